This design comes from an exercise in tuning for small area on the open sky130 flow, not from production work.
Where RTL was checked, it was by simulation tests only, not by an equivalence proof against the original.
The runs stand in the order in which they began. Some may have run side by side, so a run need not build on the results above it, and the first need not be the original design.
Some runs may be left out. An edit can pass the tests and still lose a function that they never use.
Function not checked in run 2: the RTL went through the layout flow alone.
Power figures rest on the tool's default switching activity, not on a simulated workload.

==> design/flow/run.sh <==
#!/bin/bash
# synth_recipe.tcl (not shown) runs the flow's synth.tcl, then flattens the netlist and writes it again
# the make line also repeats each setting of config.mk as NAME=value (left out here)
make -C /OpenROAD-flow-scripts/flow DESIGN_CONFIG=/design/flow/config.mk WORK_HOME=/design/flow/orfs CLKGATE_MAP_FILE= SYNTH_SCRIPT=/design/flow/synth_recipe.tcl finish
==> design/flow/config.mk <==
export PLATFORM = sky130hd
export DESIGN_NAME = gshare_btb_predictor
export DESIGN_NICKNAME = gshare_btb_predictor
export VERILOG_FILES = /design/flow/design.v
export SDC_FILE = /design/flow/constraint.sdc
export NUM_CORES = 4
export LEC_CHECK = 0
export CAP_MARGIN = 20
export CORE_MARGIN = 2
export CORE_UTILIZATION = 40
export SETUP_SLACK_MARGIN = 0.3
export SLEW_MARGIN = 20
==> design/flow/constraint.sdc <==
create_clock -name core_clock -period 8.0 [get_ports {clk}]
set_input_delay 1.6000 -clock core_clock [delete_from_list [all_inputs] [get_ports {clk}]]
set_output_delay 1.6000 -clock core_clock [all_outputs]
set_load 0.01 [all_outputs]
==> design/flow/design.v <==
module gshare_btb_predictor #(
   parameter int HIST_LEN     = 5,
   parameter int BTB_IDX_BITS = 5
) (
   input  logic                clk,
   input  logic                reset,
   input  logic [31:0]         fetch_pc,
   input  logic                fetch_advance,
   output logic                pred_taken,
   output logic [31:0]         pred_next_pc,
   output logic [HIST_LEN-1:0] pred_hist,
   input  logic                upd_valid,
   input  logic [31:0]         upd_pc,
   input  logic                upd_is_branch,
   input  logic                upd_is_jump,
   input  logic                upd_taken,
   input  logic [31:0]         upd_target,
   input  logic [HIST_LEN-1:0] upd_hist,
   input  logic                upd_mispredict,
   output logic [31:0]         mispredict_cnt
);
   localparam int PHT_N = 1 << HIST_LEN;
   localparam int BTB_N = 1 << BTB_IDX_BITS;
   localparam int TAG_W = 30 - BTB_IDX_BITS;
   logic             btb_valid  [BTB_N];
   logic [TAG_W-1:0] btb_tag    [BTB_N];
   logic [31:0]      btb_target [BTB_N];
   logic             btb_jump   [BTB_N];
   logic [1:0]       pht        [PHT_N];
   logic [HIST_LEN-1:0] ghr, ghr_next;
   logic [BTB_IDX_BITS-1:0] f_bidx;
   logic [HIST_LEN-1:0]     f_pidx;
   logic                    f_hit;
   assign f_bidx = fetch_pc[BTB_IDX_BITS+1:2];
   assign f_pidx = fetch_pc[HIST_LEN+1:2] ^ ghr;
   assign f_hit  = btb_valid[f_bidx] && (btb_tag[f_bidx] == fetch_pc[31:BTB_IDX_BITS+2]);
   always_comb begin
      pred_taken = 1'b0;
      if (f_hit)
         pred_taken = btb_jump[f_bidx] ? 1'b1 : pht[f_pidx][1];
   end
   assign pred_next_pc = pred_taken ? btb_target[f_bidx] : fetch_pc + 32'd4;
   assign pred_hist    = ghr;
   logic [BTB_IDX_BITS-1:0] u_bidx;
   logic [HIST_LEN-1:0]     u_pidx;
   logic                    u_btb_wr, u_pht_wr;
   assign u_bidx   = upd_pc[BTB_IDX_BITS+1:2];
   assign u_pidx   = upd_pc[HIST_LEN+1:2] ^ upd_hist;
   assign u_btb_wr = upd_valid && (upd_is_jump || (upd_is_branch && upd_taken));
   assign u_pht_wr = upd_valid && upd_is_branch;
   always_ff @(posedge clk) begin
      if (reset) begin
         for (int i = 0; i < BTB_N; i++) btb_valid[i] <= 1'b0;
      end else if (u_btb_wr) begin
         btb_valid[u_bidx]  <= 1'b1;
         btb_tag[u_bidx]    <= upd_pc[31:BTB_IDX_BITS+2];
         btb_target[u_bidx] <= upd_target;
         btb_jump[u_bidx]   <= upd_is_jump;
      end
   end
   always_ff @(posedge clk) begin
      if (reset) begin
         for (int i = 0; i < PHT_N; i++) pht[i] <= 2'b01;
      end else if (u_pht_wr) begin
         if (upd_taken && pht[u_pidx] != 2'b11)
            pht[u_pidx] <= pht[u_pidx] + 2'b01;
         else if (!upd_taken && pht[u_pidx] != 2'b00)
            pht[u_pidx] <= pht[u_pidx] - 2'b01;
      end
   end
   always_comb begin
      ghr_next = ghr;
      if (upd_valid && upd_mispredict && upd_is_branch)
         ghr_next = {upd_hist[HIST_LEN-2:0], upd_taken};
      else if (upd_valid && upd_mispredict && upd_is_jump)
         ghr_next = upd_hist;
      else if (fetch_advance && f_hit && !btb_jump[f_bidx])
         ghr_next = {ghr[HIST_LEN-2:0], pred_taken};
   end
   logic unused_ok;
   assign unused_ok = &{1'b0, fetch_pc[1:0], upd_pc[1:0]};
   always_ff @(posedge clk) begin
      if (reset) ghr <= '0;
      else       ghr <= ghr_next;
   end
   always_ff @(posedge clk) begin
      if (reset)
         mispredict_cnt <= '0;
      else if (upd_valid && upd_mispredict && mispredict_cnt != 32'hFFFF_FFFF)
         mispredict_cnt <= mispredict_cnt + 32'd1;
   end
endmodule
==> results of run 1 <==
==> metal layers <==
| layer | vias to the layer above | global-route usage | wire, um |
|---|---|---|---|
| met1 | 21400 | 0.2869 | 86650 |
| met3 | 327 | 0.03292 | 13240 |
| met5 | - | 0 | 64 |
| li1 | 16150 | - | - |
| met4 | 10 | 0.06688 | 6585 |
| met2 | 1456 | 0.3529 | 105500 |
==> power groups by stage <==
stage          logic [mW]  registers (mW)  clock network (mW)
4_1_cts              1.23            11.5                9.01
6_report             1.22            11.5                8.87
3_5_place_dp         1.22            11.7                   0
2_1_floorplan       0.676            11.7                   0
5_1_grt              1.29            11.5                9.41
3_3_place_gp         1.20            11.7                   0
==> how the worst max path moves through the flow <==
stage,to,cells past startpoint,slack (ns)
after floorplan,pred_next_pc[13],13,1.73
after global placement,pred_next_pc[8],16,-0.14
after detailed placement,pred_next_pc[8],16,-0.13
after CTS,pred_next_pc[14],16,0.30
after global routing,pred_next_pc[13],14,0.30
final,pred_next_pc[13],15,0.38
==> critical path, cell delays in order <==
cell and delay [ns]:
buf_16 0.20, buf_16 0.22, mux4_2 0.52, a22o_1 0.28
a2111oi_4 0.31, nor3_1 0.11, nor4b_2 0.40, buf_4 0.21
nand4_1 0.15, nor4_1 0.31, nor4b_4 0.33, buf_4 0.21
buf_12 0.19, mux2i_2 0.31, clkdlybuf4s50_1 0.59
==> state kept, by name, summed over array words and instances (netlist names) <==
register,cells
pht,64
mispredict_cnt,32
btb_tag,800
btb_valid,32
btb_target,1024
btb_jump,32
ghr,5
==> final cells by class <==
type / instances / area [um^2] / share of cell area
Antenna cell: 4 / 10.01 / 0.0001104
Inverter: 40 / 157.7 / 0.001739
Sequential cell: 1989 / 59040 / 0.6514
Tap cell: 2624 / 3283 / 0.03622
Clock inverter: 108 / 854.6 / 0.009428
Clock buffer: 255 / 5304 / 0.05852
Multi-Input combinational cell: 1452 / 18340 / 0.2023
Timing Repair Buffer: 359 / 3654 / 0.04031
==> logic make-up after synthesis <==
kind of cell    after synthesis  share of synthesized area
compound gates              283                    0.02634
xor+xnor                     85                   0.009748
fa+ha+maj                     2                  0.0003196
buf+inv                     236                    0.01638
flops                      1989                     0.7540
mux                         675                     0.1683
simple gates                407                    0.02485
==> timing repair <==
item                       CTS  global route
pin swaps                    1             1
setup buffers                1             0
setup endpoints to repair   32            23
hold buffers                 0             0
gates resized for setup     16            14
cloned                       2             0
==> cells in the final DEF, fill, tap and decap left out, drive strengths merged, types with 55 or more instances in the layout <==
master / instances
edfxtp: 1920
nand2: 97
mux4: 511
clkdlybuf4s50: 157
dfxtp: 69
clkbuf: 257
a21oi: 55
buf: 199
clkinv: 86
nor2: 159
mux2i: 155
==> reports/qor.yml, run 1 <==
yosysTopAreaCellShare: 0.7364
drc: 0
critical_path_class: "in2out"
switching_share: 0.2160
gp_congestion: 0.8147
final_util: 0.4653
fin_tns_setup_ns: 0
cts_root_buffer: "clkbuf_16"
endpoint_kind: "output port"
finalHoldViolCount: 0
period_needed_ns: 7.622
synth_commonest_cells: "1920 x edfxtp_1, 507 x mux4_2, 158 x nor2_1, 154 x mux2i_1, 96 x nand2_1"
clk_latency_ns: 0.84
setup_viol: 0
setup_slack_ns: 0.3784
grt_pass1_wl_um: 298500
numPortBuffers: 176
synth_warnings: 1
wl_um: 212000
peakVddDrop_v: 0.0002409
cts_max_level: 4
whs_endpoint: "btb_valid[13]"
yosysSeqAreaShare: 0.7540
netlist_area_mm2: 0.07830
fmax_ghz: 0.1312
drt-initial-drc-count: 4483
reg2regPathDepth: 14
cts_sinks: 1989
grt_usage: 0.2119
relSlewSlack: 0.2243
io_pins: 179
layout-drive-gt1-share: 0.2508
maxSlewViolCount: 0
hp-start: "btb_valid[13]"
crit_arrival_ns: 6.02
start_util: 0.4019
post-route-period-util: 0.9527
hold_path_depth: 2
grt_setup_unrepaired: "no"
syn_to_final_growth_pct: 15.76
fp.dieW_um: 446.4
die_h_um: 446.4
r2r_start: "btb_tag[3][22]"
vias: 39340
placed_area_mm2: 0.08430
power.density_mw_per_mm2: 238.0
worst-path-max-fanout: 33
cts_tree: "done"
p_sw_mw: 4.660
clkTransAtPathRegs_ns: 0.06
synth-seq-cells: 1989
layout.cells.non_filler: 6831
ys.flop_type: "edfxtp_1"
power.total_mw: 21.58
pre_cts_slack_ns: -0.1291
core_mm2: 0.1948
clkPwrFrac: 0.411
start_kind: "primary input"
dp_hpwl_um: 117000
cts-buffers-inserted: 199
synthArstFlopShare: 0
share_comb_of_total_power: 0.056
ant_nets: 0
fill_cells: 16100
clock_path_buffers: 3
die_area_mm2: 0.1993
row_count: 162
crit_start: "fetch_pc[2]"
overflow: 0
worst-r2r-setup-slack_ns: 3.85
required_ns: 6.40
yosysTopAreaCell: "edfxtp_1"
worst_hold_slack_ns: 0.4599
placedCellCount: 6460
r2r_end: "ghr[0]"
yosys.cell_count.top_type: "edfxtp_1"
antenna_found_initial: 15
dr.pass1.iters: 6
first_global_vias: 39610
internal_power_mw: 16.92
wire_per_inst_um: 31.04
skew_ns: 0.04631
final_area_mm2: 0.09064
syn_inst: 3677
synth_area_per_cell_um2: 21.29
synthTopCellsByArea: "edfxtp_1 74%, mux4_2 15%, mux2i_1 2.0%"
synth_cell_type_count: 80
syn_nets: 3788
maxCapViolations: 0
via_per_inst: 5.760
status: "finished clean"
tightestPinTransition_ns: 1.162
final_nets: 4152
leakagePower_nw: 28.24
min_path_type: "reg2reg"
synth_edf_count: 1920
p_seq_frac: 0.533
grt_max_degree: 123
==> run 2: changes to the inputs <==
==> design/flow/design.v (replaced) <==
module gshare_btb_predictor #(
   parameter int HIST_LEN     = 5,
   parameter int BTB_IDX_BITS = 5
) (
   input  logic                clk,
   input  logic                reset,
   input  logic [31:0]         fetch_pc,
   input  logic                fetch_advance,
   output logic                pred_taken,
   output logic [31:0]         pred_next_pc,
   output logic [HIST_LEN-1:0] pred_hist,
   input  logic                upd_valid,
   input  logic [31:0]         upd_pc,
   input  logic                upd_is_branch,
   input  logic                upd_is_jump,
   input  logic                upd_taken,
   input  logic [31:0]         upd_target,
   input  logic [HIST_LEN-1:0] upd_hist,
   input  logic                upd_mispredict,
   output logic [31:0]         mispredict_cnt
);
   localparam int N  = 32;
   localparam int DW = 58;             
   logic ph;
   always_ff @(posedge clk) ph <= ~ph;
   logic [DW-1:0] bx  [N];             
   logic [N-1:0]  bv;                  
   logic [1:0]    px  [N];             
   logic [4:0]    ghr;
   logic [N-1:0] f_sel, fp_sel, u_sel, up_sel;
   logic [4:0]   f_pidx, u_pidx;
   assign f_pidx = fetch_pc[6:2] ^ ghr;
   assign u_pidx = upd_pc[6:2] ^ upd_hist;
   always_comb begin
      for (int i = 0; i < N; i++) begin
         f_sel[i]  = (fetch_pc[6:2] == i[4:0]);
         fp_sel[i] = (f_pidx == i[4:0]);
         u_sel[i]  = (upd_pc[6:2] == i[4:0]);
         up_sel[i] = (u_pidx == i[4:0]);
      end
   end
   localparam int RW = DW + 2;
   logic [RW-1:0] f_col [N];
   logic [RW-1:0] f_sl  [N];
   always_comb begin
      for (int i = 0; i < N; i++) begin
         f_col[i] = {px[i][1], bv[i], bx[i]};
         f_sl[i]  = {fp_sel[i], {(DW+1){f_sel[i]}}};
      end
   end
   logic [RW-1:0] f_grp [11];
   for (genvar g = 0; g < 10; g++) begin : g_rd
      for (genvar j = 0; j < RW; j++) begin : g_bit
         gbp_aoi222 u_aoi (
            .a0(f_col[3*g][j]),   .s0(f_sl[3*g][j]),
            .a1(f_col[3*g+1][j]), .s1(f_sl[3*g+1][j]),
            .a2(f_col[3*g+2][j]), .s2(f_sl[3*g+2][j]),
            .y (f_grp[g][j]));
      end
   end
   assign f_grp[10] = ~((f_col[30] & f_sl[30]) | (f_col[31] & f_sl[31]));
   logic [DW-1:0] f_rx, f_rd;
   logic          f_v, f_pbx, f_pb;
   always_comb begin
      logic [RW-1:0] acc;
      acc = '1;
      for (int g = 0; g < 11; g++) acc = acc & f_grp[g];
      {f_pbx, f_v, f_rx} = ~acc;
   end
   assign f_rd = f_rx ^ {DW{ph}};
   assign f_pb = f_pbx ^ ph;
   logic        f_hit, f_jump;
   logic [31:0] f_tgt;
   assign f_jump = f_rd[57];
   assign f_tgt  = f_rd[56:25];
   assign f_hit  = f_v && (f_rd[24:0] == fetch_pc[31:7]);
   assign pred_taken = f_hit && (f_jump || f_pb);
   logic [31:0] pc4;
   logic [31:2] pc_c;
   always_comb begin
      pc_c[2] = 1'b1;
      for (int i = 3; i < 32; i++) pc_c[i] = pc_c[i-1] & fetch_pc[i-1];
      pc4 = {fetch_pc[31:2] ^ pc_c[31:2], fetch_pc[1:0]};
   end
   assign pred_next_pc = pred_taken ? f_tgt : pc4;
   assign pred_hist    = ghr;
   logic          u_btb_wr, u_pht_wr;
   logic [DW-1:0] b_wd;
   assign u_btb_wr = upd_valid && (upd_is_jump || (upd_is_branch && upd_taken));
   assign u_pht_wr = upd_valid && upd_is_branch;
   assign b_wd     = u_btb_wr ? ({upd_is_jump, upd_target, upd_pc[31:7]} ^ {DW{ph}})
                              : {DW{1'b1}};
   for (genvar i = 0; i < N; i++) begin : g_btb
      logic a, b;
      assign a = u_btb_wr & u_sel[i];
      assign b = ~u_sel[i];
      logic [DW-1:0] nx;
      for (genvar j = 0; j < DW; j++) begin : g_bit
         gbp_o22ai u_c (.x(bx[i][j]), .a(a), .b(b), .d(b_wd[j]), .y(nx[j]));
      end
      always_ff @(posedge clk) begin
         bx[i] <= nx;
         bv[i] <= ~reset & (bv[i] | a);
      end
   end
   logic [1:0] u_cx, u_c, u_n, p_wd;
   always_comb begin
      u_cx = '0;
      for (int i = 0; i < N; i++) u_cx = u_cx | (px[i] & {2{up_sel[i]}});
   end
   assign u_c = u_cx ^ {2{ph}};
   always_comb begin
      u_n = u_c;
      if (upd_taken && u_c != 2'b11) u_n = u_c + 2'b01;
      else if (!upd_taken && u_c != 2'b00) u_n = u_c - 2'b01;
   end
   assign p_wd = reset    ? (2'b01 ^ {2{ph}}) :
                 u_pht_wr ? (u_n ^ {2{ph}}) : 2'b11;
   for (genvar i = 0; i < N; i++) begin : g_pht
      logic a, b;
      assign a = reset | (u_pht_wr & up_sel[i]);
      assign b = ~reset & ~up_sel[i];
      logic [1:0] nx;
      for (genvar j = 0; j < 2; j++) begin : g_bit
         gbp_o22ai u_c (.x(px[i][j]), .a(a), .b(b), .d(p_wd[j]), .y(nx[j]));
      end
      always_ff @(posedge clk)
         px[i] <= nx;
   end
   logic [4:0] ghr_next;
   always_comb begin
      ghr_next = ghr;
      if (upd_valid && upd_mispredict && upd_is_branch)
         ghr_next = {upd_hist[3:0], upd_taken};
      else if (upd_valid && upd_mispredict && upd_is_jump)
         ghr_next = upd_hist;
      else if (fetch_advance && f_hit && !f_jump)
         ghr_next = {ghr[3:0], pred_taken};
   end
   always_ff @(posedge clk) begin
      if (reset) ghr <= '0;
      else       ghr <= ghr_next;
   end
   logic        c_inc;
   logic [32:0] c_c;
   always_comb begin
      c_c[0] = 1'b1;
      for (int i = 1; i < 33; i++) c_c[i] = c_c[i-1] & mispredict_cnt[i-1];
   end
   assign c_inc = upd_valid && upd_mispredict && !c_c[32];
   always_ff @(posedge clk) begin
      if (reset) mispredict_cnt <= '0;
      else       mispredict_cnt <= mispredict_cnt ^ (c_c[31:0] & {32{c_inc}});
   end
   logic unused_ok;
   assign unused_ok = &{1'b0, fetch_pc[1:0], upd_pc[1:0]};
endmodule
module gbp_aoi222 (
   input  logic a0, s0, a1, s1, a2, s2,
   output logic y
);
   assign y = ~((a0 & s0) | (a1 & s1) | (a2 & s2));
endmodule
module gbp_o22ai (
   input  logic x, a, b, d,
   output logic y
);
   assign y = ~((x | a) & (b | d));
endmodule
--- a/design/flow/config.mk
+++ b/design/flow/config.mk
@@ -10,3 +10,6 @@
 export CORE_UTILIZATION = 40
+export CTS_BUF_LIST = sky130_fd_sc_hd__clkbuf_4 sky130_fd_sc_hd__clkbuf_8
+export CTS_CLUSTER_SIZE = 30
 export SETUP_SLACK_MARGIN = 0.3
 export SLEW_MARGIN = 20
+export SYNTH_HIERARCHICAL = 1
==> run 2 against run 1 <==
Compared with the run above: now fails the layout checks on negative setup slack; clock power rose by 6.5%; non-clock buffer count grew 302; design area is 9.2% lower; worst hold slack lost 0.017 ns; first-iteration DRC count is 150% higher; critical endpoint is now pred_next_pc[31]; largest cell class unchanged.
==> reports/qor.yml, run 2 <==
worst-r2r-setup-slack_ns: 4.02
skew_ns: 0.09095
peakVddDrop_v: 0.0001945
critPathMostFrequentCell: "ha_4"
power.total_mw: 25.19
reg2regPathDepth: 12
clk_latency_ns: 1.06
min_path_type: "reg2reg"
multiInputGateArea_mm2: 0.02664
start_util: 0.4032
yosysTopAreaCellShare: 0.6063
synth_cell_type_count: 67
period_needed_ns: 8.352
gp_congestion: 0.9059
maxSlewViolCount: 0
relSlewSlack: 0.1167
max_stage_delay_ns: 0.25
leakagePower_nw: 30.28
post-route-period-util: 1.044
maxCapViolations: 0
synthTopCellsByArea: "dfxtp_1 61%, o22ai_1 18%, a222oi_1 9.2%"
hold_path_depth: 1
hp-start: "px[20][0]"
r2r_start: "bx[3][6]"
fin_tns_setup_ns: -4.080
ant_nets: 0
placed_area_mm2: 0.07486
overflow: 0
r2r_end: "ghr[4]"
pre_cts_slack_ns: -1.062
critical_path_class: "in2out"
io_pins: 179
cts_tree: "done"
syn_to_final_growth_pct: 25.21
grt_usage: 0.3338
numPortBuffers: 176
final_area_mm2: 0.08228
layout_common_cells: "1989 x dfxtp_1, 1921 x o22ai_1, 601 x a222oi_1"
status: "finished with violations"
yosysTopAreaCell: "dfxtp_1"
wl_um: 293700
power.density_mw_per_mm2: 306.2
die_h_um: 409.3
dp_hpwl_um: 170900
violations: "negative setup slack"
yosysSeqAreaShare: 0.6063
via_per_inst: 7.109
grt_setup_unrepaired: "yes"
first_global_vias: 61960
final_nets: 6881
regArea_mm2: 0.03984
cts_root_buffer: "clkbuf_8"
die_area_mm2: 0.1675
worst-path-max-fanout: 2
mostFrequentLayoutCell: "dfxtp_1"
whs_endpoint: "px[20][0]"
yosys.cell_count.top_type: "dfxtp_1"
layout-drive-gt1-share: 0.1768
antenna_found_initial: 11
setup_viol: 21
core_mm2: 0.1630
fill_cells: 14620
syn_inst: 5823
dr.pass1.iters: 13
drt-initial-drc-count: 11190
vias: 64970
row_count: 148
ys.flop_type: "dfxtp_1"
largest_register_ffs: 1856
endpoint_kind: "output port"
synth_edf_count: 0
clock_path_buffers: 4
required_ns: 6.40
finalHoldViolCount: 0
cts-buffers-inserted: 330
clkTransAtPathRegs_ns: 0.05
slowest_stage: "ha_4"
cts_max_level: 5
grt_pass1_wl_um: 421500
synth-seq-cells: 1990
synth_warnings: 17
largest-register: "bx"
drc: 0
syn_nets: 5966
synth_commonest_cells: "1990 x dfxtp_1, 1921 x o22ai_1, 601 x a222oi_1, 240 x nor2_1, 211 x nand2_1"
start_kind: "primary input"
tightestPinTransition_ns: 1.325
synthArstFlopShare: 0
netlist_area_mm2: 0.06571
crit_arrival_ns: 6.75
setup_slack_ns: -0.3523
top_regs: "bx x1856, px x64"
cts_sinks: 1990
worst_hold_slack_ns: 0.4428
synth_area_per_cell_um2: 11.28
fp.dieW_um: 409.3
grt_max_degree: 60
cts_hold_buf: 0
fmax_ghz: 0.1197
wire_per_inst_um: 32.14
==> run 2: timing repair <==
item / 4_1_cts / 5_1_grt
cloned: 0 / 2
resized for setup: 54 / 25
pin swaps: 14 / 23
setup buffers: 0 / 21
endpoints found under the setup margin: 33 / 33
==> run 2: how the worst max path moves through the flow <==
stage                start               end  slack (ns)
4_1_cts        fetch_pc[3]  pred_next_pc[31]       -0.32
3_3_place_gp   fetch_pc[2]  pred_next_pc[31]       -1.07
2_1_floorplan  fetch_pc[2]  pred_next_pc[31]        0.24
5_1_grt        fetch_pc[3]  pred_next_pc[31]       -0.44
3_5_place_dp   fetch_pc[2]  pred_next_pc[31]       -1.06
6_report       fetch_pc[3]  pred_next_pc[31]       -0.35
==> run 2: through the flow <==
step                      utilization  instances
after floorplan                     -       5823
after global placement         0.4589       8551
after detailed placement       0.4594       8555
after CTS                      0.5020       9105
after global routing           0.5048       9135
final                          0.5049       9140
==> run 2: logic make-up after synthesis <==
family                   count (synthesis)  synth area share
AO/OA/AOI/OAI                         2722            0.2964
adder cells (fa/ha/maj)                 34          0.006474
AND/OR/NAND/NOR                        793           0.05794
buffers and inverters                   95          0.006264
multiplexers                            44          0.007293
flip-flops                            1990            0.6063
XOR/XNOR                               145           0.01933
==> run 2: critical path, delay by kind of cell <==
kind | cells | cell delay (ns)
xor gates and xnor gates | 1 | 0.15
buffers and inverters | 2 | 0.24
and+or+nand+nor | 1 | 0.20
adders and majority gates | 28 | 4.50
AOI/OAI and AO/OA | 1 | 0.04
==> run 2: cell type report <==
cell class	instances	share of cell area
timing repair buffer	661	0.07403
inverter	16	0.0007300
clock buffer	506	0.07887
antenna	9	0.0002737
sequential	1990	0.4843
clock inverter	44	0.004927
tap	2175	0.03308
multi-input combinational	3739	0.3238
==> run 2: per-module statistics from Yosys, one instance, submodules excluded <==
module,cells,area [um^2],flip-flops and latches,times used
gbp_aoi222,1,10.01,0,600
gshare_btb_predictor,3303,47690,1990,1
gbp_o22ai,1,6.256,0,1920
==> run 2: power by group <==
part,internal [mW],total (mW),leakage [nW],switching [mW]
clock network,5.36,9.45,3.67,4.10
registers,11.9,13.0,17.2,1.06
logic,1.33,2.74,9.36,1.41
==> run 2: routing by layer <==
| layer | track usage | vias up | part of all wire |
|---|---|---|---|
| met5 | 0.01149 | - | 0.0011 |
| met4 | 0.1737 | 8 | 0.057 |
| met3 | 0.1172 | 1067 | 0.14 |
| met2 | 0.4848 | 5070 | 0.42 |
| met1 | 0.4339 | 31860 | 0.38 |
| li1 | - | 26970 | - |
==> run 3: changes to the inputs <==
--- a/design/flow/design.v
+++ b/design/flow/design.v
@@ -75,3 +75,3 @@
    assign f_tgt  = f_rd[56:25];
-   assign f_hit  = f_v && (f_rd[24:0] == fetch_pc[31:7]);
+   assign f_hit  = f_v && (f_rx[24:0] == (fetch_pc[31:7] ^ {25{ph}}));
    assign pred_taken = f_hit && (f_jump || f_pb);
@@ -81,3 +81,3 @@
       pc_c[2] = 1'b1;
-      for (int i = 3; i < 32; i++) pc_c[i] = pc_c[i-1] & fetch_pc[i-1];
+      for (int i = 3; i < 32; i++) pc_c[i] = &(fetch_pc[31:2] | ~({30{1'b1}} >> (32 - i)));
       pc4 = {fetch_pc[31:2] ^ pc_c[31:2], fetch_pc[1:0]};
==> design/flow/flow/run.sh (new file) <==
#!/bin/bash
# Layout flow: the standard synthesis and ORFS steps, with a leaner clock
# tree (no dummy loads) and smaller port buffers. Each step's output goes to a
# log file of its own in the work folder.
set -euo pipefail

# Standard synthesis, unchanged.
bash standard.sh synth > flow_synth.log 2>&1

# Port buffers: one per port as usual, but the smallest buffer cell.
export BUFFER_PORTS_ARGS="-buffer_cell sky130_fd_sc_hd__buf_1"
# Clock tree: ORFS's default call, without dummy loads.
export CTS_ARGS="-sink_clustering_enable -repair_clock_nets -dont_use_dummy_load"

bash standard.sh floorplan > flow_floorplan.log 2>&1
bash standard.sh place > flow_place.log 2>&1
bash standard.sh cts > flow_cts.log 2>&1
bash standard.sh finish > flow_finish.log 2>&1
==> design/flow/standard.sh (new file) <==
#!/bin/bash
# synth_recipe.tcl (not shown) runs the flow's synth.tcl, then flattens the netlist and writes it again
# the make line also repeats each setting of config.mk as NAME=value (left out here)
make -C /OpenROAD-flow-scripts/flow DESIGN_CONFIG=/design/flow/config.mk WORK_HOME=/design/flow/orfs CLKGATE_MAP_FILE= SYNTH_SCRIPT=/design/flow/synth_recipe.tcl "${@:-finish}"
--- a/design/flow/config.mk
+++ b/design/flow/config.mk
@@ -10,4 +10,2 @@
 export CORE_UTILIZATION = 40
-export CTS_BUF_LIST = sky130_fd_sc_hd__clkbuf_4 sky130_fd_sc_hd__clkbuf_8
-export CTS_CLUSTER_SIZE = 30
 export SETUP_SLACK_MARGIN = 0.3
removed: design/flow/run.sh
==> run 3 against run 2 <==
Compared with the run above: area after synthesis barely moved; critical path depth fell by 13; total power fell by 6.4%; sequential share of layout area rose by 2.5 points; largest power group unchanged; now clean on timing, DRC and antenna; sequential power barely moved; via count fell by 3.0%; worst setup slack improved by 0.69 ns; non-clock buffer count fell by 110; first-iteration DRC count fell by 2.7%; global-route usage fell by 0.89 points; worst hold slack got worse by 0.0030 ns; register-to-register slack got worse by 0.27 ns.
==> reports/qor.yml, run 3 <==
cts-buffers-inserted: 193
start_util: 0.4029
cts_hold_buf: 0
layout-drive-gt1-share: 0.1179
final_nets: 6631
setup_viol: 0
synth_edf_count: 0
layout_common_cells: "1989 x dfxtp_1, 1922 x o22ai_1, 600 x a222oi_1"
mostFrequentLayoutCell: "dfxtp_1"
status: "finished clean"
synth_cell_type_count: 67
synth_commonest_cells: "1990 x dfxtp_1, 1923 x o22ai_1, 600 x a222oi_1, 236 x nor2_1, 223 x nand2_1"
crit_end: "pred_next_pc[4]"
worst-r2r-setup-slack_ns: 3.75
setup_slack_ns: 0.3408
period_needed_ns: 7.659
fp.dieW_um: 409.1
critical_path_class: "in2out"
fin_tns_setup_ns: 0
yosysTopAreaCellShare: 0.6068
vias: 63010
cpLargestDelayFamily: "simple AND/OR/NAND/NOR gates"
yosys.cell_count.top_type: "dfxtp_1"
critPathMostFrequentCell: "buf_4"
final_util: 0.4805
maxCapViolations: 0
power.total_mw: 23.59
crit_arrival_ns: 6.06
core_mm2: 0.1630
die_h_um: 409.1
synthArstFlopShare: 0
skew_ns: 0.08406
gp_congestion: 0.9610
largest-register: "bx"
wl_um: 287300
placed_area_mm2: 0.07239
ant_nets: 0
crit_chain: "clkbuf_4 -> or2_4 -> buf_8 -> nor2_2 -> buf_4 -> a222oi_1 -> nand4_1 -> a2111oi_2 -> buf_4 -> a21oi_1 -> o22ai_2 -> nor4_2 -> buf_4 -> and3_4 -> nand2_2 -> nor3_4 -> buf_4 -> buf_4 -> mux2_1 -> buf_1"
endpoint_kind: "output port"
start_kind: "primary input"
antenna_found_initial: 9
drt-initial-drc-count: 10890
synthTopCellsByArea: "dfxtp_1 61%, o22ai_1 18%, a222oi_1 9.1%"
synth-seq-cells: 1990
wire_per_inst_um: 33.08
crit_start: "fetch_pc[4]"
synth_warnings: 17
largest_register_ffs: 1856
worst-path-max-fanout: 10
netlist_area_mm2: 0.06565
finalHoldViolCount: 0
worst_hold_slack_ns: 0.4398
dp_hpwl_um: 170600
post-route-period-util: 0.9574
first_global_vias: 59170
via_per_inst: 7.254
min_path_type: "reg2reg"
max_stage_delay_ns: 0.96
fill_cells: 14860
leakagePower_nw: 27.45
reg2regPathDepth: 8
clock_path_buffers: 3
grt_setup_unrepaired: "no"
row_count: 148
yosysTopAreaCell: "dfxtp_1"
relSlewSlack: 0.1316
fmax_ghz: 0.1306
syn_nets: 5964
cts_tree: "done"
clkTransAtPathRegs_ns: 0.06
pre_cts_slack_ns: -0.03324
grt_usage: 0.3249
cts_sinks: 1990
syn_to_final_growth_pct: 19.27
grt_pass1_wl_um: 408700
drc: 0
dr.pass1.iters: 12
slowest_stage: "nor2_2"
required_ns: 6.40
top_regs: "bx x1856, px x64"
ys.flop_type: "dfxtp_1"
cts_root_buffer: "clkbuf_16"
synth_area_per_cell_um2: 11.24
placedCellCount: 8428
yosysSeqAreaShare: 0.6068
syn_inst: 5843
die_area_mm2: 0.1674
r2r_end: "ghr[4]"
maxSlewViolCount: 0
peakVddDrop_v: 0.0002294
cts_max_level: 4
r2r_start: "ph"
overflow: 0
power.density_mw_per_mm2: 301.2
tightestPinTransition_ns: 1.303
layout.cells.non_filler: 8686
clk_latency_ns: 0.84
io_pins: 179
cp_num_buf_inv: 8
final_area_mm2: 0.07830
worst-path-stages: 20
numPortBuffers: 176
grt_max_degree: 80
==> run 3: cell families after synthesis <==
family / count (synthesis) / share of synthesized area
XOR/XNOR: 184 / 0.02455
multiplexers: 40 / 0.006251
AND/OR/NAND/NOR: 795 / 0.05712
flip-flops: 1990 / 0.6068
AO/OA/AOI/OAI: 2719 / 0.2965
adder cells (fa/ha/maj): 12 / 0.002287
buffers and inverters: 103 / 0.006442
==> run 3: area by class of cell <==
| class | count | area (um^2) | share of cell area |
|---|---|---|---|
| Antenna cell | 3 | 7.507 | 0.00009587 |
| Clock buffer | 193 | 4830 | 0.06168 |
| Inverter | 18 | 71.32 | 0.0009108 |
| Multi-Input combinational cell | 3756 | 26530 | 0.3387 |
| Sequential cell | 1990 | 39840 | 0.5088 |
| Tap cell | 2175 | 2721 | 0.03475 |
| Timing Repair Buffer | 551 | 4307 | 0.05500 |
==> run 3: worst register-to-register path: cells and delay by family, from the launching register on <==
family                 cells  cell delay (ns)
and+or+nand+nor            3             1.59
DFF                        1             0.73
AOI/OAI and AO/OA          3             0.72
buffers and inverters      2             1.11
==> run 3: worst min path at each step <==
stage / startpoint / endpoint / cells past startpoint
after floorplan: bx[30][14] / bx[30][14] / 1
after global placement: bx[30][14] / bx[30][14] / 1
after detailed placement: bx[30][14] / bx[30][14] / 1
after CTS: bx[30][14] / bx[30][14] / 1
after global routing: bx[11][21] / bx[11][21] / 1
final: bx[30][35] / bx[30][35] / 1
==> run 3: where the power goes <==
part	total [mW]	switching [mW]	internal, mW	leakage (nW)
sequential	13.1	1.11	12.0	17.2
combinational	2.73	1.45	1.28	7.82
clock	7.75	3.55	4.20	2.38
==> run 3: metal layers <==
metal	track usage	share of wire
met5	0.006322	0.00070
met4	0.1698	0.058
met3	0.1126	0.15
met2	0.4599	0.41
met1	0.4335	0.39
==> run 3: per-module statistics from Yosys, one instance, submodules excluded <==
| module | cells inside | cell area [um^2] | flip-flops and latches |
|---|---|---|---|
| gshare_btb_predictor | 3323 | 47630 | 1990 |
| gbp_aoi222 | 1 | 10.01 | 0 |
| gbp_o22ai | 1 | 6.256 | 0 |
==> run 3: timing repair <==
action / 4_1_cts / 5_1_grt
setup buffers: 0 / 48
cloned: 4 / 4
resized for setup: 21 / 81
pin swaps: 6 / 46
endpoints found under the hold margin: 0 / 0
endpoints found under the setup margin: 32 / 32
==> run 4: changes to the inputs <==
--- a/design/flow/flow/run.sh
+++ b/design/flow/flow/run.sh
@@ -12,3 +12,3 @@
 # Clock tree: ORFS's default call, without dummy loads.
-export CTS_ARGS="-sink_clustering_enable -repair_clock_nets -dont_use_dummy_load"
+export CTS_ARGS="-sink_clustering_enable -repair_clock_nets -dont_use_dummy_load -sink_clustering_size 25 -sink_clustering_max_diameter 100"
 
--- a/design/flow/config.mk
+++ b/design/flow/config.mk
@@ -7,7 +7,7 @@
 export LEC_CHECK = 0
-export CAP_MARGIN = 20
+export CAP_MARGIN = 10
 export CORE_MARGIN = 2
-export CORE_UTILIZATION = 40
+export CORE_UTILIZATION = 70
 export SETUP_SLACK_MARGIN = 0.3
-export SLEW_MARGIN = 20
+export SLEW_MARGIN = 10
 export SYNTH_HIERARCHICAL = 1
==> run 4 against run 3 <==
Compared with the run above: now fails the layout checks on max-capacitance violations, max-slew violations; cell count down 13%; via count up 1.6%; fmax down 1.8%; total power down 12%; area after synthesis unchanged; synthesized cell count unchanged; first-iteration DRC count up 28%; clock power down 35%; routed wire length down 8.3%; design area down 5.9%; critical path type unchanged; critical endpoint is now pred_next_pc[23].
==> reports/qor.yml, run 4 <==
layout_common_cells: "1989 x dfxtp_1, 1923 x o22ai_1, 600 x a222oi_1"
layout.cells.non_filler: 7591
top_regs: "bx x1856, px x64"
peakVddDrop_v: 0.0002411
setup_slack_ns: 0.2020
syn_to_final_growth_pct: 12.18
gp_congestion: 1.043
skew_ns: 0.07001
grt_pass1_wl_um: 379500
fmax_ghz: 0.1282
via_per_inst: 8.436
worst_hold_slack_ns: 0.4436
yosys.area_share.simple: 0.05712
synthTopCellsByArea: "dfxtp_1 61%, o22ai_1 18%, a222oi_1 9.1%"
clock_path_buffers: 3
status: "finished with violations"
dr.pass1.iters: 14
grt_max_degree: 77
synth_warnings: 17
numPortBuffers: 176
yosysTopAreaCellShare: 0.6068
post-route-period-util: 0.9748
cts_sinks: 1990
largest_register_ffs: 1856
clk_latency_ns: 0.73
cts_tree: "done"
ant_nets: 0
dp_hpwl_um: 154100
first_global_vias: 59410
drt-initial-drc-count: 13890
synthMuxAreaShare: 0.006251
synth-seq-cells: 1990
regArea_mm2: 0.03984
wire_per_inst_um: 34.72
crit_arrival_ns: 6.20
antenna_found_initial: 13
wl_um: 263500
synth_comb_area_leader: "compound AO/OA/AOI/OAI gates"
synth_xor_area_frac: 0.02455
cts_max_level: 3
period_needed_ns: 7.798
start_util: 0.7045
core_mm2: 0.09319
fill_cells: 6136
yosysTopAreaCell: "dfxtp_1"
synth_compound_area_frac: 0.2965
row_count: 112
maxSlewViolCount: 37
syn_inst: 5843
mostFrequentLayoutCell: "dfxtp_1"
cts-buffers-inserted: 89
synth_edf_count: 0
finalHoldViolCount: 0
multiInputGateArea_mm2: 0.02639
synth_cell_type_count: 67
leakagePower_nw: 25.68
cts_root_buffer: "clkbuf_16"
syn_nets: 5964
min_path_type: "reg2reg"
placed_area_mm2: 0.07040
yosys.cell_count.top_type: "dfxtp_1"
final_area_mm2: 0.07365
power.density_mw_per_mm2: 283.1
endpoint_kind: "output port"
final_nets: 6446
placedCellCount: 7441
setup_viol: 0
die_h_um: 310.2
drc: 0
grt_setup_unrepaired: "yes"
tightestPinTransition_ns: 1.553
overflow: 0
fp.dieW_um: 310.2
worst-path-max-fanout: 11
required_ns: 6.40
netlist_area_mm2: 0.06565
pre_cts_slack_ns: -0.1037
io_pins: 179
vias: 64040
cts_hold_buf: 0
clkTransAtPathRegs_ns: 0.10
die_area_mm2: 0.09625
violations: "max-capacitance violations, max-slew violations"
start_kind: "primary input"
grt_usage: 0.5253
synth_area_per_cell_um2: 11.24
ys.flop_type: "dfxtp_1"
relSlewSlack: -0.04283
yosysSeqAreaShare: 0.6068
synthArstFlopShare: 0
synth_fa_ha_area_frac: 0.002287
maxCapViolations: 3
largest-register: "bx"
critical_path_class: "in2out"
synth_commonest_cells: "1990 x dfxtp_1, 1923 x o22ai_1, 600 x a222oi_1, 236 x nor2_1, 223 x nand2_1"
layout-drive-gt1-share: 0.09031
[run 4: cell count changes in the layout (fill, tap and decap cells not counted), sizes merged]
cell / change
dlymetal6s2s: +1
clkbuf: -105
buf: -77
nor2: -4
diode: +11
[run 4: path summary, 6_finish.rpt]
path | start | to | slack (ns) | cells past startpoint
setup / recovery | fetch_pc[4] | pred_next_pc[23] | 0.20 | 18
setup reg to reg | ph | px[5][0] | 3.96 | 10
hold reg to reg | bx[30][14] | bx[30][14] | 0.44 | 1
hold / removal | bx[30][14] | bx[30][14] | 0.44 | 1
[run 4: worst max-delay path, stage by stage]
cell	delay, ns
buf_2	0.17
or2_4	0.36
buf_4	0.17
nor2_4	0.55
buf_4	0.36
a222oi_1	0.13
nand4_1	0.35
nor2_1	0.14
and3_1	0.22
a2111oi_4	0.20
o2111ai_2	0.18
or4bb_4	0.59
nor3_4	0.25
buf_12	0.18
buf_12	0.18
buf_12	0.13
mux2i_2	0.22
buf_2	0.18
[run 4: logic make-up after synthesis]
logic type                 count (synthesis)
AOI/OAI and AO/OA                       2719
DFF                                     1990
and+or+nand+nor                          795
xor gates and xnor gates                 184
buffers and inverters                    103
muxes                                     40
adders and majority gates                 12
[run 4: final cells by class]
cell class / count / area share
Timing Repair Buffer: 474 / 0.04774
Multi-Input combinational cell: 3752 / 0.3583
Tap cell: 1254 / 0.02130
Sequential cell: 1990 / 0.5410
Antenna cell: 14 / 0.0004757
Clock buffer: 89 / 0.03024
Inverter: 18 / 0.0009684
[run 4: through the flow]
step | total power [mW] | util | setup TNS [ns]
2_1_floorplan | 14.72 | - | 0
3_3_place_gp | 15.56 | 0.7555 | -1.699
3_5_place_dp | 15.81 | 0.7555 | -1.616
4_1_cts | 20.55 | 0.7808 | 0
5_1_grt | 21.45 | 0.7901 | 0
6_report | 20.85 | 0.7903 | 0
[run 4: Yosys stat by module, one instance, submodules excluded]
module	flops+latches	cells inside	area, um^2
gbp_o22ai	0	1	6.256
gshare_btb_predictor	1990	3323	47630
gbp_aoi222	0	1	10.01
[run 4: power breakdown]
part | switching (mW) | internal, mW
clock | 3.00 | 2.00
combinational | 1.48 | 1.26
sequential | 1.14 | 12.0
[run 4: timing repair]
item,in CTS,in global routing
endpoints found under the hold margin,0,0
gates resized for setup,28,102
setup buffers,2,32
gates cloned,1,3
setup endpoints to repair,32,32
pin swaps,5,31
[run 4: routing by layer]
metal  vias to the layer above  track usage  share of wire
li1                      25950            -              -
met1                     30590       0.6730           0.34
met2                      6049       0.7088           0.39
met3                      1430       0.2409           0.18
met4                        14       0.3386          0.081
met5                         -      0.02376         0.0022
==> run 5: changes to the inputs <==
--- a/design/flow/config.mk
+++ b/design/flow/config.mk
@@ -7,7 +7,7 @@
 export LEC_CHECK = 0
-export CAP_MARGIN = 10
+export CAP_MARGIN = 20
 export CORE_MARGIN = 2
-export CORE_UTILIZATION = 70
+export CORE_UTILIZATION = 60
 export SETUP_SLACK_MARGIN = 0.3
-export SLEW_MARGIN = 10
+export SLEW_MARGIN = 20
 export SYNTH_HIERARCHICAL = 1
==> run 5 against run 4 <==
Compared with the run above: the run now finishes clean; routed wire length rose by 4.2%; worst hold slack improved by 0.0025 ns; clock skew fell by 0.021 ns; total power barely moved; highest routed layer unchanged.
==> reports/qor.yml, run 5 <==
status: "finished clean"
dr.pass1.iters: 14
synthTopCellsByArea: "dfxtp_1 61%, o22ai_1 18%, a222oi_1 9.1%"
required_ns: 6.40
die_h_um: 334.8
first_global_vias: 57940
grt_max_degree: 64
yosysSeqAreaShare: 0.6068
cts_hold_buf: 0
ant_nets: 0
power.total_mw: 20.84
final_nets: 6456
dp_hpwl_um: 160600
reg2regPathDepth: 9
row_count: 121
synth_warnings: 17
min_path_type: "reg2reg"
drt-initial-drc-count: 11700
cts-buffers-inserted: 89
synthArstFlopShare: 0
ys.flop_type: "dfxtp_1"
drc: 0
grt_setup_unrepaired: "no"
synth_commonest_cells: "1990 x dfxtp_1, 1923 x o22ai_1, 600 x a222oi_1, 236 x nor2_1, 223 x nand2_1"
via_per_inst: 8.065
start_util: 0.6040
layout-drive-gt1-share: 0.09332
yosys.cell_count.top_type: "dfxtp_1"
overflow: 0
layout_common_cells: "1989 x dfxtp_1, 1923 x o22ai_1, 600 x a222oi_1"
yosysTopAreaCellShare: 0.6068
peakVddDrop_v: 0.0002278
antenna_found_initial: 14
wl_met2_um: 109200
post-route-period-util: 0.9741
critical_path_class: "in2out"
numPortBuffers: 176
maxSlewViolCount: 0
cpLargestDelayFamily: "simple AND/OR/NAND/NOR gates"
cts_max_level: 3
crit_arrival_ns: 6.19
leakagePower_nw: 25.78
finalHoldViolCount: 0
cts_tree: "done"
worst_hold_slack_ns: 0.4461
fp.dieW_um: 334.8
synth_edf_count: 0
wire_per_inst_um: 35.41
cts_sinks: 1990
crit_chain: "buf_6 -> ha_4 -> nand2_4 -> nor2_4 -> buf_4 -> a222oi_1 -> nand4_1 -> a2111oi_4 -> buf_4 -> a21oi_2 -> a2111oi_2 -> o2111ai_1 -> or4bb_4 -> nor3_4 -> buf_6 -> buf_12 -> mux2i_1 -> buf_1"
gp_congestion: 1.015
io_pins: 179
netlist_area_mm2: 0.06565
max_stage_delay_ns: 0.61
core_mm2: 0.1087
synth_cell_type_count: 67
mostFrequentLayoutCell: "dfxtp_1"
grt_usage: 0.4674
top_regs: "bx x1856, px x64"
met3_length_um: 44160
syn_to_final_growth_pct: 12.94
power.density_mw_per_mm2: 281.1
clkTransAtPathRegs_ns: 0.09
cts_root_buffer: "clkbuf_16"
clock_path_buffers: 3
relSlewSlack: 0.1380
endpoint_kind: "output port"
yosysTopAreaCell: "dfxtp_1"
top_layer: "met5"
wl_met1_um: 101100
period_needed_ns: 7.793
skew_ns: 0.04874
fill_cells: 8491
start_kind: "primary input"
tightestPinTransition_ns: 1.290
grt_pass1_wl_um: 392200
largest_register_ffs: 1856
largest-register: "bx"
cp_num_buf_inv: 6
slowest_stage: "or4bb_4"
wl_um: 274700
multiInputGateArea_mm2: 0.02649
hold_path_depth: 1
fmax_ghz: 0.1283
maxCapViolations: 0
synth-seq-cells: 1990
vias: 62570
worst-path-max-fanout: 9
syn_nets: 5964
syn_inst: 5843
regArea_mm2: 0.03984
setup_viol: 0
synth_area_per_cell_um2: 11.24
die_area_mm2: 0.1121
clk_latency_ns: 0.72
worst-path-stages: 18
==> run 5: changes by cell type in the layout (fill, tap and decap cells not counted), sizes merged <==
cell / previous run / this run
diode: 14 / 11
buf: 463 / 477
clkinvlp: 1 / 0
nor2: 238 / 236
dlymetal6s2s: 1 / 0
inv: 17 / 18
clkbuf: 99 / 98
==> run 5: power breakdown <==
| part | internal (mW) | total [mW] | switching [mW] |
|---|---|---|---|
| Combinational | 1.27 | 2.73 | 1.46 |
| Sequential | 12.0 | 13.1 | 1.10 |
| Clock | 2.00 | 5.05 | 3.05 |
==> run 5: layout make-up <==
| type | count | share of cell area |
|---|---|---|
| flip-flops and latches | 1990 | 0.5374 |
| multi-input cells | 3750 | 0.3573 |
| repair buffers | 486 | 0.05017 |
| clock buffers | 89 | 0.03004 |
| well taps | 1414 | 0.02386 |
| inverters | 18 | 0.0009450 |
| diodes | 11 | 0.0003713 |
==> run 5: what timing repair did <==
action | 4_1_cts | 5_1_grt
pin swaps | 4 | 35
setup buffers | 1 | 28
resized for setup | 23 | 75
endpoints found under the setup margin | 32 | 32
cloned | 0 | 5
==> run 5: kinds of logic after synthesis <==
group	Yosys count	share of synthesized area
simple gates	795	0.05712
buf+inv	103	0.006442
mux	40	0.006251
fa+ha+maj	12	0.002287
compound gates	2719	0.2965
xor+xnor	184	0.02455
flops	1990	0.6068
==> run 5: metal layers <==
metal,global-route usage,vias to the layer above
met5,0.02649,-
met4,0.2775,26
met3,0.1708,976
met2,0.6405,5014
met1,0.6257,30630
li1,-,25920
==> run 5: through the flow <==
stage               worst slack (ns)  setup TNS (ns)    util  cells  instance area (um^2)
finish                        0.2075               0  0.6821   7758                 74140
global route                  0.2801               0  0.6820   7752                 74130
floorplan                     0.6054               0       -   5843                 65720
detailed placement          -0.05591         -0.2319  0.6527   7620                 70950
global placement            -0.01249        -0.02357  0.6525   7620                 70930
CTS                           0.3258               0  0.6739   7710                 73250
==> run 5: modules after synthesis (local to each module, per instance) <==
module,area (um^2),cells inside,copies in the design,flip-flops and latches
gbp_aoi222,10.01,1,600,0
gshare_btb_predictor,47630,3323,1,1990
gbp_o22ai,6.256,1,1920,0
==> run 5: final timing paths <==
| path | start | end | slack, ns |
|---|---|---|---|
| max | fetch_pc[3] | pred_next_pc[14] | 0.21 |
| min reg2reg | bx[30][42] | bx[30][42] | 0.45 |
| max reg2reg | ph | ghr[4] | 4.09 |
| min | bx[30][42] | bx[30][42] | 0.45 |
==> run 6: changes to the inputs <==
--- a/design/flow/design.v
+++ b/design/flow/design.v
@@ -23,30 +23,24 @@
    localparam int DW = 58;             
-   logic ph;
-   always_ff @(posedge clk) ph <= ~ph;
-   logic [DW-1:0] bx  [N];             
-   logic [N-1:0]  bv;                  
-   logic [1:0]    px  [N];             
-   logic [4:0]    ghr;
+   localparam int RW = DW + 2;         
+   logic                 ph;           
+   logic [N-1:0][DW-1:0] bx;           
+   logic [N-1:0]         bv;           
+   logic [N-1:0][1:0]    px;           
+   logic [4:0]           ghr;
+   logic [4:0]   f_pidx, u_pidx;
    logic [N-1:0] f_sel, fp_sel, u_sel, up_sel;
-   logic [4:0]   f_pidx, u_pidx;
    assign f_pidx = fetch_pc[6:2] ^ ghr;
    assign u_pidx = upd_pc[6:2] ^ upd_hist;
-   always_comb begin
-      for (int i = 0; i < N; i++) begin
-         f_sel[i]  = (fetch_pc[6:2] == i[4:0]);
-         fp_sel[i] = (f_pidx == i[4:0]);
-         u_sel[i]  = (upd_pc[6:2] == i[4:0]);
-         up_sel[i] = (u_pidx == i[4:0]);
-      end
+   for (genvar i = 0; i < N; i++) begin : g_dec
+      assign f_sel[i]  = (fetch_pc[6:2] == i);
+      assign fp_sel[i] = (f_pidx == i);
+      assign u_sel[i]  = (upd_pc[6:2] == i);
+      assign up_sel[i] = (u_pidx == i);
    end
-   localparam int RW = DW + 2;
-   logic [RW-1:0] f_col [N];
-   logic [RW-1:0] f_sl  [N];
-   always_comb begin
-      for (int i = 0; i < N; i++) begin
-         f_col[i] = {px[i][1], bv[i], bx[i]};
-         f_sl[i]  = {fp_sel[i], {(DW+1){f_sel[i]}}};
-      end
+   logic [N-1:0][RW-1:0] f_col, f_sl;
+   for (genvar i = 0; i < N; i++) begin : g_col
+      assign f_col[i] = {px[i][1], bv[i], bx[i]};
+      assign f_sl[i]  = {fp_sel[i], {(DW+1){f_sel[i]}}};
    end
-   logic [RW-1:0] f_grp [11];
+   logic [10:0][RW-1:0] f_grp;
    for (genvar g = 0; g < 10; g++) begin : g_rd
@@ -61,12 +55,11 @@
    assign f_grp[10] = ~((f_col[30] & f_sl[30]) | (f_col[31] & f_sl[31]));
+   logic [RW-1:0] f_rall;
+   assign f_rall = ~(f_grp[0] & f_grp[1] & f_grp[2] & f_grp[3] & f_grp[4] & f_grp[5] &
+                     f_grp[6] & f_grp[7] & f_grp[8] & f_grp[9] & f_grp[10]);
    logic [DW-1:0] f_rx, f_rd;
-   logic          f_v, f_pbx, f_pb;
-   always_comb begin
-      logic [RW-1:0] acc;
-      acc = '1;
-      for (int g = 0; g < 11; g++) acc = acc & f_grp[g];
-      {f_pbx, f_v, f_rx} = ~acc;
-   end
+   logic          f_v, f_pb;
+   assign f_rx = f_rall[DW-1:0];
+   assign f_v  = f_rall[DW];
+   assign f_pb = f_rall[DW+1] ^ ph;
    assign f_rd = f_rx ^ {DW{ph}};
-   assign f_pb = f_pbx ^ ph;
    logic        f_hit, f_jump;
@@ -77,10 +70,8 @@
    assign pred_taken = f_hit && (f_jump || f_pb);
-   logic [31:0] pc4;
    logic [31:2] pc_c;
-   always_comb begin
-      pc_c[2] = 1'b1;
-      for (int i = 3; i < 32; i++) pc_c[i] = &(fetch_pc[31:2] | ~({30{1'b1}} >> (32 - i)));
-      pc4 = {fetch_pc[31:2] ^ pc_c[31:2], fetch_pc[1:0]};
+   assign pc_c[2] = 1'b1;
+   for (genvar i = 3; i < 32; i++) begin : g_inc
+      assign pc_c[i] = &fetch_pc[i-1:2];
    end
-   assign pred_next_pc = pred_taken ? f_tgt : pc4;
+   assign pred_next_pc = pred_taken ? f_tgt : {fetch_pc[31:2] ^ pc_c[31:2], fetch_pc[1:0]};
    assign pred_hist    = ghr;
@@ -92,2 +83,4 @@
                               : {DW{1'b1}};
+   logic [N-1:0][DW-1:0] bx_n;
+   logic [N-1:0]         bv_n;
    for (genvar i = 0; i < N; i++) begin : g_btb
@@ -96,10 +89,10 @@
       assign b = ~u_sel[i];
-      logic [DW-1:0] nx;
       for (genvar j = 0; j < DW; j++) begin : g_bit
-         gbp_o22ai u_c (.x(bx[i][j]), .a(a), .b(b), .d(b_wd[j]), .y(nx[j]));
+         gbp_o22ai u_c (.x(bx[i][j]), .a(a), .b(b), .d(b_wd[j]), .y(bx_n[i][j]));
       end
-      always_ff @(posedge clk) begin
-         bx[i] <= nx;
-         bv[i] <= ~reset & (bv[i] | a);
-      end
+      assign bv_n[i] = ~reset & (bv[i] | a);
+   end
+   logic [N-1:0][1:0] u_term;
+   for (genvar i = 0; i < N; i++) begin : g_pterm
+      assign u_term[i] = px[i] & {2{up_sel[i]}};
    end
@@ -108,3 +101,3 @@
       u_cx = '0;
-      for (int i = 0; i < N; i++) u_cx = u_cx | (px[i] & {2{up_sel[i]}});
+      for (int i = 0; i < N; i++) u_cx = u_cx | u_term[i];
    end
@@ -116,4 +109,5 @@
    end
-   assign p_wd = reset    ? (2'b01 ^ {2{ph}}) :
+   assign p_wd = reset    ? 2'b10 :
                  u_pht_wr ? (u_n ^ {2{ph}}) : 2'b11;
+   logic [N-1:0][1:0] px_n;
    for (genvar i = 0; i < N; i++) begin : g_pht
@@ -122,8 +116,11 @@
       assign b = ~reset & ~up_sel[i];
-      logic [1:0] nx;
       for (genvar j = 0; j < 2; j++) begin : g_bit
-         gbp_o22ai u_c (.x(px[i][j]), .a(a), .b(b), .d(p_wd[j]), .y(nx[j]));
+         gbp_o22ai u_c (.x(px[i][j]), .a(a), .b(b), .d(p_wd[j]), .y(px_n[i][j]));
       end
-      always_ff @(posedge clk)
-         px[i] <= nx;
+   end
+   always_ff @(posedge clk) begin
+      ph <= ~reset & ~ph;
+      bx <= bx_n;
+      bv <= bv_n;
+      px <= px_n;
    end
@@ -145,5 +142,5 @@
    logic [32:0] c_c;
-   always_comb begin
-      c_c[0] = 1'b1;
-      for (int i = 1; i < 33; i++) c_c[i] = c_c[i-1] & mispredict_cnt[i-1];
+   assign c_c[0] = 1'b1;
+   for (genvar i = 1; i < 33; i++) begin : g_cnt
+      assign c_c[i] = c_c[i-1] & mispredict_cnt[i-1];
    end
==> run 6 against run 5 <==
Compared with the run above: sequential cell count unchanged; sequential power barely moved; total power up 1.7%; register-to-register slack worse by 0.49 ns; clock skew is 0.027 ns higher; area after synthesis increased by 0.23%; cell count grew 1.0%; die area rose by 0.22%; core utilization is 0.29 points higher; via count rose by 1.8%; worst setup slack got worse by 0.017 ns; highest routed layer unchanged.
==> reports/qor.yml, run 6 <==
synth_commonest_cells: "1990 x dfxtp_1, 1923 x o22ai_1, 600 x a222oi_1, 254 x nand2_1, 193 x nor2_1"
clock_path_buffers: 3
gp_congestion: 0.9692
cp_num_buf_inv: 9
dp_hpwl_um: 159800
largest-register: "bx"
leakagePower_nw: 26.19
grt_setup_unrepaired: "no"
min_path_type: "reg2reg"
period_needed_ns: 7.810
crit_arrival_ns: 6.21
power.total_mw: 21.19
yosysTopAreaCellShare: 0.6054
cpLargestDelayFamily: "simple AND/OR/NAND/NOR gates"
largest_register_ffs: 1856
max_stage_delay_ns: 0.57
io_pins: 179
placedCellCount: 7665
crit_chain: "clkbuf_4 -> buf_6 -> or2_4 -> nor2_4 -> buf_4 -> buf_4 -> a222oi_1 -> nand4_1 -> a2111oi_0 -> buf_4 -> xnor2_1 -> and4_1 -> nand3_1 -> nor4_4 -> buf_12 -> buf_12 -> buf_4 -> nand2_1 -> o21ai_0 -> buf_2"
relSlewSlack: 0.1050
worst-r2r-setup-slack_ns: 3.60
r2r_start: "ph"
clk_latency_ns: 0.75
synth_edf_count: 0
grt_usage: 0.4769
start_kind: "primary input"
layout_common_cells: "1989 x dfxtp_1, 1922 x o22ai_1, 600 x a222oi_1"
fin_tns_setup_ns: 0
fmax_ghz: 0.1280
final_nets: 6538
yosys.cell_count.top_type: "dfxtp_1"
clkTransAtPathRegs_ns: 0.10
synth_cell_type_count: 75
status: "finished clean"
cts-buffers-inserted: 89
mostFrequentLayoutCell: "dfxtp_1"
required_ns: 6.40
critical_path_class: "in2out"
crit_end: "pred_next_pc[8]"
tightestPinTransition_ns: 1.333
via_per_inst: 8.127
grt_max_degree: 82
synth_warnings: 7
slowest_stage: "xnor2_1"
wire_per_inst_um: 35.89
endpoint_kind: "output port"
synth_compound_area_frac: 0.3000
cts_root_buffer: "clkbuf_16"
worst-path-stages: 20
ant_nets: 0
skew_ns: 0.07577
crit_start: "fetch_pc[4]"
synth_fa_ha_area_frac: 0.002282
overflow: 0
synth-seq-cells: 1990
reg2regPathDepth: 9
netlist_area_mm2: 0.06580
cts_max_level: 3
critPathMostFrequentCell: "buf_4"
finalHoldViolCount: 0
synth_comb_area_leader: "compound AO/OA/AOI/OAI gates"
cts_sinks: 1990
layout-drive-gt1-share: 0.09945
cts_hold_buf: 0
maxSlewViolCount: 0
ys.flop_type: "dfxtp_1"
worst-path-max-fanout: 9
grt_pass1_wl_um: 398500
fp.dieW_um: 335.2
top_regs: "bx x1856, px x64"
yosysSeqAreaShare: 0.6054
power.density_mw_per_mm2: 284.2
worst_hold_slack_ns: 0.4439
numPortBuffers: 176
maxCapViolations: 0
synthMuxAreaShare: 0.003328
vias: 63690
syn_nets: 5984
peakVddDrop_v: 0.0001972
row_count: 121
yosys.area_share.simple: 0.05807
drt-initial-drc-count: 12380
dr.pass1.iters: 13
syn_inst: 5863
core_mm2: 0.1089
die_h_um: 335.2
synth_area_per_cell_um2: 11.22
layout.cells.non_filler: 7836
drc: 0
start_util: 0.6045
final_util: 0.6850
r2r_end: "ghr[3]"
post-route-period-util: 0.9763
syn_to_final_growth_pct: 13.31
die_area_mm2: 0.1123
cts_tree: "done"
synthArstFlopShare: 0
setup_viol: 0
wl_um: 281200
yosysTopAreaCell: "dfxtp_1"
synth_xor_area_frac: 0.02407
antenna_found_initial: 15
first_global_vias: 58690
synthTopCellsByArea: "dfxtp_1 61%, o22ai_1 18%, a222oi_1 9.1%"
-- run 6: cell types whose count changed after synthesis, sizes merged, moves of 12 or more --
| cell | delta |
|---|---|
| and3 | -12 |
| mux2i | -18 |
| nand2 | +31 |
| nand3 | +15 |
| nor2 | -42 |
| o21a | +26 |
| o21ai | +27 |
-- run 6: worst reg2reg max path, delay by kind of cell (launching register included) --
kind,cells,cell delay (ns)
compound gates,1,0.09
xor+xnor,2,1.28
buf+inv,2,1.00
flops,1,0.73
mux,1,0.27
simple gates,3,0.91
-- run 6: cells by family (layout without fill, tap and decap cells) --
group / after synthesis / in the layout
flip-flops: 1990 / 1990
XOR/XNOR: 180 / 180
adder cells (fa/ha/maj): 12 / 12
multiplexers: 21 / 21
AO/OA/AOI/OAI: 2766 / 2766
AND/OR/NAND/NOR: 792 / 793
buffers and inverters: 102 / 653
other: 0 / 7
-- run 6: timing repair --
| action | in CTS | in global routing |
|---|---|---|
| hold endpoints to repair | 0 | 0 |
| pin swaps | 9 | 27 |
| resized for setup | 19 | 88 |
| setup buffers | 13 | 51 |
| cloned | 1 | 5 |
| setup endpoints to repair | 33 | 33 |
-- run 6: area by class of cell --
class / instances / area, um^2
sequential: 1990 / 39840
fill: 8498 / 34290
multi-input combinational: 3772 / 26470
timing repair buffer: 546 / 4169
clock buffer: 89 / 2227
tap: 1414 / 1769
inverter: 18 / 67.56
antenna: 7 / 17.52
-- run 6: where the power goes --
part           switching, mW  internal, mW
logic                   1.57          1.35
registers               1.14          12.1
clock network           3.08          2.00
total                   5.79          15.4
-- run 6: how the worst min path moves through the flow --
stage             start       end  slack [ns]  cells after the start
6_report       bx[1758]  bx[1758]        0.44                      1
5_1_grt        bx[1675]  bx[1675]        0.46                      1
4_1_cts        bx[1759]  bx[1759]        0.44                      1
3_5_place_dp   bx[1759]  bx[1759]        0.43                      1
3_3_place_gp   bx[1759]  bx[1759]        0.42                      1
2_1_floorplan  bx[1759]  bx[1759]        0.41                      1
-- run 6: metal layers --
metal	wire length (um)	vias to the layer above	global-route usage
li1	-	26150	-
met1	102100	30890	0.6290
met2	110900	5474	0.6589
met3	48540	1157	0.1984
met4	19380	20	0.2586
met5	351	-	0.01607
-- run 6: per-stage QoR --
stage | instance area [um^2] | setup WS [ns]
after CTS | 73570 | 0.3101
after global placement | 71110 | -0.4333
after floorplan | 65870 | 0.3155
final | 74560 | 0.1900
after global routing | 74550 | 0.2729
after detailed placement | 71160 | -0.4006
-- run 6: modules after synthesis (local to each module, per instance) --
module	cell area, um^2	times used	flip-flops and latches
gbp_aoi222	10.01	600	0
gbp_o22ai	6.256	1920	0
gshare_btb_predictor	47780	1	1990
==> run 7: changes to the inputs <==
--- a/design/flow/design.v
+++ b/design/flow/design.v
@@ -78,7 +78,12 @@
    logic          u_btb_wr, u_pht_wr;
-   logic [DW-1:0] b_wd;
+   logic [DW-1:0] b_wv, b_wd;
+   assign b_wv     = {upd_is_jump, upd_target, upd_pc[31:7]};
    assign u_btb_wr = upd_valid && (upd_is_jump || (upd_is_branch && upd_taken));
    assign u_pht_wr = upd_valid && upd_is_branch;
-   assign b_wd     = u_btb_wr ? ({upd_is_jump, upd_target, upd_pc[31:7]} ^ {DW{ph}})
-                              : {DW{1'b1}};
+   logic w_p1, w_p0;
+   assign w_p1 = u_btb_wr & ph;
+   assign w_p0 = u_btb_wr & ~ph;
+   for (genvar j = 0; j < DW; j++) begin : g_wd
+      gbp_mux2i u_wd (.s(b_wv[j]), .a0(w_p0), .a1(w_p1), .y(b_wd[j]));
+   end
    logic [N-1:0][DW-1:0] bx_n;
@@ -166 +171,7 @@
 endmodule
+module gbp_mux2i (
+   input  logic s, a0, a1,
+   output logic y
+);
+   assign y = ~(s ? a1 : a0);
+endmodule
==> run 7 against run 6 <==
Compared with the run above: clock-buffer cell count is 1 higher; cell count is 0.84% lower; non-clock buffer count is 37 lower; synthesized cell count is 0.67% lower; routed wire length is 3.5% lower; combinational power is 6% higher; area after synthesis is 0.11% higher; largest power group unchanged; register-to-register slack better by 0.39 ns; largest cell class unchanged; design area is 0.80% higher; die area is 0.11% higher; critical path depth is 1 lower; still clean on timing, DRC and antenna.
==> reports/qor.yml, run 7 <==
status: "finished clean"
synth-seq-cells: 1990
layout_common_cells: "1989 x dfxtp_1, 1922 x o22ai_1, 601 x a222oi_1"
grt_max_degree: 97
skew_ns: 0.08357
synthTopCellsByArea: "dfxtp_1 60%, o22ai_1 18%, a222oi_1 9.1%"
gp_congestion: 1.001
die_area_mm2: 0.1125
required_ns: 6.40
drt-initial-drc-count: 11400
synth_edf_count: 0
first_global_vias: 58860
cts_hold_buf: 0
cts_tree: "done"
ys.flop_type: "dfxtp_1"
yosys.cell_count.top_type: "dfxtp_1"
synthArstFlopShare: 0
ant_nets: 0
peakVddDrop_v: 0.0002536
worst-r2r-setup-slack_ns: 3.99
synth_area_per_cell_um2: 11.31
clkTransAtPathRegs_ns: 0.09
relSlewSlack: 0.1427
wl_um: 271300
layout-drive-gt1-share: 0.1026
maxSlewViolCount: 0
max_stage_delay_ns: 0.51
final_util: 0.6904
syn_inst: 5824
row_count: 121
fp.dieW_um: 335.3
clock_path_buffers: 3
cts_sinks: 1990
grt_pass1_wl_um: 392000
yosysTopAreaCellShare: 0.6048
die_h_um: 335.3
placed_area_mm2: 0.07188
vias: 62920
critical_path_class: "in2out"
period_needed_ns: 7.688
leakagePower_nw: 26.65
tightestPinTransition_ns: 1.277
final_nets: 6475
syn_to_final_growth_pct: 14.09
cts-buffers-inserted: 90
antenna_found_initial: 6
critPathMostFrequentCell: "buf_4"
largest_register_ffs: 1856
final_area_mm2: 0.07516
syn_nets: 5945
synth_warnings: 7
cts_root_buffer: "clkbuf_16"
start_util: 0.6052
cts_max_level: 3
pre_cts_slack_ns: -0.2429
clk_latency_ns: 0.75
grt_usage: 0.4652
power.total_mw: 21.36
yosysTopAreaCell: "dfxtp_1"
min_path_type: "reg2reg"
maxCapViolations: 0
dp_hpwl_um: 157300
synth_cell_type_count: 67
grt_setup_unrepaired: "yes"
crit_chain: "buf_6 -> inv_1 -> ha_2 -> nand2_2 -> buf_6 -> buf_4 -> nor2_4 -> buf_4 -> buf_4 -> a222oi_1 -> nand4_1 -> a2111oi_0 -> nand2_1 -> and2_1 -> mux2i_1 -> nand2_4 -> bufbuf_16 -> mux2i_1 -> clkbuf_2"
drc: 0
endpoint_kind: "output port"
via_per_inst: 8.098
setup_slack_ns: 0.3120
netlist_area_mm2: 0.06587
io_pins: 179
crit_arrival_ns: 6.09
core_mm2: 0.1089
power.density_mw_per_mm2: 284.2
setup_viol: 0
mostFrequentLayoutCell: "dfxtp_1"
synth_commonest_cells: "1990 x dfxtp_1, 1922 x o22ai_1, 601 x a222oi_1, 242 x nor2_1, 178 x nand2_1"
numPortBuffers: 176
yosysSeqAreaShare: 0.6048
largest-register: "bx"
start_kind: "primary input"
top_regs: "bx x1856, px x64"
wire_per_inst_um: 34.91
fmax_ghz: 0.1301
slowest_stage: "a2111oi_0"
post-route-period-util: 0.9610
worst-path-max-fanout: 17
dr.pass1.iters: 11
finalHoldViolCount: 0
overflow: 0
==> run 7: changes by cell type in the layout (fill, tap and decap cells not counted), sizes merged, moves of 22 or more <==
cell / previous run / this run
nor2: 195 / 243
o21ai: 40 / 18
buf: 533 / 501
mux2i: 14 / 94
o21a: 26 / 1
nand2: 254 / 178
xnor2: 143 / 88
==> run 7: routing by layer <==
| layer | vias up | GRT usage | share of wire |
|---|---|---|---|
| met1 | 30670 | 0.5994 | 0.37 |
| met2 | 5083 | 0.6678 | 0.41 |
| met3 | 1093 | 0.1695 | 0.15 |
| met4 | 12 | 0.2759 | 0.069 |
| li1 | 26060 | - | - |
| met5 | - | 0 | 0.00036 |
==> run 7: final timing paths <==
path | startpoint | end | depth (start not counted)
worst max-delay path | fetch_pc[2] | pred_next_pc[9] | 19
worst min register to register | bx[1771] | bx[1771] | 1
worst max register to register | bx[180] | ghr[3] | 10
worst min-delay path | bx[1771] | bx[1771] | 1
==> run 7: timing repair <==
| action | 4_1_cts | 5_1_grt |
|---|---|---|
| endpoints found under the setup margin | 33 | 32 |
| resized for setup | 41 | 38 |
| pin swaps | 19 | 32 |
| setup buffers | 14 | 15 |
| gates cloned | 3 | 0 |
==> run 7: worst max-delay path: cells and delay by family <==
family / cells / cell delay [ns]
adder cells (fa/ha/maj): 1 / 0.20
AO/OA/AOI/OAI: 2 / 0.85
multiplexers: 2 / 0.53
AND/OR/NAND/NOR: 6 / 1.44
buffers and inverters: 8 / 1.41
==> run 7: cell type report <==
cell class	instances	area [um^2]
sequential	1990	39840
fill	8429	33700
timing repair buffer	509	3887
antenna	4	10.01
inverter	23	86.33
tap	1414	1769
clock buffer	90	2252
multi-input combinational	3740	27310
==> run 7: Yosys stat by module (local to each module, per instance) <==
module | area [um^2] | copies in the design | cells inside
gbp_aoi222 | 10.01 | 600 | 1
gshare_btb_predictor | 47280 | 1 | 3246
gbp_mux2i | 10.01 | 58 | 1
gbp_o22ai | 6.256 | 1920 | 1
==> run 7: cells by family after synthesis <==
family                   share of synthesized area
XOR/XNOR                                   0.01812
adder cells (fa/ha/maj)                   0.002279
AND/OR/NAND/NOR                            0.05563
multiplexers                               0.01576
flip-flops                                  0.6048
buffers and inverters                     0.005907
AO/OA/AOI/OAI                               0.2975
==> run 7: metrics by stage <==
step	hold WS (ns)	TNS (ns)	std cells
2_1_floorplan	0.4134	0	5824
5_1_grt	0.4550	0	7766
3_3_place_gp	0.4245	-0.6695	7622
6_report	0.4433	0	7770
3_5_place_dp	0.4296	-3.924	7628
4_1_cts	0.4432	0	7735
==> run 7: where the power goes <==
group / total, mW / switching (mW) / internal (mW) / leakage, nW
clock: 5.08 / 3.07 / 2.02 / 1.11
combinational: 3.10 / 1.68 / 1.42 / 8.30
sequential: 13.2 / 1.14 / 12.0 / 17.2
==> run 8: changes to the inputs <==
==> design/flow/design.v (replaced) <==
module gshare_btb_predictor #(
   parameter int HIST_LEN     = 5,
   parameter int BTB_IDX_BITS = 5
) (
   input  logic                clk,
   input  logic                reset,
   input  logic [31:0]         fetch_pc,
   input  logic                fetch_advance,
   output logic                pred_taken,
   output logic [31:0]         pred_next_pc,
   output logic [HIST_LEN-1:0] pred_hist,
   input  logic                upd_valid,
   input  logic [31:0]         upd_pc,
   input  logic                upd_is_branch,
   input  logic                upd_is_jump,
   input  logic                upd_taken,
   input  logic [31:0]         upd_target,
   input  logic [HIST_LEN-1:0] upd_hist,
   input  logic                upd_mispredict,
   output logic [31:0]         mispredict_cnt
);
   localparam int N  = 32;
   localparam int DW = 58;             
   logic ph;
   always_ff @(posedge clk) ph <= ~reset & ~ph;
   logic [DW-1:0] bx  [N];             
   logic [N-1:0]  bv;                  
   logic [1:0]    px  [N];             
   logic [4:0]    ghr;
   logic [N-1:0] f_sel, fp_sel, u_sel, up_sel;
   logic [4:0]   f_pidx, u_pidx;
   assign f_pidx = fetch_pc[6:2] ^ ghr;
   assign u_pidx = upd_pc[6:2] ^ upd_hist;
   always_comb begin
      for (int i = 0; i < N; i++) begin
         f_sel[i]  = (fetch_pc[6:2] == i[4:0]);
         fp_sel[i] = (f_pidx == i[4:0]);
         u_sel[i]  = (upd_pc[6:2] == i[4:0]);
         up_sel[i] = (u_pidx == i[4:0]);
      end
   end
   localparam int RW = DW + 2;
   logic [RW-1:0] f_col [N];
   logic [RW-1:0] f_sl  [N];
   always_comb begin
      for (int i = 0; i < N; i++) begin
         f_col[i] = {px[i][1], bv[i], bx[i]};
         f_sl[i]  = {fp_sel[i], {(DW+1){f_sel[i]}}};
      end
   end
   logic [RW-1:0] f_grp [11];
   for (genvar g = 0; g < 10; g++) begin : g_rd
      for (genvar j = 0; j < RW; j++) begin : g_bit
         gbp_aoi222 u_aoi (
            .a0(f_col[3*g][j]),   .s0(f_sl[3*g][j]),
            .a1(f_col[3*g+1][j]), .s1(f_sl[3*g+1][j]),
            .a2(f_col[3*g+2][j]), .s2(f_sl[3*g+2][j]),
            .y (f_grp[g][j]));
      end
   end
   assign f_grp[10] = ~((f_col[30] & f_sl[30]) | (f_col[31] & f_sl[31]));
   logic [DW-1:0] f_rx, f_rd;
   logic          f_v, f_pbx, f_pb;
   always_comb begin
      logic [RW-1:0] acc;
      acc = '1;
      for (int g = 0; g < 11; g++) acc = acc & f_grp[g];
      {f_pbx, f_v, f_rx} = ~acc;
   end
   assign f_rd = f_rx ^ {DW{ph}};
   assign f_pb = f_pbx ^ ph;
   logic        f_hit, f_jump;
   logic [31:0] f_tgt;
   assign f_jump = f_rd[57];
   assign f_tgt  = f_rd[56:25];
   assign f_hit  = f_v && (f_rx[24:0] == (fetch_pc[31:7] ^ {25{ph}}));
   assign pred_taken = f_hit && (f_jump || f_pb);
   logic [31:0] pc4;
   logic [31:2] pc_c;
   always_comb begin
      pc_c[2] = 1'b1;
      for (int i = 3; i < 32; i++) pc_c[i] = &(fetch_pc[31:2] | ~({30{1'b1}} >> (32 - i)));
      pc4 = {fetch_pc[31:2] ^ pc_c[31:2], fetch_pc[1:0]};
   end
   assign pred_next_pc = pred_taken ? f_tgt : pc4;
   assign pred_hist    = ghr;
   logic          u_btb_wr, u_pht_wr;
   logic [DW-1:0] b_wd;
   assign u_btb_wr = upd_valid && (upd_is_jump || (upd_is_branch && upd_taken));
   assign u_pht_wr = upd_valid && upd_is_branch;
   assign b_wd     = u_btb_wr ? ({upd_is_jump, upd_target, upd_pc[31:7]} ^ {DW{ph}})
                              : {DW{1'b1}};
   for (genvar i = 0; i < N; i++) begin : g_btb
      logic a, b;
      assign a = u_btb_wr & u_sel[i];
      assign b = ~u_sel[i];
      logic [DW-1:0] nx;
      for (genvar j = 0; j < DW; j++) begin : g_bit
         gbp_o22ai u_c (.x(bx[i][j]), .a(a), .b(b), .d(b_wd[j]), .y(nx[j]));
      end
      always_ff @(posedge clk) begin
         bx[i] <= nx;
         bv[i] <= ~reset & (bv[i] | a);
      end
   end
   logic [1:0] u_cx, u_c, u_n, p_wd;
   always_comb begin
      u_cx = '0;
      for (int i = 0; i < N; i++) u_cx = u_cx | (px[i] & {2{up_sel[i]}});
   end
   assign u_c = u_cx ^ {2{ph}};
   always_comb begin
      u_n = u_c;
      if (upd_taken && u_c != 2'b11) u_n = u_c + 2'b01;
      else if (!upd_taken && u_c != 2'b00) u_n = u_c - 2'b01;
   end
   assign p_wd = reset    ? 2'b10 :
                 u_pht_wr ? (u_n ^ {2{ph}}) : 2'b11;
   for (genvar i = 0; i < N; i++) begin : g_pht
      logic a, b;
      assign a = reset | (u_pht_wr & up_sel[i]);
      assign b = ~reset & ~up_sel[i];
      logic [1:0] nx;
      for (genvar j = 0; j < 2; j++) begin : g_bit
         gbp_o22ai u_c (.x(px[i][j]), .a(a), .b(b), .d(p_wd[j]), .y(nx[j]));
      end
      always_ff @(posedge clk)
         px[i] <= nx;
   end
   logic [4:0] ghr_next;
   always_comb begin
      ghr_next = ghr;
      if (upd_valid && upd_mispredict && upd_is_branch)
         ghr_next = {upd_hist[3:0], upd_taken};
      else if (upd_valid && upd_mispredict && upd_is_jump)
         ghr_next = upd_hist;
      else if (fetch_advance && f_hit && !f_jump)
         ghr_next = {ghr[3:0], pred_taken};
   end
   always_ff @(posedge clk) begin
      if (reset) ghr <= '0;
      else       ghr <= ghr_next;
   end
   logic        c_inc;
   logic [32:0] c_c;
   always_comb begin
      c_c[0] = 1'b1;
      for (int i = 1; i < 33; i++) c_c[i] = c_c[i-1] & mispredict_cnt[i-1];
   end
   assign c_inc = upd_valid && upd_mispredict && !c_c[32];
   always_ff @(posedge clk) begin
      if (reset) mispredict_cnt <= '0;
      else       mispredict_cnt <= mispredict_cnt ^ (c_c[31:0] & {32{c_inc}});
   end
   logic unused_ok;
   assign unused_ok = &{1'b0, fetch_pc[1:0], upd_pc[1:0]};
endmodule
module gbp_aoi222 (
   input  logic a0, s0, a1, s1, a2, s2,
   output logic y
);
   assign y = ~((a0 & s0) | (a1 & s1) | (a2 & s2));
endmodule
module gbp_o22ai (
   input  logic x, a, b, d,
   output logic y
);
   assign y = ~((x | a) & (b | d));
endmodule
==> run 8 against run 7 <==
Compared with the run above: clock-buffer cell count unchanged; critical path depth up 3; register-to-register slack worse by 0.30 ns.
==> reports/qor.yml, run 8 <==
status: "finished clean"
grt_setup_unrepaired: "no"
synth_edf_count: 0
synthTopCellsByArea: "dfxtp_1 61%, o22ai_1 18%, a222oi_1 9.2%"
cts-buffers-inserted: 90
maxCapViolations: 0
top_regs: "bx x1856, px x64"
clock_path_buffers: 3
final_area_mm2: 0.07373
placed_area_mm2: 0.07095
dr.pass1.iters: 14
ys.flop_type: "dfxtp_1"
worst-r2r-setup-slack_ns: 3.69
worst_hold_slack_ns: 0.4483
fmax_ghz: 0.1290
reg2regPathDepth: 11
cts_tree: "done"
antenna_found_initial: 8
largest-register: "bx"
met2_usage: 0.6293
final_nets: 6459
use_met1: 0.6225
synth_fa_ha_area_frac: 0.002281
fill_cells: 8533
yosysTopAreaCell: "dfxtp_1"
vias: 62410
endpoint_kind: "output port"
fin_tns_setup_ns: 0
synth_xor_area_frac: 0.02423
min_path_type: "reg2reg"
dp_hpwl_um: 157900
syn_to_final_growth_pct: 12.00
cts_root_buffer: "clkbuf_16"
via_per_inst: 8.045
tightestPinTransition_ns: 1.224
layout-drive-gt1-share: 0.09091
yosys.area_share.simple: 0.05711
r2r_end: "ghr[0]"
io_pins: 179
yosysSeqAreaShare: 0.6052
hold_path_depth: 1
clk_latency_ns: 0.73
relSlewSlack: 0.1842
start_kind: "primary input"
synth_comb_area_leader: "compound AO/OA/AOI/OAI gates"
synthMuxAreaShare: 0.004143
start_util: 0.6048
busiest_layer: "met2"
critical_path_class: "in2out"
die_area_mm2: 0.1124
synth_warnings: 17
r2r_start: "ph"
syn_inst: 5868
wire_per_inst_um: 34.34
period_needed_ns: 7.753
synth_cell_type_count: 72
peakVddDrop_v: 0.0002135
leakagePower_nw: 25.96
row_count: 121
first_global_vias: 57520
syn_nets: 5989
synth_area_per_cell_um2: 11.22
cts_max_level: 3
use_met3: 0.1570
gp_congestion: 0.9813
mostFrequentLayoutCell: "dfxtp_1"
synth_commonest_cells: "1990 x dfxtp_1, 1921 x o22ai_1, 602 x a222oi_1, 245 x nand2_1, 239 x nor2_1"
grt_usage: 0.4522
finalHoldViolCount: 0
hp-start: "bx[25][22]"
cts_hold_buf: 0
maxSlewViolCount: 0
whs_endpoint: "bx[25][22]"
overflow: 0
clkTransAtPathRegs_ns: 0.09
wl_um: 266400
largest_register_ffs: 1856
die_h_um: 335.2
synth-seq-cells: 1990
synthArstFlopShare: 0
yosys.cell_count.top_type: "dfxtp_1"
yosysTopAreaCellShare: 0.6052
skew_ns: 0.07018
grt_pass1_wl_um: 382200
crit_arrival_ns: 6.15
ant_nets: 0
drt-initial-drc-count: 11040
synth_compound_area_frac: 0.3001
layout_common_cells: "1989 x dfxtp_1, 1921 x o22ai_1, 602 x a222oi_1"
netlist_area_mm2: 0.06583
required_ns: 6.40
post-route-period-util: 0.9691
numPortBuffers: 176
power.density_mw_per_mm2: 288.3
grt_max_degree: 60
core_mm2: 0.1089
fp.dieW_um: 335.2
cts_sinks: 1990
setup_viol: 0
worst-path-max-fanout: 20
drc: 0
run 8: what timing repair did:
| action | 4_1_cts | 5_1_grt |
|---|---|---|
| setup buffers | 1 | 11 |
| resized for setup | 11 | 35 |
| pin swaps | 1 | 17 |
| gates cloned | 0 | 2 |
| endpoints found under the setup margin | 32 | 33 |
run 8: how the worst max path moves through the flow:
stage,end,cells past startpoint,startpoint,slack [ns]
after global routing,pred_next_pc[5],22,fetch_pc[3],0.26
after floorplan,pred_next_pc[10],13,fetch_pc[5],0.31
after global placement,pred_next_pc[14],20,fetch_pc[2],0.14
after detailed placement,pred_next_pc[5],21,fetch_pc[2],0.12
after CTS,pred_next_pc[5],21,fetch_pc[2],0.30
final,pred_next_pc[5],22,fetch_pc[3],0.25
run 8: cell type report:
cell class	count	area [um^2]	share of cell area
inverters	21	78.83	0.001069
clock buffers	90	2252	0.03054
repair buffers	463	3218	0.04364
well taps	1414	1769	0.02399
multi-input cells	3772	26550	0.3601
flip-flops and latches	1990	39840	0.5403
diodes	8	20.02	0.0002715
run 8: Yosys stat by module, one instance, submodules excluded:
module / cells inside / copies in the design
gbp_aoi222: 1 / 600
gbp_o22ai: 1 / 1920
gshare_btb_predictor: 3348 / 1
run 8: kinds of logic after synthesis:
family / after synthesis
AOI/OAI and AO/OA: 2762
DFF: 1990
adders and majority gates: 12
and+or+nand+nor: 795
buffers and inverters: 106
xor gates and xnor gates: 179
muxes: 24
run 8: worst max-delay path, stage by stage:
cell	delay, ns
clkbuf_2	0.15
inv_1	0.11
ha_1	0.34
nand2_2	0.23
nor2_4	0.75
buf_4	0.48
a222oi_1	0.15
nand2_1	0.12
a2111oi_2	0.06
buf_4	0.19
nand2_1	0.09
buf_4	0.12
o221ai_1	0.10
mux2i_1	0.30
nand4_1	0.20
nor3_4	0.23
buf_4	0.17
buf_12	0.15
nor2_1	0.07
a21oi_1	0.18
buf_4	0.16
buf_1	0.16
run 8: per-stage QoR:
stage	utilization	worst slack, ns	cells	power [mW]
floorplan	-	0.3099	5868	15.02
global placement	0.6516	0.1447	7640	16.01
detailed placement	0.6518	0.1241	7641	16.22
CTS	0.6729	0.3019	7732	21.06
global route	0.6773	0.2555	7753	21.97
finish	0.6774	0.2468	7758	21.26
run 8: where the power goes:
group	leakage (nW)	internal [mW]	switching [mW]	total, mW
Sequential	17.2	12.1	1.15	13.2
Combinational	7.60	1.37	1.61	2.98
Clock	1.11	2.02	3.05	5.07
Total	26.0	15.4	5.81	21.3
run 8: layer usage:
metal / part of all wire / routed length (um)
met5: 0.00096 / 256
met4: 0.053 / 14210
met3: 0.16 / 42360
met2: 0.40 / 107100
met1: 0.38 / 102400
==> run 9: changes to the inputs <==
--- a/design/flow/config.mk
+++ b/design/flow/config.mk
@@ -10,2 +10,3 @@
 export CORE_UTILIZATION = 60
+export PLACE_DENSITY = 0.8
 export SETUP_SLACK_MARGIN = 0.3
==> run 9 against run 8 <==
Compared with the run above: total power down 0.11%; clock power about the same; synthesized cell count unchanged; worst setup slack better by 0.087 ns; non-clock buffer count up 26; routed wire length up 1.7%; die area unchanged; global-route usage up 0.93 points; clock skew down 0.0050 ns; cell count up 0.28%; core utilization up 0.11 points; sequential share of layout area down 0.089 points; largest cell class unchanged.
==> reports/qor.yml, run 9 <==
status: "finished clean"
antenna_found_initial: 12
met2_usage: 0.6425
max_stage_delay_ns: 0.86
internal_power_mw: 15.41
synth_cell_type_count: 72
yosysTopAreaCellShare: 0.6052
largest_register_ffs: 1856
wire_per_inst_um: 34.84
overflow: 0
grt_max_degree: 107
syn_inst: 5868
leakagePower_nw: 26.11
top_regs: "bx x1856, px x64"
maxCapViolations: 0
endpoint_kind: "output port"
fp.dieW_um: 335.2
gp_congestion: 1.012
critPathMostFrequentCell: "buf_4"
power.density_mw_per_mm2: 287.6
pre_cts_slack_ns: 0.1476
synthTopCellsByArea: "dfxtp_1 61%, o22ai_1 18%, a222oi_1 9.2%"
layout-drive-gt1-share: 0.09385
synth-seq-cells: 1990
busiest_layer: "met2"
yosysSeqAreaShare: 0.6052
grt_pass1_wl_um: 390200
drc: 0
ys.flop_type: "dfxtp_1"
clkTransAtPathRegs_ns: 0.07
io_pins: 179
die_area_mm2: 0.1124
fin_tns_setup_ns: 0
grt_usage: 0.4616
synth_warnings: 17
die_h_um: 335.2
grt_setup_unrepaired: "no"
finalHoldViolCount: 0
cts_tree: "done"
p_sw_mw: 5.831
clkPwrFrac: 0.237
largest-register: "bx"
synth_area_per_cell_um2: 11.22
fill_cells: 8105
dr.pass1.iters: 14
clk_latency_ns: 0.76
cts_root_buffer: "clkbuf_16"
cts_hold_buf: 0
mostFrequentLayoutCell: "dfxtp_1"
maxSlewViolCount: 0
multiInputGateArea_mm2: 0.02656
share_comb_of_total_power: 0.139
cp_num_buf_inv: 7
period_needed_ns: 7.666
post-route-period-util: 0.9583
numPortBuffers: 176
peakVddDrop_v: 0.0001713
skew_ns: 0.06521
row_count: 121
setup_viol: 0
final_nets: 6484
cts_sinks: 1990
setup_slack_ns: 0.3336
start_util: 0.6048
synth_edf_count: 0
first_global_vias: 60550
syn_to_final_growth_pct: 12.19
p_seq_frac: 0.624
crit_chain: "buf_2 -> inv_1 -> ha_1 -> nand2_2 -> nor2_4 -> buf_4 -> a222oi_1 -> nand4_1 -> a2111oi_0 -> buf_4 -> a2111oi_0 -> and4_1 -> nand4_2 -> nor4_4 -> buf_12 -> nand2_1 -> o21ai_1 -> buf_4 -> buf_1"
ant_nets: 0
netlist_area_mm2: 0.06583
required_ns: 6.40
layout.cells.non_filler: 7780
dp_hpwl_um: 158500
worst-path-max-fanout: 20
crit_arrival_ns: 6.07
min_path_type: "reg2reg"
regArea_mm2: 0.03984
relSlewSlack: 0.1435
clock_path_buffers: 3
yosys.cell_count.top_type: "dfxtp_1"
cts_max_level: 3
synthArstFlopShare: 0
switching_share: 0.2746
cpLargestDelayFamily: "simple AND/OR/NAND/NOR gates"
cts-buffers-inserted: 89
placedCellCount: 7663
synth_commonest_cells: "1990 x dfxtp_1, 1921 x o22ai_1, 602 x a222oi_1, 245 x nand2_1, 239 x nor2_1"
tightestPinTransition_ns: 1.285
use_met1: 0.5649
start_kind: "primary input"
layout_common_cells: "1989 x dfxtp_1, 1921 x o22ai_1, 602 x a222oi_1"
yosysTopAreaCell: "dfxtp_1"
drt-initial-drc-count: 13720
vias: 64160
use_met3: 0.2227
syn_nets: 5989
via_per_inst: 8.246
wl_um: 271000
critical_path_class: "in2out"
final_util: 0.6785
slowest_stage: "nor2_4"
core_mm2: 0.1089
fmax_ghz: 0.1304
## run 9: cell counts after synthesis
No cell type changed its count.
## run 9: cells by family after synthesis
family | share of synthesized area
AOI/OAI and AO/OA | 0.3001
buffers and inverters | 0.007013
DFF | 0.6052
and+or+nand+nor | 0.05711
muxes | 0.004143
adders and majority gates | 0.002281
xor gates and xnor gates | 0.02423
## run 9: per-module statistics from Yosys, one instance, submodules excluded
module	flops+latches	cell area (um^2)	cells inside	copies in the design
gbp_o22ai	0	6.256	1	1920
gshare_btb_predictor	1990	47810	3348	1
gbp_aoi222	0	10.01	1	600
## run 9: worst reg2reg max path: stages (launching register included)
cell and delay (ns):
dfxtp_4 0.65, buf_4 0.57, xor2_1 0.79, a21oi_1 0.17
nor3b_1 0.37, nand4_1 0.29, buf_4 0.23, nor4_2 0.79
nor2_1 0.12, o41ai_2 0.30
## run 9: repair_timing
item | CTS | global route
gates cloned | 0 | 0
gates resized for setup | 8 | 37
setup endpoints to repair | 30 | 33
pin swaps | 0 | 23
setup buffers | 0 | 16
## run 9: power by group through the flow
stage | clock network [mW] | logic (mW) | registers (mW)
final | 5.04 | 2.96 | 13.2
after global routing | 5.32 | 3.12 | 13.5
after CTS | 4.97 | 2.79 | 13.2
after detailed placement | 0 | 2.78 | 13.4
after global placement | 0 | 2.63 | 13.3
after floorplan | 0 | 1.94 | 13.1
## run 9: layout make-up
type	count	share of cell area
Sequential cell	1990	0.5395
Clock buffer	89	0.03016
Multi-Input combinational cell	3772	0.3596
Timing Repair Buffer	489	0.04562
Antenna cell	5	0.0001694
Inverter	21	0.001067
Tap cell	1414	0.02395
## run 9: per-layer routing
layer / wire length, um / vias to the layer above
li1: - / 26030
met1: 91540 / 30610
met2: 107500 / 6063
met3: 50370 / 1427
met4: 20930 / 28
met5: 717 / -
## run 9: worst paths after layout
kind,end,cells past startpoint,from,slack (ns)
min reg2reg,bx[26][32],1,bx[26][32],0.44
min,bx[26][32],1,bx[26][32],0.44
max reg2reg,ghr[0],9,ph,3.65
max,pred_next_pc[8],19,fetch_pc[2],0.33
## run 9: per-stage QoR
step	hold slack, ns	total power [mW]	instance area (um^2)
after global routing	0.4577	21.89	73840
after CTS	0.4465	20.94	73340
after detailed placement	0.4330	16.17	71090
after floorplan	0.4134	15.02	65830
after global placement	0.4253	15.90	70930
final	0.4449	21.24	73860
==> run 10: changes to the inputs <==
--- a/design/flow/design.v
+++ b/design/flow/design.v
@@ -90,4 +90,10 @@
    assign u_pht_wr = upd_valid && upd_is_branch;
-   assign b_wd     = u_btb_wr ? ({upd_is_jump, upd_target, upd_pc[31:7]} ^ {DW{ph}})
-                              : {DW{1'b1}};
+   logic          w_p1, w_p0;
+   logic [DW-1:0] b_wv;
+   assign b_wv = {upd_is_jump, upd_target, upd_pc[31:7]};
+   assign w_p1 = u_btb_wr & ph;
+   assign w_p0 = u_btb_wr & ~ph;
+   for (genvar j = 0; j < DW; j++) begin : g_wd
+      gbp_mux2i u_wd (.s(b_wv[j]), .a0(w_p0), .a1(w_p1), .y(b_wd[j]));
+   end
    for (genvar i = 0; i < N; i++) begin : g_btb
@@ -169 +175,7 @@
 endmodule
+module gbp_mux2i (
+   input  logic s, a0, a1,
+   output logic y
+);
+   assign y = ~(s ? a1 : a0);
+endmodule
--- a/design/flow/config.mk
+++ b/design/flow/config.mk
@@ -10,3 +10,2 @@
 export CORE_UTILIZATION = 60
-export PLACE_DENSITY = 0.8
 export SETUP_SLACK_MARGIN = 0.3
==> run 10 against run 9 <==
Compared with the run above: register-to-register slack gained 0.58 ns; non-clock buffer count down 36; via count shrank 2.5%; critical endpoint is now pred_next_pc[2]; die area fell by 0.20%; still clean; cell count shrank 0.90%; global-route usage shrank 0.20 points; sequential power hardly changed.
==> reports/qor.yml, run 10 <==
synth_warnings: 17
crit_start: "fetch_pc[2]"
r2r_start: "bx[3][24]"
syn_to_final_growth_pct: 13.09
leakagePower_nw: 25.98
crit_arrival_ns: 6.13
crit_end: "pred_next_pc[2]"
vias: 62540
post-route-period-util: 0.9663
cts_root_buffer: "clkbuf_16"
drt-initial-drc-count: 11310
overflow: 0
maxCapViolations: 0
dr.pass1.iters: 12
die_area_mm2: 0.1122
synthArstFlopShare: 0
p_seq_frac: 0.622
yosysSeqAreaShare: 0.6063
antenna_found_initial: 8
syn_inst: 5796
endpoint_kind: "output port"
mostFrequentLayoutCell: "dfxtp_1"
share_comb_of_total_power: 0.140
setup_slack_ns: 0.2697
grt_pass1_wl_um: 387000
worst-path-max-fanout: 20
period_needed_ns: 7.730
ys.flop_type: "dfxtp_1"
synth-seq-cells: 1990
min_path_type: "reg2reg"
via_per_inst: 8.112
synthTopCellsByArea: "dfxtp_1 61%, o22ai_1 18%, a222oi_1 9.1%"
ant_nets: 0
grt_max_degree: 66
synth_cell_type_count: 76
largest_register_ffs: 1856
layout-drive-gt1-share: 0.09736
maxSlewViolCount: 0
r2r_end: "ghr[0]"
cts-buffers-inserted: 89
pre_cts_slack_ns: -0.2043
synth_area_per_cell_um2: 11.34
fin_tns_setup_ns: 0
final_nets: 6409
finalHoldViolCount: 0
yosys.cell_count.top_type: "dfxtp_1"
dp_hpwl_um: 157500
cts_hold_buf: 0
required_ns: 6.40
final_area_mm2: 0.07431
cts_sinks: 1990
start_kind: "primary input"
cts_tree: "done"
row_count: 121
fmax_ghz: 0.1294
clkTransAtPathRegs_ns: 0.10
io_pins: 179
netlist_area_mm2: 0.06570
power.density_mw_per_mm2: 285.3
worst_hold_slack_ns: 0.4459
peakVddDrop_v: 0.0002419
fp.dieW_um: 334.9
wire_per_inst_um: 35.02
placed_area_mm2: 0.07101
synth_commonest_cells: "1990 x dfxtp_1, 1923 x o22ai_1, 600 x a222oi_1, 232 x nor2_1, 205 x nand2_1"
clkPwrFrac: 0.238
relSlewSlack: 0.1093
die_h_um: 334.9
drc: 0
skew_ns: 0.06191
setup_viol: 0
grt_setup_unrepaired: "no"
internal_power_mw: 15.42
critical_path_class: "in2out"
wl_um: 270000
yosysTopAreaCellShare: 0.6063
worst-r2r-setup-slack_ns: 4.23
clk_latency_ns: 0.72
layout_common_cells: "1989 x dfxtp_1, 1923 x o22ai_1, 600 x a222oi_1"
gp_congestion: 1.006
start_util: 0.6044
synth_edf_count: 0
reg2regPathDepth: 12
p_sw_mw: 5.784
grt_usage: 0.4596
largest-register: "bx"
switching_share: 0.2728
status: "finished clean"
top_regs: "bx x1856, px x64"
syn_nets: 5917
numPortBuffers: 176
tightestPinTransition_ns: 1.335
core_mm2: 0.1087
yosysTopAreaCell: "dfxtp_1"
first_global_vias: 57660
cts_max_level: 3
clock_path_buffers: 3
-- run 10: how the worst min path moves through the flow --
| stage | startpoint | end | slack, ns | cells past startpoint |
|---|---|---|---|---|
| after floorplan | bx[30][22] | bx[30][22] | 0.41 | 1 |
| after global placement | bx[30][22] | bx[30][22] | 0.42 | 1 |
| after detailed placement | bx[30][22] | bx[30][22] | 0.43 | 1 |
| after CTS | bx[30][22] | bx[30][22] | 0.44 | 1 |
| after global routing | bx[30][14] | bx[30][14] | 0.45 | 1 |
| final | bx[30][22] | bx[30][22] | 0.45 | 1 |
-- run 10: area by class of cell --
class / instances / area (um^2)
clock buffer: 89 / 2227
antenna: 10 / 25.02
tap: 1414 / 1769
inverter: 18 / 67.56
timing repair buffer: 453 / 3246
sequential: 1990 / 39840
fill: 8477 / 34400
multi-input combinational: 3736 / 27130
-- run 10: per-module statistics from Yosys (local to each module, per instance) --
| module | area, um^2 | cells inside | copies in the design |
|---|---|---|---|
| gbp_o22ai | 6.256 | 1 | 1920 |
| gshare_btb_predictor | 47100 | 3218 | 1 |
| gbp_aoi222 | 10.01 | 1 | 600 |
| gbp_mux2i | 10.01 | 1 | 58 |
-- run 10: through the flow --
| stage | instances | power (mW) | util |
|---|---|---|---|
| 6_report | 7710 | 21.20 | 0.6836 |
| 5_1_grt | 7703 | 21.92 | 0.6834 |
| 4_1_cts | 7651 | 20.96 | 0.6747 |
| 3_5_place_dp | 7553 | 16.13 | 0.6532 |
| 3_3_place_gp | 7550 | 15.92 | 0.6525 |
| 2_1_floorplan | 5796 | 14.95 | - |
-- run 10: critical path, cell delays in order --
cell	delay, ns
buf_1	0.10
buf_6	0.16
inv_1	0.07
ha_1	0.26
buf_4	0.18
nand2_8	0.14
nor2_4	0.13
a222oi_1	0.44
nand4_1	0.35
a2111o_1	0.47
or3_1	0.38
a22o_1	0.27
o32ai_2	0.27
and4b_1	0.24
and4_4	0.26
buf_12	0.19
mux2i_4	0.26
buf_4	0.16
clkbuf_2	0.14
-- run 10: per-layer routing --
layer	vias to the layer above	global-route usage	wire (um)
li1	25930	-	-
met1	30440	0.6141	98610
met4	10	0.2875	20620
met3	1042	0.1562	42350
met5	-	0.01172	242
met2	5126	0.6353	108200
-- run 10: cell families (layout without fill, tap and decap cells) --
| logic type | count (synthesis) | after routing | share of synthesized area |
|---|---|---|---|
| DFF | 1990 | 1990 | 0.6063 |
| muxes | 82 | 82 | 0.01264 |
| buffers and inverters | 78 | 560 | 0.005827 |
| xor gates and xnor gates | 120 | 120 | 0.01668 |
| other | 0 | 10 | 0 |
| AOI/OAI and AO/OA | 2758 | 2758 | 0.3016 |
| and+or+nand+nor | 756 | 764 | 0.05458 |
| adders and majority gates | 12 | 12 | 0.002285 |
-- run 10: what timing repair did --
| action | CTS | global route |
|---|---|---|
| pin swaps | 9 | 32 |
| gates resized for setup | 15 | 31 |
| hold endpoints to repair | 0 | 0 |
| gates cloned | 2 | 6 |
| setup buffers | 7 | 19 |
| endpoints found under the setup margin | 33 | 33 |
-- run 10: power by group through the flow --
stage,sequential (mW),combinational [mW],clock (mW)
2_1_floorplan,13.1,1.89,0
3_3_place_gp,13.3,2.65,0
3_5_place_dp,13.3,2.78,0
4_1_cts,13.1,2.79,5.03
5_1_grt,13.4,3.15,5.38
6_report,13.2,2.98,5.04

-- port drivers added, routing unchanged --
In the flow no input, the clock included, has a driving cell. The finished layouts below were timed again as built, in two steps. Step 1, drivers: a clkbuf_16 drives clk and a buf_2 each remaining input, both assumed. Step 2 adds t to the input delays and takes it off the output delays; t is the mean of the earliest and latest rising clock arrival at the registers after step 1. Input paths then give back, and output paths get back, about the clock's delay inside the block. Three values: ideal, step 1, step 2; two values: the first two.
run	t, ns	slack for setup (ns)	worst hold slack (ns)	worst setup path at the end	pins driven straight from the clock port
run 1	0.903	0.378 / 0.277 / 0.277	0.460 / 0.460 / 0.460	input to output	1
run 2	1.103	-0.352 / -0.395 / -0.395	0.443 / 0.443 / 0.443	input to output	1
run 3	0.873	0.341 / 0.320 / 0.320	0.440 / 0.440 / 0.440	input to output	1
run 4	0.773	0.202 / 0.179 / 0.179	0.444 / 0.444 / 0.444	input to output	1
run 5	0.766	0.207 / 0.166 / 0.166	0.446 / 0.446 / 0.446	input to output	1
run 6	0.784	0.190 / 0.161 / 0.161	0.444 / 0.444 / 0.444	input to output	1
run 7	0.794	0.312 / 0.259 / 0.259	0.443 / 0.443 / 0.443	input to output	1
run 8	0.758	0.247 / 0.215 / 0.215	0.448 / 0.448 / 0.448	input to output	1
run 9	0.802	0.334 / 0.224 / 0.224	0.445 / 0.445 / 0.445	input to output	1
run 10	0.772	0.270 / 0.242 / 0.242	0.446 / 0.446 / 0.446	input to output	1
For run 9, which loses most, drivers alone change the setup slack by -0.110 ns; drivers and shift together by -0.110 ns.
